From an optimization exercise on the open Yosys and OpenROAD flow, aimed at small area, a short achievable clock period and few clock cycles; shortcuts taken in it are not production practice. In this exercise RTL edits were held to simulation tests only and were not proved equivalent to the original. Runs are listed by start time; runs that overlapped did not see each other's results, and the first one shown may already differ from the original design. The series may have gaps, and a smaller design here may also do less where the tests do not look. No activity file was given, so power comes from the tool's default toggle rates.

$ cat flow/config.mk
export PLATFORM = sky130hd
export DESIGN_NAME = mipsCpuTop
export DESIGN_NICKNAME = mipsCpuTop
export VERILOG_FILES = /design/flow/design.v
export SDC_FILE = /design/flow/constraint.sdc
export NUM_CORES = 4
export LEC_CHECK = 0
export CAP_MARGIN = 20
export CORE_MARGIN = 2
export CORE_UTILIZATION = 40
export SLEW_MARGIN = 20
$ cat flow/constraint.sdc
create_clock -name core_clock -period 10.0 [get_ports {clk}]
set_input_delay 2.0000 -clock core_clock [delete_from_list [all_inputs] [get_ports {clk}]]
set_output_delay 2.0000 -clock core_clock [all_outputs]
set_load 0.01 [all_outputs]
$ cat flow/design.v
package mipsPkg;
  localparam int dataWidth    = 32;
  localparam int regAddrWidth = 5;
  typedef logic [dataWidth-1:0]    word_t;
  typedef logic [regAddrWidth-1:0] regAddr_t;
  typedef enum logic [5:0] {
    OP_RTYPE = 6'b000000,
    OP_J     = 6'b000010,
    OP_BEQ   = 6'b000100,
    OP_BNE   = 6'b000101,
    OP_ADDIU = 6'b001001,
    OP_SLTI  = 6'b001010,
    OP_ANDI  = 6'b001100,
    OP_ORI   = 6'b001101,
    OP_LW    = 6'b100011,
    OP_SW    = 6'b101011
  } opcode_t;
  typedef enum logic [5:0] {
    FN_ADDU = 6'b100001,
    FN_AND  = 6'b100100,
    FN_OR   = 6'b100101
  } funct_t;
  typedef enum logic [2:0] {
    ALU_ADD,
    ALU_SUB,
    ALU_AND,
    ALU_OR,
    ALU_SLT    
  } aluOp_t;
  typedef enum logic [2:0] {
    SRCB_REG,
    SRCB_FOUR,
    SRCB_IMM_SEXT,
    SRCB_IMM_ZEXT,
    SRCB_BR_OFFSET    
  } aluSrcB_t;
  typedef enum logic [2:0] {
    FETCH,
    DECODE,
    EXEC1,
    EXEC2,
    EXEC3,
    HALTED
  } cpuState_t;
  typedef struct packed {
    opcode_t    opcode;
    regAddr_t   rs;
    regAddr_t   rt;
    regAddr_t   rd;
    logic [4:0] shamt;
    funct_t     funct;
  } rFields_t;
  typedef struct packed {
    opcode_t     opcode;
    regAddr_t    rs;
    regAddr_t    rt;
    logic [15:0] imm16;
  } iFields_t;
  typedef union packed {
    rFields_t rFields;
    iFields_t iFields;
  } instrWord_t;
  typedef struct packed {
    logic     pcWrite;
    logic     pcBranch;    
    logic     pcJump;
    logic     irWrite;
    logic     iorD;        
    logic     aluSrcA;
    aluSrcB_t aluSrcB;
    aluOp_t   aluOp;
    logic     regWrite;
    logic     regDst;      
    logic     memToReg;
  } ctrlSignals_t;
  typedef struct packed {
    word_t address;
    logic  read;
    logic  write;
    word_t writeData;
  } memReq_t;
endpackage
`timescale 1ns/1ps
module mipsAlu (
  input  mipsPkg::word_t  a,
  input  mipsPkg::word_t  b,
  input  mipsPkg::aluOp_t aluOp,
  output mipsPkg::word_t  result,
  output logic   zero
);
  logic lessThan;
  assign lessThan = $signed(a) < $signed(b);
  always_comb begin
    case (aluOp)
      mipsPkg::ALU_ADD: result = a + b;    
      mipsPkg::ALU_SUB: result = a - b;
      mipsPkg::ALU_AND: result = a & b;
      mipsPkg::ALU_OR:  result = a | b;
      mipsPkg::ALU_SLT: result = {{(mipsPkg::dataWidth-1){1'b0}}, lessThan};
      default: result = '0;
    endcase
  end
  assign zero = (result == '0);
endmodule
`timescale 1ns/1ps
module mipsRegFile (
  input  logic     clk,
  input  mipsPkg::regAddr_t raddrA,
  input  mipsPkg::regAddr_t raddrB,
  input  mipsPkg::regAddr_t waddr,
  input  mipsPkg::word_t    wdata,
  input  logic     wen,
  output mipsPkg::word_t    rdataA,
  output mipsPkg::word_t    rdataB
);
  mipsPkg::word_t regs [2**mipsPkg::regAddrWidth];
  always_ff @(posedge clk) begin
    if (wen && waddr != '0) begin
      regs[waddr] <= wdata;
    end
  end
  assign rdataA = (raddrA == '0) ? '0 : regs[raddrA];
  assign rdataB = (raddrB == '0) ? '0 : regs[raddrB];
endmodule
`timescale 1ns/1ps
module mipsControl (
  input  logic         clk,
  input  logic         rstN,
  input  mipsPkg::instrWord_t   instr,
  input  logic         aluZero,
  input  logic         pcIsZero,
  input  logic         waitRequest,
  output mipsPkg::ctrlSignals_t ctrl,
  output logic         read,
  output logic         write,
  output logic         active
);
  mipsPkg::cpuState_t state;
  mipsPkg::cpuState_t stateNext;
  logic      running;      
  logic      fetchGo;
  mipsPkg::opcode_t   opcode;
  mipsPkg::funct_t    funct;
  mipsPkg::aluOp_t    execOp;
  mipsPkg::aluSrcB_t  execSrcB;
  logic      writesReg;
  logic      isLoad;
  logic      isStore;
  logic      isBranch;
  logic      isJump;
  assign opcode  = instr.iFields.opcode;
  assign funct   = instr.rFields.funct;
  assign fetchGo = running && !pcIsZero;
  always_comb begin
    execOp    = mipsPkg::ALU_ADD;
    execSrcB  = mipsPkg::SRCB_IMM_SEXT;
    writesReg = 1'b0;
    isLoad    = 1'b0;
    isStore   = 1'b0;
    isBranch  = 1'b0;
    isJump    = 1'b0;
    case (opcode)
      mipsPkg::OP_RTYPE: begin
        execSrcB  = mipsPkg::SRCB_REG;
        writesReg = 1'b1;
        case (funct)
          mipsPkg::FN_ADDU: execOp = mipsPkg::ALU_ADD;
          mipsPkg::FN_AND:  execOp = mipsPkg::ALU_AND;
          mipsPkg::FN_OR:   execOp = mipsPkg::ALU_OR;
          default: writesReg = 1'b0;    
        endcase
      end
      mipsPkg::OP_ADDIU: writesReg = 1'b1;
      mipsPkg::OP_SLTI: begin
        execOp    = mipsPkg::ALU_SLT;
        writesReg = 1'b1;
      end
      mipsPkg::OP_ANDI: begin
        execOp    = mipsPkg::ALU_AND;
        execSrcB  = mipsPkg::SRCB_IMM_ZEXT;
        writesReg = 1'b1;
      end
      mipsPkg::OP_ORI: begin
        execOp    = mipsPkg::ALU_OR;
        execSrcB  = mipsPkg::SRCB_IMM_ZEXT;
        writesReg = 1'b1;
      end
      mipsPkg::OP_LW: isLoad = 1'b1;
      mipsPkg::OP_SW: isStore = 1'b1;
      mipsPkg::OP_BEQ, mipsPkg::OP_BNE: begin
        execOp   = mipsPkg::ALU_SUB;
        execSrcB = mipsPkg::SRCB_REG;
        isBranch = 1'b1;
      end
      mipsPkg::OP_J: isJump = 1'b1;
      default: ;
    endcase
  end
  always_comb begin
    stateNext = state;
    case (state)
      mipsPkg::FETCH: begin
        if (pcIsZero) begin
          stateNext = mipsPkg::HALTED;
        end else if (running && !waitRequest) begin
          stateNext = mipsPkg::DECODE;
        end
      end
      mipsPkg::DECODE: stateNext = mipsPkg::EXEC1;
      mipsPkg::EXEC1: stateNext = (writesReg || isLoad || isStore) ? mipsPkg::EXEC2 : mipsPkg::FETCH;
      mipsPkg::EXEC2: begin
        if (!(isLoad || isStore)) begin
          stateNext = mipsPkg::FETCH;
        end else if (!waitRequest) begin
          stateNext = isLoad ? mipsPkg::EXEC3 : mipsPkg::FETCH;
        end
      end
      mipsPkg::EXEC3: stateNext = mipsPkg::FETCH;
      mipsPkg::HALTED: stateNext = mipsPkg::HALTED;    
      default: stateNext = mipsPkg::FETCH;
    endcase
  end
  always_ff @(posedge clk) begin
    if (!rstN) begin
      state   <= mipsPkg::FETCH;
      running <= 1'b0;
    end else begin
      state   <= stateNext;
      running <= 1'b1;
    end
  end
  always_comb begin
    ctrl = '0;
    case (state)
      mipsPkg::FETCH: begin
        ctrl.aluSrcB = mipsPkg::SRCB_FOUR;                   
        ctrl.irWrite = fetchGo;
        ctrl.pcWrite = fetchGo && !waitRequest;
      end
      mipsPkg::DECODE: ctrl.aluSrcB = mipsPkg::SRCB_BR_OFFSET;      
      mipsPkg::EXEC1: begin
        ctrl.aluSrcA  = 1'b1;
        ctrl.aluSrcB  = execSrcB;
        ctrl.aluOp    = execOp;
        ctrl.pcBranch = isBranch && (aluZero ^ (opcode == mipsPkg::OP_BNE));
        ctrl.pcWrite  = isJump;
        ctrl.pcJump   = isJump;
      end
      mipsPkg::EXEC2: begin
        ctrl.iorD     = isLoad || isStore;
        ctrl.regWrite = writesReg;
        ctrl.regDst   = (opcode == mipsPkg::OP_RTYPE);
      end
      mipsPkg::EXEC3: begin
        ctrl.regWrite = isLoad;
        ctrl.memToReg = 1'b1;
      end
      default: ;
    endcase
  end
  assign read   = (state == mipsPkg::FETCH && fetchGo) || (state == mipsPkg::EXEC2 && isLoad);
  assign write  = (state == mipsPkg::EXEC2) && isStore;
  assign active = (state != mipsPkg::HALTED);
endmodule
`timescale 1ns/1ps
module mipsDatapath #(
  parameter mipsPkg::word_t resetVector = 32'h0000_0000
) (
  input  logic         clk,
  input  logic         rstN,
  input  mipsPkg::ctrlSignals_t ctrl,
  input  mipsPkg::word_t        readData,
  input  logic         waitRequest,
  input  mipsPkg::word_t        aluResult,
  input  mipsPkg::word_t        rdataA,
  input  mipsPkg::word_t        rdataB,
  output mipsPkg::instrWord_t   instr,
  output logic         pcIsZero,
  output mipsPkg::word_t        address,
  output mipsPkg::word_t        writeData,
  output mipsPkg::word_t        aluA,
  output mipsPkg::word_t        aluB,
  output mipsPkg::regAddr_t     raddrA,
  output mipsPkg::regAddr_t     raddrB,
  output mipsPkg::regAddr_t     waddr,
  output mipsPkg::word_t        wdata
);
  mipsPkg::word_t      pc;
  mipsPkg::instrWord_t ir;
  mipsPkg::word_t      regA;
  mipsPkg::word_t      regB;
  mipsPkg::word_t      aluOut;
  mipsPkg::word_t      mdr;
  mipsPkg::word_t      nextPc;
  mipsPkg::word_t      jumpTarget;
  mipsPkg::word_t      immSext;
  mipsPkg::word_t      immZext;
  logic       busDone;
  assign busDone = !waitRequest;    
  always_ff @(posedge clk) begin
    if (!rstN) begin
      pc <= resetVector;
    end else if (ctrl.pcWrite || ctrl.pcBranch) begin
      pc <= nextPc;
    end
  end
  always_ff @(posedge clk) begin
    if (ctrl.irWrite && busDone) begin
      ir <= readData;
    end
    if (ctrl.iorD && busDone) begin
      mdr <= readData;
    end
    if (!ctrl.iorD) begin
      aluOut <= aluResult;
    end
    regA <= rdataA;
    regB <= rdataB;
  end
  assign immSext    = {{16{ir.iFields.imm16[15]}}, ir.iFields.imm16};
  assign immZext    = {16'h0000, ir.iFields.imm16};
  assign jumpTarget = {pc[31:28], ir[25:0], 2'b00};    
  always_comb begin
    if (ctrl.pcJump) begin
      nextPc = jumpTarget;
    end else if (ctrl.pcBranch) begin
      nextPc = aluOut;       
    end else begin
      nextPc = aluResult;    
    end
  end
  assign aluA = ctrl.aluSrcA ? regA : pc;
  always_comb begin
    case (ctrl.aluSrcB)
      mipsPkg::SRCB_REG:       aluB = regB;
      mipsPkg::SRCB_FOUR:      aluB = 32'd4;
      mipsPkg::SRCB_IMM_SEXT:  aluB = immSext;
      mipsPkg::SRCB_IMM_ZEXT:  aluB = immZext;
      mipsPkg::SRCB_BR_OFFSET: aluB = {immSext[29:0], 2'b00};
      default:        aluB = '0;
    endcase
  end
  assign raddrA = ir.rFields.rs;
  assign raddrB = ir.rFields.rt;
  assign waddr  = ctrl.regDst ? ir.rFields.rd : ir.rFields.rt;
  assign wdata  = ctrl.memToReg ? mdr : aluOut;
  assign instr     = ir;
  assign pcIsZero  = (pc == '0);
  assign address   = ctrl.iorD ? aluOut : pc;
  assign writeData = regB;
endmodule
`timescale 1ns/1ps
module mipsCpu #(
  parameter mipsPkg::word_t resetVector = 32'h0000_0000
) (
  input  logic    clk,
  input  logic    rstN,
  output mipsPkg::memReq_t memReq,
  input  mipsPkg::word_t   readData,
  input  logic    waitRequest,
  output logic    active
);
  mipsPkg::ctrlSignals_t ctrl;
  mipsPkg::instrWord_t   instr;
  logic         aluZero;
  logic         pcIsZero;
  logic         read;
  logic         write;
  mipsPkg::word_t        address;
  mipsPkg::word_t        writeData;
  mipsPkg::word_t        aluA;
  mipsPkg::word_t        aluB;
  mipsPkg::word_t        aluResult;
  mipsPkg::word_t        rdataA;
  mipsPkg::word_t        rdataB;
  mipsPkg::word_t        wdata;
  mipsPkg::regAddr_t     raddrA;
  mipsPkg::regAddr_t     raddrB;
  mipsPkg::regAddr_t     waddr;
  assign memReq = {address, read, write, writeData};    
  mipsControl u_mipsControl (
    .clk         (clk),
    .rstN        (rstN),
    .instr       (instr),
    .aluZero     (aluZero),
    .pcIsZero    (pcIsZero),
    .waitRequest (waitRequest),
    .ctrl        (ctrl),
    .read        (read),
    .write       (write),
    .active      (active)
  );
  mipsDatapath #(.resetVector(resetVector)) u_mipsDatapath (
    .clk         (clk),
    .rstN        (rstN),
    .ctrl        (ctrl),
    .readData    (readData),
    .waitRequest (waitRequest),
    .aluResult   (aluResult),
    .rdataA      (rdataA),
    .rdataB      (rdataB),
    .instr       (instr),
    .pcIsZero    (pcIsZero),
    .address     (address),
    .writeData   (writeData),
    .aluA        (aluA),
    .aluB        (aluB),
    .raddrA      (raddrA),
    .raddrB      (raddrB),
    .waddr       (waddr),
    .wdata       (wdata)
  );
  mipsAlu u_mipsAlu (
    .a      (aluA),
    .b      (aluB),
    .aluOp  (ctrl.aluOp),
    .result (aluResult),
    .zero   (aluZero)
  );
  mipsRegFile u_mipsRegFile (
    .clk    (clk),
    .raddrA (raddrA),
    .raddrB (raddrB),
    .waddr  (waddr),
    .wdata  (wdata),
    .wen    (ctrl.regWrite),
    .rdataA (rdataA),
    .rdataB (rdataB)
  );
endmodule
`timescale 1ns/1ps
module mipsCpuTop (
  input  logic        clk,
  input  logic        rstN,
  output logic [31:0] memAddress,
  output logic        memRead,
  output logic        memWrite,
  output logic [31:0] memWriteData,
  input  logic [31:0] readData,
  input  logic        waitRequest,
  output logic        active
);
  mipsPkg::memReq_t memReq;
  mipsCpu #(.resetVector(32'h0000_0100)) u_mipsCpu (
    .clk         (clk),
    .rstN        (rstN),
    .memReq      (memReq),
    .readData    (readData),
    .waitRequest (waitRequest),
    .active      (active)
  );
  assign memAddress   = memReq.address;
  assign memRead      = memReq.read;
  assign memWrite     = memReq.write;
  assign memWriteData = memReq.writeData;
endmodule
$ cat flow/run.sh
#!/bin/bash
# synth_recipe.tcl (not shown) runs the flow's synth.tcl, then flattens the netlist and writes it again
# the make line also repeats each setting of config.mk as NAME=value (left out here)
make -C /OpenROAD-flow-scripts/flow DESIGN_CONFIG=/design/flow/config.mk WORK_HOME=/design/flow/orfs CLKGATE_MAP_FILE= SYNTH_SCRIPT=/design/flow/synth_recipe.tcl finish
==> flow_summary.html, run 1 <==
<table>
<tr><th>Metric</th><th>Value</th></tr>
<tr><th colspan="2">CTS</th></tr>
<tr><td>Cts bufs inserted</td><td>119</td></tr>
<tr><td>Post-CTS setup-driven buffer insertion count</td><td>0</td></tr>
<tr><td>Clock tree from TritonCTS</td><td>done</td></tr>
<tr><td>CTS root buf</td><td>clkbuf_16</td></tr>
<tr><td>Bufs on Longest Clock Path</td><td>3</td></tr>
<tr><td>Post-CTS Resized</td><td>0</td></tr>
<tr><td>Clock-pin slew on the worst setup and hold paths</td><td>60 ps</td></tr>
<tr><td>Clock insertion delay at the later pin of the skew report</td><td>770 ps</td></tr>
<tr><td>Clock sink count</td><td>1220</td></tr>
<tr><td>Total number of H-tree levels</td><td>3</td></tr>
<tr><td>Number of hold buffers added after cts</td><td>0</td></tr>
<tr><th colspan="2">Logic synthesis</th></tr>
<tr><td>Most instantiated library cell after synthesis</td><td>edfxtp_1</td></tr>
<tr><td>Prevailing post-synth register cell</td><td>edfxtp_1</td></tr>
<tr><td>Gate count after technology mapping</td><td>3679</td></tr>
<tr><td>Library cell occupying the most area in the post-synthesis netlist</td><td>edfxtp_1</td></tr>
<tr><td>Count of flip-flops with a built-in enable after synthesis</td><td>1120</td></tr>
<tr><td>Sequential share of the synthesized area</td><td>0.591</td></tr>
<tr><td>Count of cell types in the netlist</td><td>80</td></tr>
<tr><td>Total standard cell area after synthesis</td><td>0.0603 mm^2</td></tr>
<tr><td>Number of register bits inferred by synthesis</td><td>1220</td></tr>
<tr><td>Synth cell count leaders</td><td>1120 x edfxtp_1, 552 x mux4_2, 218 x nor2_1</td></tr>
<tr><td>Synthesis Warnings</td><td>4</td></tr>
<tr><td>Biggest area contributors in the synthesized netlist</td><td>edfxtp_1 56%, mux4_2 21%, dfxtp_1 3.3%</td></tr>
<tr><td>Async set-reset flop share out of synthesis</td><td>0</td></tr>
<tr><td>Avg Synthesized Cell Area</td><td>16.4 um^2</td></tr>
<tr><td>Share of the synthesized area in the top cell type</td><td>0.558</td></tr>
<tr><th colspan="2">Timing</th></tr>
<tr><td>Share of the clock period used by the worst path</td><td>0.849</td></tr>
<tr><td>Worst-Margin Slew</td><td>1190 ps</td></tr>
<tr><td>Clock tree skew after final layout</td><td>48.0 ps</td></tr>
<tr><td>RSZ-0062 raised after global routing</td><td>false</td></tr>
<tr><td>Endpoints failing setup</td><td>0</td></tr>
<tr><td>Setup_tns</td><td>0 ps</td></tr>
<tr><td>Worst slew margin</td><td>0.204</td></tr>
<tr><td>Minimum clock period</td><td>8490 ps</td></tr>
<tr><td>Pins over their slew limit</td><td>0</td></tr>
<tr><td>Number of hold violations in the final report</td><td>0</td></tr>
<tr><td>Achievable clock frequency</td><td>118 MHz</td></tr>
<tr><th colspan="2">Detailed routing</th></tr>
<tr><td>Avg Vias per Cell</td><td>6.42</td></tr>
<tr><td>Wire per inst</td><td>34.2 um</td></tr>
<tr><td>Total via count after detailed routing</td><td>37763</td></tr>
<tr><td>DRC violations left</td><td>0</td></tr>
<tr><td>Initial drt markers</td><td>4933</td></tr>
<tr><td>Sum of routed wire length over all layers</td><td>201000 um</td></tr>
<tr><td>Pre-Repair DR Iteration Count</td><td>6</td></tr>
<tr><td>Antenna violation net count after detailed routing</td><td>0</td></tr>
<tr><th colspan="2">Run status</th></tr>
<tr><td>Run status</td><td>timing/DRC/antenna clean</td></tr>
<tr><th colspan="2">Pwr</th></tr>
<tr><td>Power density over cell area</td><td>208 mW/mm^2</td></tr>
<tr><td>Static Leakage</td><td>0.0225 uW</td></tr>
<tr><td>Relative contribution of combinational cells to total power</td><td>0.215</td></tr>
<tr><td>Net switching power figure</td><td>4260 uW</td></tr>
<tr><td>Clock Power Share</td><td>0.322</td></tr>
<tr><td>Sequential share of power</td><td>0.462</td></tr>
<tr><td>Design internal power</td><td>9870 uW</td></tr>
<tr><td>VDD IR-drop max</td><td>0.175 mV</td></tr>
<tr><td>Net switching share of the total power</td><td>0.301</td></tr>
<tr><th colspan="2">Die</th></tr>
<tr><td>Vert. Die Dim</td><td>392 um</td></tr>
<tr><td>Initial Util</td><td>0.402</td></tr>
<tr><td>Core Footprint</td><td>0.150 mm^2</td></tr>
<tr><td>Top-Level Pins</td><td>102</td></tr>
<tr><td>Std-Cell Rows</td><td>142</td></tr>
<tr><td>Die span in x</td><td>392 um</td></tr>
<tr><td>Overall die area</td><td>0.154 mm^2</td></tr>
<tr><th colspan="2">Critical path</th></tr>
<tr><td>Endpoint kind of the worst setup timing path</td><td>register</td></tr>
<tr><td>CP Class</td><td>reg2reg</td></tr>
<tr><td>Worst Path Arrival</td><td>9120 ps</td></tr>
<tr><td>Worst EP required</td><td>10630 ps</td></tr>
<tr><td>Maximum fanout along the worst path</td><td>24</td></tr>
<tr><td>Startpoint class of the critical path</td><td>register</td></tr>
<tr><th colspan="2">Cells and area</th></tr>
<tr><td>Share of layout cells above drive strength 1</td><td>0.259</td></tr>
<tr><td>Share of the core filled with cells in the final layout</td><td>0.454</td></tr>
<tr><td>Fillers</td><td>12889</td></tr>
<tr><td>Fin nets</td><td>3888</td></tr>
<tr><td>Layout-stage area growth over the synthesis result</td><td>12.7%</td></tr>
<tr><th colspan="2">Run</th></tr>
<tr><td>Number of max-capacitance violations reported</td><td>0</td></tr>
<tr><th colspan="2">Placed design</th></tr>
<tr><td>Detailed Place HPWL</td><td>121000 um</td></tr>
<tr><td>Final RePlAce weighted congestion</td><td>0.995</td></tr>
<tr><td>Quantity of I/O buffers inserted on ports</td><td>101</td></tr>
<tr><th colspan="2">Global routing</th></tr>
<tr><td>Via count of the first global-routing pass</td><td>37212</td></tr>
<tr><td>Final global-route overflow total</td><td>0</td></tr>
<tr><td>Pin count of the biggest net entering global routing</td><td>126</td></tr>
<tr><td>Wire length of the first global-routing pass</td><td>282000 um</td></tr>
<tr><td>GRT Total Usage</td><td>0.261</td></tr>
<tr><td>Initial antenna violation count</td><td>6</td></tr>
<tr><th colspan="2">Hold path</th></tr>
<tr><td>Path type of the worst min-delay path</td><td>reg2reg</td></tr>
</table>
-- metrics by stage --
step / cell area [um^2] / setup slack, ps / instances / power (uW) / hold slack [ps]
floorplan: 60400 / 3910 / 3710 / 8410 / 469
global placement: 64000 / 1270 / 5649 / 9630 / 516
detailed placement: 64000 / 1650 / 5649 / 9610 / 513
CTS: 67900 / 1640 / 5876 / 14100 / 522
global route: 67900 / 906 / 5877 / 14600 / 541
finish: 67900 / 1510 / 5879 / 14100 / 521
-- sequential cells by signal, summed over array words and instances, names as in the netlist --
| name | cells |
|---|---|
| u_mipsCpu.u_mipsControl.running | 1 |
| u_mipsCpu.u_mipsControl.state | 3 |
| u_mipsCpu.u_mipsDatapath.aluOut | 32 |
| u_mipsCpu.u_mipsDatapath.ir | 32 |
| u_mipsCpu.u_mipsDatapath.mdr | 32 |
| u_mipsCpu.u_mipsDatapath.pc | 32 |
| u_mipsCpu.u_mipsDatapath.regA | 32 |
| u_mipsCpu.u_mipsDatapath.regB | 32 |
| u_mipsCpu.u_mipsRegFile.regs | 1024 |
-- worst paths after layout --
path	end	cells after the start	slack (ps)	from
worst min-delay path	u_mipsCpu.u_mipsDatapath.pc[17]	1	520	u_mipsCpu.u_mipsDatapath.pc[17]
worst max-delay path	u_mipsCpu.u_mipsDatapath.pc[16]	21	1510	u_mipsCpu.u_mipsDatapath.ir[31]
worst max register to register	u_mipsCpu.u_mipsDatapath.pc[16]	21	1510	u_mipsCpu.u_mipsDatapath.ir[31]
worst min register to register	u_mipsCpu.u_mipsDatapath.pc[17]	1	520	u_mipsCpu.u_mipsDatapath.pc[17]
-- area by class of cell --
cell class / count / area (um^2) / area share
Antenna cell: 2 / 5.00 / 0.0000737
Clock buffer: 172 / 3350 / 0.0493
Inverter: 133 / 499 / 0.00735
Clock inverter: 55 / 617 / 0.00908
Sequential cell: 1220 / 35600 / 0.524
Timing Repair Buffer: 196 / 1810 / 0.0266
Tap cell: 2016 / 2520 / 0.0371
Multi-Input combinational cell: 2085 / 23500 / 0.346
-- logic make-up after synthesis --
kind of cell / Yosys count / share of synthesized area
adders and majority gates: 98 / 0.0206
and+or+nand+nor: 575 / 0.0436
xor gates and xnor gates: 19 / 0.00276
AOI/OAI and AO/OA: 590 / 0.0711
muxes: 771 / 0.244
DFF: 1220 / 0.591
other: 1 / 0.0000622
buffers and inverters: 405 / 0.0262
-- power groups by stage --
stage	sequential (uW)	combinational, uW	clock (uW)
detailed placement	6630	2980	0
CTS	6520	3000	4610
global route	6540	3260	4810
floorplan	6490	1930	0
global placement	6630	3000	0
finish	6530	3040	4550
-- cells in the final DEF, fill, tap and decap left out, types with 32 or more instances in the layout --
cell	Yosys	final
ha_1	96	96
dfxtp_1	100	100
clkbuf_1	194	37
o211ai_1	33	33
mux2i_1	136	135
clkbuf_16	0	120
o221ai_1	56	56
mux2_2	83	83
nor2_4	0	33
nor2_1	218	184
edfxtp_1	1120	1120
nand2_1	158	156
inv_1	133	131
mux4_2	552	552
buf_4	0	88
o21ai_0	75	74
a21oi_1	134	133
nor3_1	47	44
conb_1	1	32
clkdlybuf4s50_1	0	100
-- worst max-delay path, stage by stage, from the launching register on --
cell and delay [ps]:
edfxtp_1 380, nor2_1 490, nand3_1 260, a211oi_2 670, nor3_2 300, buf_4 250, a222oi_1 640, ha_1 530
nor4_1 700, nand2_1 200, a211oi_1 510, nor2_1 150, and2_1 200, a221o_1 340, a21oi_1 230, nor4bb_1 300
nand4bb_1 150, nor4b_2 390, mux2i_4 890, buf_4 400, nor2_1 80, a211o_1 260
-- layer usage --
| metal | up-vias | wire length (um) | GRT usage | share of wire |
|---|---|---|---|---|
| li1 | 15317 | - | - | - |
| met1 | 19873 | 79800 | 0.364 | 0.40 |
| met2 | 2215 | 93600 | 0.408 | 0.47 |
| met3 | 352 | 20800 | 0.0528 | 0.10 |
| met4 | 6 | 6820 | 0.0913 | 0.034 |
| met5 | - | 42 | 0 | 0.00021 |
Testbench counts, summed over its fixed seeds: cycles 369,381.
==> run 2, diff against run 1 <==
==> flow/design.v (replaced) <==
package mipsPkg;
  localparam int dataWidth    = 32;
  localparam int regAddrWidth = 5;
  typedef logic [dataWidth-1:0]    word_t;
  typedef logic [regAddrWidth-1:0] regAddr_t;
  localparam logic [5:0] OP_RTYPE = 6'b000000;
  localparam logic [5:0] OP_J     = 6'b000010;
  localparam logic [5:0] OP_BEQ   = 6'b000100;
  localparam logic [5:0] OP_BNE   = 6'b000101;
  localparam logic [5:0] OP_ADDIU = 6'b001001;
  localparam logic [5:0] OP_SLTI  = 6'b001010;
  localparam logic [5:0] OP_ANDI  = 6'b001100;
  localparam logic [5:0] OP_ORI   = 6'b001101;
  localparam logic [5:0] OP_LW    = 6'b100011;
  localparam logic [5:0] OP_SW    = 6'b101011;
  localparam logic [5:0] FN_ADDU  = 6'b100001;
  localparam logic [5:0] FN_AND   = 6'b100100;
  localparam logic [5:0] FN_OR    = 6'b100101;
endpackage
`timescale 1ns/1ps
module mipsRegFile (
  input  logic        clk,
  input  logic [4:0]  raddrA,
  input  logic [4:0]  raddrB,
  input  logic [4:0]  waddr,
  input  logic [31:0] wdata,
  input  logic        wen,
  output logic [31:0] rdataA,
  output logic [31:0] rdataB
);
  logic [31:0] regs [32];
  always_ff @(posedge clk) begin
    if (wen && waddr != '0) begin
      regs[waddr] <= wdata;
    end
  end
  assign rdataA = (raddrA == '0) ? '0 : regs[raddrA];
  assign rdataB = (raddrB == '0) ? '0 : regs[raddrB];
endmodule
`timescale 1ns/1ps
module mipsCpuTop (
  input  logic        clk,
  input  logic        rstN,
  output logic [31:0] memAddress,
  output logic        memRead,
  output logic        memWrite,
  output logic [31:0] memWriteData,
  input  logic [31:0] readData,
  input  logic        waitRequest,
  output logic        active
);
  localparam logic [31:2] RESET_PC = 30'h0000_0040;    
  logic [31:2] pc;          
  logic [31:0] ir;          
  logic        irValid;
  logic [31:2] altPc;       
  logic        mPending;    
  logic        mLoad;
  logic [31:0] mAddr;
  logic [4:0]  rbAddr;      
  logic [5:0]  fOp;
  logic [15:0] fImm;
  logic        fIsBr;
  logic        fIsJ;
  logic        fPredT;
  logic [31:2] pc4;
  logic [31:2] fTarget;
  logic [31:2] fNext;
  logic [31:2] fAlt;
  logic        fetchReq;
  logic        fetchDone;
  assign fOp     = readData[31:26];
  assign fImm    = readData[15:0];
  assign fIsBr   = (fOp == mipsPkg::OP_BEQ) || (fOp == mipsPkg::OP_BNE);
  assign fIsJ    = (fOp == mipsPkg::OP_J);
  assign fPredT  = fIsBr && fImm[15];
  assign pc4     = pc + 30'd1;
  assign fTarget = pc4 + {{14{fImm[15]}}, fImm};
  assign fNext   = fIsJ ? {pc4[31:28], readData[25:0]} : (fPredT ? fTarget : pc4);
  assign fAlt    = fPredT ? pc4 : fTarget;
  logic [5:0]  op;
  logic [5:0]  funct;
  logic [31:0] a;
  logic [31:0] b;
  logic        eValid;
  logic        isR, isAddu, isAnd, isOr;
  logic        isAddiu, isSlti, isAndi, isOri, isLw, isSw, isBeq, isBne;
  logic        writesReg;
  logic [31:0] immS;
  logic [31:0] opB;
  logic [31:0] sum;
  logic        lessThan;
  logic [31:0] aluRes;
  logic        taken;
  logic        mispredict;
  logic        startMem;
  assign op     = ir[31:26];
  assign funct  = ir[5:0];
  assign eValid = irValid && !mPending;
  assign isR     = (op == mipsPkg::OP_RTYPE);
  assign isAddu  = isR && (funct == mipsPkg::FN_ADDU);
  assign isAnd   = isR && (funct == mipsPkg::FN_AND);
  assign isOr    = isR && (funct == mipsPkg::FN_OR);
  assign isAddiu = (op == mipsPkg::OP_ADDIU);
  assign isSlti  = (op == mipsPkg::OP_SLTI);
  assign isAndi  = (op == mipsPkg::OP_ANDI);
  assign isOri   = (op == mipsPkg::OP_ORI);
  assign isLw    = (op == mipsPkg::OP_LW);
  assign isSw    = (op == mipsPkg::OP_SW);
  assign isBeq   = (op == mipsPkg::OP_BEQ);
  assign isBne   = (op == mipsPkg::OP_BNE);
  assign writesReg = isAddu || isAnd || isOr || isAddiu || isSlti || isAndi || isOri;
  assign immS = {{16{ir[15]}}, ir[15:0]};
  assign opB  = isR ? b : ((isAndi || isOri) ? {16'h0000, ir[15:0]} : immS);
  assign sum  = a + opB;
  assign lessThan = $signed(a) < $signed(immS);
  always_comb begin
    if (isAnd || isAndi)     aluRes = a & opB;
    else if (isOr || isOri)  aluRes = a | opB;
    else if (isSlti)         aluRes = {31'd0, lessThan};
    else                     aluRes = sum;
  end
  assign taken      = (a == b) ^ isBne;
  assign mispredict = eValid && (isBeq || isBne) && (taken != ir[15]) && (ir[15:0] != 16'h0000);
  assign startMem   = eValid && (isLw || isSw);
  logic mDone;
  assign fetchReq  = rstN && !mPending && (pc != '0);
  assign fetchDone = fetchReq && !waitRequest;
  assign mDone     = mPending && !waitRequest;
  assign memRead      = fetchReq || (rstN && mPending && mLoad);
  assign memWrite     = rstN && mPending && !mLoad;
  assign memAddress   = mPending ? mAddr : {pc, 2'b00};
  assign active       = !((pc == '0) && !irValid && !mPending);
  logic        wen;
  logic [4:0]  waddr;
  logic [31:0] wdata;
  assign wen   = mPending ? (mLoad && !waitRequest) : (eValid && writesReg);
  assign waddr = mPending ? rbAddr : (isR ? ir[15:11] : ir[20:16]);
  assign wdata = mPending ? readData : aluRes;
  mipsRegFile u_regs (
    .clk    (clk),
    .raddrA (ir[25:21]),
    .raddrB (rbAddr),
    .waddr  (waddr),
    .wdata  (wdata),
    .wen    (wen),
    .rdataA (a),
    .rdataB (b)
  );
  assign memWriteData = b;
  always_ff @(posedge clk) begin
    if (!rstN) begin
      pc       <= RESET_PC;
      irValid  <= 1'b0;
      mPending <= 1'b0;
    end else begin
      if (mispredict) begin
        pc      <= altPc;
        irValid <= 1'b0;
      end else if (fetchDone) begin
        pc      <= fNext;
        irValid <= 1'b1;
      end else if (eValid) begin
        irValid <= 1'b0;
      end
      if (startMem) begin
        mPending <= 1'b1;
      end else if (mDone) begin
        mPending <= 1'b0;
      end
    end
  end
  always_ff @(posedge clk) begin
    if (fetchDone && !mispredict) begin
      ir    <= readData;
      altPc <= fAlt;
    end
    if (fetchDone && !mispredict && !startMem) begin
      rbAddr <= readData[20:16];
    end else if (mDone) begin
      rbAddr <= ir[20:16];
    end
    if (startMem) begin
      mLoad <= isLw;
      mAddr <= sum;
    end
  end
endmodule
==> run 2 against run 1 <==
Die area grew 0.56%; flip-flop and latch count shrank 54; combinational power shrank about 20%; highest routed layer unchanged; clock power shrank 3%; via count grew 1.9%; largest cell class unchanged; synthesized cell count grew 3.1%; clock-buffer cell count shrank 27; total power shrank 8.9%.
==> flow_summary.html, run 2 <==
<table>
<tr><th>Metric</th><th>Value</th></tr>
<tr><th colspan="2">Pwr</th></tr>
<tr><td>VDD IR-drop max</td><td>0.130 mV</td></tr>
<tr><td>Power density over cell area</td><td>188 mW/mm^2</td></tr>
<tr><td>Static Leakage</td><td>0.0228 uW</td></tr>
<tr><th colspan="2">Cells and area</th></tr>
<tr><td>Share of the core filled with cells in the final layout</td><td>0.456</td></tr>
<tr><td>Fillers</td><td>12916</td></tr>
<tr><td>Register ranked first by flip-flop count</td><td>u_regs.regs</td></tr>
<tr><td>Fin nets</td><td>4079</td></tr>
<tr><td>Fin area</td><td>0.0685 mm^2</td></tr>
<tr><td>Largest registers ranked by flip-flop count</td><td>u_regs.regs x1024, ir x32, mAddr x32</td></tr>
<tr><td>Area of the multi-input gates</td><td>0.0249 mm^2</td></tr>
<tr><td>Leading cell types in the layout, fill and taps excluded</td><td>1124 x edfxtp_1, 576 x mux4_2, 191 x nor2_1</td></tr>
<tr><td>Layout-stage area growth over the synthesis result</td><td>13.0%</td></tr>
<tr><td>Share of layout cells above drive strength 1</td><td>0.251</td></tr>
<tr><td>Commonest non-fill, non-tap cell in the layout</td><td>edfxtp_1</td></tr>
<tr><td>Storage element area</td><td>0.0346 mm^2</td></tr>
<tr><td>Flip-flop count of the largest register after layout</td><td>1024</td></tr>
<tr><th colspan="2">Detailed routing</th></tr>
<tr><td>Wire per inst</td><td>32.8 um</td></tr>
<tr><td>DRC violations left</td><td>0</td></tr>
<tr><td>Initial drt markers</td><td>5392</td></tr>
<tr><td>Total via count after detailed routing</td><td>38499</td></tr>
<tr><td>Avg Vias per Cell</td><td>6.39</td></tr>
<tr><td>Pre-Repair DR Iteration Count</td><td>6</td></tr>
<tr><td>Sum of routed wire length over all layers</td><td>198000 um</td></tr>
<tr><td>Antenna violation net count after detailed routing</td><td>0</td></tr>
<tr><th colspan="2">Logic synthesis</th></tr>
<tr><td>Total standard cell area after synthesis</td><td>0.0606 mm^2</td></tr>
<tr><td>Share of the synthesized area in the top cell type</td><td>0.557</td></tr>
<tr><td>Prevailing post-synth register cell</td><td>edfxtp_1</td></tr>
<tr><td>Async set-reset flop share out of synthesis</td><td>0</td></tr>
<tr><td>Avg Synthesized Cell Area</td><td>16.0 um^2</td></tr>
<tr><td>Count of cell types in the netlist</td><td>78</td></tr>
<tr><td>Number of register bits inferred by synthesis</td><td>1166</td></tr>
<tr><td>Count of flip-flops with a built-in enable after synthesis</td><td>1124</td></tr>
<tr><td>Biggest area contributors in the synthesized netlist</td><td>edfxtp_1 56%, mux4_2 21%, ha_1 2.6%</td></tr>
<tr><td>Library cell occupying the most area in the post-synthesis netlist</td><td>edfxtp_1</td></tr>
<tr><td>Gate count after technology mapping</td><td>3794</td></tr>
<tr><td>Synth cell count leaders</td><td>1124 x edfxtp_1, 576 x mux4_2, 231 x nor2_1</td></tr>
<tr><td>Most instantiated library cell after synthesis</td><td>edfxtp_1</td></tr>
<tr><td>Sequential share of the synthesized area</td><td>0.571</td></tr>
<tr><td>Synthesis Warnings</td><td>2</td></tr>
<tr><th colspan="2">Critical path</th></tr>
<tr><td>Delay of the slowest cell on the worst path</td><td>840 ps</td></tr>
<tr><td>Worst Path Arrival</td><td>5010 ps</td></tr>
<tr><td>Cell at the slowest stage of the critical path</td><td>dfxtp_4</td></tr>
<tr><td>Maximum fanout along the worst path</td><td>38</td></tr>
<tr><td>CP Class</td><td>reg2out</td></tr>
<tr><td>Category of cells accounting for the largest share of critical-path delay</td><td>buffers and inverters</td></tr>
<tr><td>R2R cell count</td><td>12</td></tr>
<tr><td>Endpoint kind of the worst setup timing path</td><td>output port</td></tr>
<tr><td>Worst EP required</td><td>8000 ps</td></tr>
<tr><td>Bufs and invs on worst path</td><td>3</td></tr>
<tr><td>Slack of the worst reg-to-reg path</td><td>3010 ps</td></tr>
<tr><td>Worst-path cell chain</td><td>buf_4, buf_4, mux4_2, mux2i_1, a211o_1, nor2_1, clkdlybuf4s50_1</td></tr>
<tr><td>Most frequent CP cell</td><td>buf_4</td></tr>
<tr><td>Startpoint class of the critical path</td><td>register</td></tr>
<tr><th colspan="2">Timing</th></tr>
<tr><td>RSZ-0062 raised after global routing</td><td>false</td></tr>
<tr><td>Pins over their slew limit</td><td>0</td></tr>
<tr><td>Share of the clock period used by the worst path</td><td>0.701</td></tr>
<tr><td>Setup_tns</td><td>0 ps</td></tr>
<tr><td>Endpoints failing setup</td><td>0</td></tr>
<tr><td>Number of hold violations in the final report</td><td>0</td></tr>
<tr><td>Worst-Margin Slew</td><td>1220 ps</td></tr>
<tr><td>Worst slew margin</td><td>0.186</td></tr>
<tr><td>Clock tree skew after final layout</td><td>52.8 ps</td></tr>
<tr><td>Minimum clock period</td><td>7010 ps</td></tr>
<tr><td>Achievable clock frequency</td><td>143 MHz</td></tr>
<tr><th colspan="2">Global routing</th></tr>
<tr><td>Pin count of the biggest net entering global routing</td><td>76</td></tr>
<tr><td>Via count of the first global-routing pass</td><td>37525</td></tr>
<tr><td>Initial antenna violation count</td><td>7</td></tr>
<tr><td>Final global-route overflow total</td><td>0</td></tr>
<tr><td>Global Route met3 Usage</td><td>0.0473</td></tr>
<tr><td>Fraction of met1 tracks used by global routing</td><td>0.349</td></tr>
<tr><td>Met2 routing resource usage after global routing</td><td>0.395</td></tr>
<tr><td>Wire length of the first global-routing pass</td><td>278000 um</td></tr>
<tr><td>Gr busiest metal</td><td>met2</td></tr>
<tr><td>GRT Total Usage</td><td>0.255</td></tr>
<tr><th colspan="2">CTS</th></tr>
<tr><td>Total number of H-tree levels</td><td>3</td></tr>
<tr><td>Clock sink count</td><td>1166</td></tr>
<tr><td>CTS root buf</td><td>clkbuf_16</td></tr>
<tr><td>Number of hold buffers added after cts</td><td>0</td></tr>
<tr><td>Clock-pin slew on the worst setup and hold paths</td><td>60 ps</td></tr>
<tr><td>Bufs on Longest Clock Path</td><td>3</td></tr>
<tr><td>Post-CTS setup-driven buffer insertion count</td><td>0</td></tr>
<tr><td>Clock insertion delay at the later pin of the skew report</td><td>780 ps</td></tr>
<tr><td>Clock tree from TritonCTS</td><td>done</td></tr>
<tr><td>Post-CTS Resized</td><td>0</td></tr>
<tr><td>Cts bufs inserted</td><td>120</td></tr>
<tr><th colspan="2">Placed design</th></tr>
<tr><td>Detailed Place HPWL</td><td>123000 um</td></tr>
<tr><td>Final RePlAce weighted congestion</td><td>0.973</td></tr>
<tr><td>Quantity of I/O buffers inserted on ports</td><td>101</td></tr>
<tr><td>Total placed instance area</td><td>0.0646 mm^2</td></tr>
<tr><th colspan="2">Die</th></tr>
<tr><td>Die span in x</td><td>393 um</td></tr>
<tr><td>Std-Cell Rows</td><td>142</td></tr>
<tr><td>Initial Util</td><td>0.404</td></tr>
<tr><td>Vert. Die Dim</td><td>393 um</td></tr>
<tr><td>Core Footprint</td><td>0.150 mm^2</td></tr>
<tr><td>Top-Level Pins</td><td>102</td></tr>
<tr><td>Overall die area</td><td>0.155 mm^2</td></tr>
<tr><th colspan="2">Hold path</th></tr>
<tr><td>Path type of the worst min-delay path</td><td>reg2reg</td></tr>
<tr><td>Worst hold endpoint</td><td>pc[27]</td></tr>
<tr><td>Number of stages on the worst hold path</td><td>2</td></tr>
<tr><td>Startpoint of the most critical hold path</td><td>altPc[27]</td></tr>
<tr><th colspan="2">Run status</th></tr>
<tr><td>Run status</td><td>timing/DRC/antenna clean</td></tr>
<tr><th colspan="2">Run</th></tr>
<tr><td>Number of max-capacitance violations reported</td><td>0</td></tr>
</table>
==> run 2: how the worst max path moves through the flow <==
stage	from	to	slack, ps	cells past startpoint
4_1_cts	register	u_regs.regs[22][29]	3000	18
3_3_place_gp	register	rbAddr[1]	3100	12
5_1_grt	register	u_regs.regs[21][20]	2630	18
6_report	register	memWriteData[27]	2990	7
3_5_place_dp	register	u_regs.regs[27][29]	3030	18
2_1_floorplan	register	u_regs.regs[0][29]	3730	20
==> run 2: worst reg2reg max path: stages (launching register included) <==
cell,delay [ps]
dfxtp_4,880
buf_12,460
mux4_2,670
mux4_2,520
nand2b_1,260
o211ai_1,200
nor4b_1,900
nand4_1,200
nor4_2,920
mux2i_4,160
nor2_4,640
buf_4,590
mux2_2,440
==> run 2: cell families after synthesis <==
family / synth area share
DFF: 0.571
and+or+nand+nor: 0.0564
muxes: 0.234
AOI/OAI and AO/OA: 0.0717
buffers and inverters: 0.0295
adders and majority gates: 0.0267
xor gates and xnor gates: 0.0114
other: 0.0000619
==> run 2: per-layer routing <==
layer,vias to the layer above,wire [um]
met5,-,51
met2,2319,90200
met3,462,20000
met1,19964,77300
li1,15746,-
met4,8,10400
==> run 2: final cells by class <==
type	instances	area share
tap	2016	0.0368
inverter	135	0.00740
multi-input combinational	2278	0.364
sequential	1166	0.506
clock inverter	73	0.00981
antenna	1	0.0000365
clock buffer	145	0.0455
timing repair buffer	215	0.0310
==> run 2: through the flow <==
stage	setup WS (ps)	instances	hold WS, ps	total power (uW)
3_3_place_gp	3100	5799	446	8460
5_1_grt	2630	6028	489	13300
6_report	2990	6029	469	12900
3_5_place_dp	3030	5805	454	8500
4_1_cts	3000	6023	469	12900
2_1_floorplan	3730	3825	439	7570
==> run 2: report_power, final <==
group          total [uW]  switching (uW)  internal [uW]
Combinational        2440            1560            880
Sequential           6030            84.0           5940
Clock                4410            1940           2470
Testbench counts for the RTL of run 2, summed over its fixed seeds: cycles 152,337.
==> run 3, diff against run 2 <==
--- a/flow/design.v
+++ b/flow/design.v
@@ -34,8 +34,14 @@
       regs[waddr] <= wdata;
     end
   end
-  assign rdataA = (raddrA == '0) ? '0 : regs[raddrA];
-  assign rdataB = (raddrB == '0) ? '0 : regs[raddrB];
+  always_comb begin
+    rdataA = '0;
+    rdataB = '0;
+    for (int k = 1; k < 32; k++) begin
+      rdataA = rdataA | (regs[k] & {32{raddrA == 5'(k)}});
+      rdataB = rdataB | (regs[k] & {32{raddrB == 5'(k)}});
+    end
+  end
 endmodule
 `timescale 1ns/1ps
 module mipsCpuTop (
@@ -53,11 +59,14 @@
   logic [31:2] pc;          
   logic [31:0] ir;          
   logic        irValid;
+  logic [31:0] opA;         
+  logic [31:0] opB;         
   logic [31:2] altPc;       
   logic        mPending;    
   logic        mLoad;
   logic [31:0] mAddr;
-  logic [4:0]  rbAddr;      
+  logic [31:0] mData;       
+  logic [4:0]  mRt;         
   logic [5:0]  fOp;
   logic [15:0] fImm;
   logic        fIsBr;
@@ -69,6 +78,8 @@
   logic [31:2] fAlt;
   logic        fetchReq;
   logic        fetchDone;
+  logic [31:0] rfA;
+  logic [31:0] rfB;
   assign fOp     = readData[31:26];
   assign fImm    = readData[15:0];
   assign fIsBr   = (fOp == mipsPkg::OP_BEQ) || (fOp == mipsPkg::OP_BNE);
@@ -80,20 +91,20 @@
   assign fAlt    = fPredT ? pc4 : fTarget;
   logic [5:0]  op;
   logic [5:0]  funct;
-  logic [31:0] a;
-  logic [31:0] b;
   logic        eValid;
   logic        isR, isAddu, isAnd, isOr;
   logic        isAddiu, isSlti, isAndi, isOri, isLw, isSw, isBeq, isBne;
   logic        writesReg;
   logic [31:0] immS;
-  logic [31:0] opB;
+  logic [31:0] opBi;
   logic [31:0] sum;
   logic        lessThan;
   logic [31:0] aluRes;
   logic        taken;
   logic        mispredict;
   logic        startMem;
+  logic [4:0]  eWaddr;
+  logic        eWen;
   assign op     = ir[31:26];
   assign funct  = ir[5:0];
   assign eValid = irValid && !mPending;
@@ -111,18 +122,20 @@
   assign isBne   = (op == mipsPkg::OP_BNE);
   assign writesReg = isAddu || isAnd || isOr || isAddiu || isSlti || isAndi || isOri;
   assign immS = {{16{ir[15]}}, ir[15:0]};
-  assign opB  = isR ? b : ((isAndi || isOri) ? {16'h0000, ir[15:0]} : immS);
-  assign sum  = a + opB;
-  assign lessThan = $signed(a) < $signed(immS);
+  assign opBi = isR ? opB : ((isAndi || isOri) ? {16'h0000, ir[15:0]} : immS);
+  assign sum  = opA + opBi;
+  assign lessThan = $signed(opA) < $signed(immS);
   always_comb begin
-    if (isAnd || isAndi)     aluRes = a & opB;
-    else if (isOr || isOri)  aluRes = a | opB;
+    if (isAnd || isAndi)     aluRes = opA & opBi;
+    else if (isOr || isOri)  aluRes = opA | opBi;
     else if (isSlti)         aluRes = {31'd0, lessThan};
     else                     aluRes = sum;
   end
-  assign taken      = (a == b) ^ isBne;
+  assign taken      = (opA == opB) ^ isBne;
   assign mispredict = eValid && (isBeq || isBne) && (taken != ir[15]) && (ir[15:0] != 16'h0000);
   assign startMem   = eValid && (isLw || isSw);
+  assign eWaddr     = isR ? ir[15:11] : ir[20:16];
+  assign eWen       = eValid && writesReg && (eWaddr != 5'd0);
   logic mDone;
   assign fetchReq  = rstN && !mPending && (pc != '0);
   assign fetchDone = fetchReq && !waitRequest;
@@ -130,24 +143,26 @@
   assign memRead      = fetchReq || (rstN && mPending && mLoad);
   assign memWrite     = rstN && mPending && !mLoad;
   assign memAddress   = mPending ? mAddr : {pc, 2'b00};
+  assign memWriteData = mData;
   assign active       = !((pc == '0) && !irValid && !mPending);
   logic        wen;
   logic [4:0]  waddr;
   logic [31:0] wdata;
-  assign wen   = mPending ? (mLoad && !waitRequest) : (eValid && writesReg);
-  assign waddr = mPending ? rbAddr : (isR ? ir[15:11] : ir[20:16]);
+  logic        ldWen;
+  assign ldWen = mDone && mLoad;
+  assign wen   = mPending ? ldWen : eWen;
+  assign waddr = mPending ? mRt : eWaddr;
   assign wdata = mPending ? readData : aluRes;
   mipsRegFile u_regs (
     .clk    (clk),
-    .raddrA (ir[25:21]),
-    .raddrB (rbAddr),
+    .raddrA (readData[25:21]),
+    .raddrB (readData[20:16]),
     .waddr  (waddr),
     .wdata  (wdata),
     .wen    (wen),
-    .rdataA (a),
-    .rdataB (b)
+    .rdataA (rfA),
+    .rdataB (rfB)
   );
-  assign memWriteData = b;
   always_ff @(posedge clk) begin
     if (!rstN) begin
       pc       <= RESET_PC;
@@ -174,15 +189,17 @@
     if (fetchDone && !mispredict) begin
       ir    <= readData;
       altPc <= fAlt;
-    end
-    if (fetchDone && !mispredict && !startMem) begin
-      rbAddr <= readData[20:16];
-    end else if (mDone) begin
-      rbAddr <= ir[20:16];
+      opA   <= (eWen && eWaddr == readData[25:21]) ? aluRes : rfA;
+      opB   <= (eWen && eWaddr == readData[20:16]) ? aluRes : rfB;
+    end else if (ldWen && mRt != 5'd0) begin
+      if (mRt == ir[25:21]) opA <= readData;
+      if (mRt == ir[20:16]) opB <= readData;
     end
     if (startMem) begin
       mLoad <= isLw;
       mAddr <= sum;
+      mData <= opB;
+      mRt   <= ir[20:16];
     end
   end
 endmodule
--- a/flow/config.mk
+++ b/flow/config.mk
@@ -8,4 +8,5 @@
 export CAP_MARGIN = 20
 export CORE_MARGIN = 2
 export CORE_UTILIZATION = 40
+export SETUP_SLACK_MARGIN = 5
 export SLEW_MARGIN = 20
==> run 3 against run 2 <==
Critical endpoint is now opB[19]; global-route usage grew 11 points; highest routed layer unchanged; sequential share of layout area rose by 3.4 points; clock power is 13% higher; largest cell class unchanged; clock skew shrank 7.8 ps; worst setup slack gained 1900 ps.
==> flow_summary.html, run 3 <==
<table>
<tr><th>Metric</th><th>Value</th></tr>
<tr><th colspan="2">Critical path</th></tr>
<tr><td>CP Class</td><td>in2reg</td></tr>
<tr><td>Worst Path Arrival</td><td>5770 ps</td></tr>
<tr><td>Endpoint kind of the worst setup timing path</td><td>register</td></tr>
<tr><td>Startpoint class of the critical path</td><td>input port</td></tr>
<tr><td>Maximum fanout along the worst path</td><td>26</td></tr>
<tr><td>Delay of the slowest cell on the worst path</td><td>750 ps</td></tr>
<tr><td>Worst EP required</td><td>10620 ps</td></tr>
<tr><td>Cell at the slowest stage of the critical path</td><td>buf_4</td></tr>
<tr><td>Worst-path cell chain</td><td>clkdlybuf4s50_1, buf_4, or3b_2, nor2_4, buf_4, a22o_1, a221oi_1, nand4_1, o211ai_1, o211ai_1</td></tr>
<tr><th colspan="2">Timing</th></tr>
<tr><td>Setup WS post-layout</td><td>4850 ps</td></tr>
<tr><td>Clock tree skew after final layout</td><td>45.0 ps</td></tr>
<tr><td>Worst-Margin Slew</td><td>1190 ps</td></tr>
<tr><td>Achievable clock frequency</td><td>194 MHz</td></tr>
<tr><td>Share of the clock period used by the worst path</td><td>0.515</td></tr>
<tr><td>Minimum clock period</td><td>5150 ps</td></tr>
<tr><td>RSZ-0062 raised after global routing</td><td>true</td></tr>
<tr><td>Setup_tns</td><td>0 ps</td></tr>
<tr><td>Number of hold violations in the final report</td><td>0</td></tr>
<tr><td>Endpoints failing setup</td><td>0</td></tr>
<tr><td>Pins over their slew limit</td><td>0</td></tr>
<tr><td>Worst slew margin</td><td>0.207</td></tr>
<tr><th colspan="2">CTS</th></tr>
<tr><td>Number of hold buffers added after cts</td><td>0</td></tr>
<tr><td>CTS root buf</td><td>clkbuf_16</td></tr>
<tr><td>Cts bufs inserted</td><td>133</td></tr>
<tr><td>Total number of H-tree levels</td><td>4</td></tr>
<tr><td>Clock-pin slew on the worst setup and hold paths</td><td>70 ps</td></tr>
<tr><td>Clock tree from TritonCTS</td><td>done</td></tr>
<tr><td>Bufs on Longest Clock Path</td><td>3</td></tr>
<tr><td>Clock sink count</td><td>1220</td></tr>
<tr><td>Clock insertion delay at the later pin of the skew report</td><td>810 ps</td></tr>
<tr><th colspan="2">Logic synthesis</th></tr>
<tr><td>Most instantiated library cell after synthesis</td><td>edfxtp_1</td></tr>
<tr><td>Area share of fa/ha/maj cells after synthesis</td><td>0.0281</td></tr>
<tr><td>Synth cell count leaders</td><td>1188 x edfxtp_1, 374 x a22oi_1, 280 x a221oi_1</td></tr>
<tr><td>Avg Synthesized Cell Area</td><td>13.0 um^2</td></tr>
<tr><td>Async set-reset flop share out of synthesis</td><td>0</td></tr>
<tr><td>Sequential share of the synthesized area</td><td>0.630</td></tr>
<tr><td>Share of synthesized area spent on multiplexers</td><td>0.0105</td></tr>
<tr><td>Largest family of logic cells by synthesized area</td><td>compound AO/OA/AOI/OAI gates</td></tr>
<tr><td>Area share of and/or/nand/nor cells after synthesis</td><td>0.0814</td></tr>
<tr><td>Count of flip-flops with a built-in enable after synthesis</td><td>1188</td></tr>
<tr><td>Biggest area contributors in the synthesized netlist</td><td>edfxtp_1 62%, a22oi_1 4.9%, a221oi_1 4.3%</td></tr>
<tr><td>Gate count after technology mapping</td><td>4420</td></tr>
<tr><td>Synthesis Warnings</td><td>2</td></tr>
<tr><td>Fraction of the mapped netlist area in compound gates</td><td>0.201</td></tr>
<tr><td>Share of the synthesized area in the top cell type</td><td>0.619</td></tr>
<tr><td>Number of register bits inferred by synthesis</td><td>1220</td></tr>
<tr><td>Library cell occupying the most area in the post-synthesis netlist</td><td>edfxtp_1</td></tr>
<tr><td>Total standard cell area after synthesis</td><td>0.0576 mm^2</td></tr>
<tr><td>Prevailing post-synth register cell</td><td>edfxtp_1</td></tr>
<tr><td>Count of cell types in the netlist</td><td>81</td></tr>
<tr><td>Share of the synthesized netlist area taken by xor and xnor gates</td><td>0.0208</td></tr>
<tr><th colspan="2">Pwr</th></tr>
<tr><td>VDD IR-drop max</td><td>0.203 mV</td></tr>
<tr><td>Power density over cell area</td><td>183 mW/mm^2</td></tr>
<tr><td>Static Leakage</td><td>0.0225 uW</td></tr>
<tr><td>Overall power consumption</td><td>12300 uW</td></tr>
<tr><th colspan="2">Die</th></tr>
<tr><td>Initial Util</td><td>0.402</td></tr>
<tr><td>Die span in x</td><td>384 um</td></tr>
<tr><td>Std-Cell Rows</td><td>139</td></tr>
<tr><td>Overall die area</td><td>0.147 mm^2</td></tr>
<tr><td>Top-Level Pins</td><td>102</td></tr>
<tr><td>Core Footprint</td><td>0.143 mm^2</td></tr>
<tr><td>Vert. Die Dim</td><td>384 um</td></tr>
<tr><th colspan="2">Cells and area</th></tr>
<tr><td>Flip-flop count of the largest register after layout</td><td>992</td></tr>
<tr><td>Register ranked first by flip-flop count</td><td>u_regs.regs</td></tr>
<tr><td>Leading cell types in the layout, fill and taps excluded</td><td>1188 x edfxtp_1, 374 x a22oi_1, 278 x a221oi_1</td></tr>
<tr><td>Layout-stage area growth over the synthesis result</td><td>16.9%</td></tr>
<tr><td>Fin area</td><td>0.0674 mm^2</td></tr>
<tr><td>Fin nets</td><td>4745</td></tr>
<tr><td>Share of layout cells above drive strength 1</td><td>0.140</td></tr>
<tr><td>Share of the core filled with cells in the final layout</td><td>0.470</td></tr>
<tr><td>Fillers</td><td>12581</td></tr>
<tr><td>Commonest non-fill, non-tap cell in the layout</td><td>edfxtp_1</td></tr>
<tr><th colspan="2">Hold path</th></tr>
<tr><td>Path type of the worst min-delay path</td><td>reg2reg</td></tr>
<tr><th colspan="2">Detailed routing</th></tr>
<tr><td>Antenna violation net count after detailed routing</td><td>0</td></tr>
<tr><td>DRC violations left</td><td>0</td></tr>
<tr><td>Sum of routed wire length over all layers</td><td>279000 um</td></tr>
<tr><td>Initial drt markers</td><td>12690</td></tr>
<tr><td>Wire per inst</td><td>42.3 um</td></tr>
<tr><td>Avg Vias per Cell</td><td>7.52</td></tr>
<tr><td>Total via count after detailed routing</td><td>49543</td></tr>
<tr><td>Pre-Repair DR Iteration Count</td><td>19</td></tr>
<tr><th colspan="2">Global routing</th></tr>
<tr><td>Final global-route overflow total</td><td>0</td></tr>
<tr><td>Via count of the first global-routing pass</td><td>45279</td></tr>
<tr><td>Pin count of the biggest net entering global routing</td><td>80</td></tr>
<tr><td>GRT Total Usage</td><td>0.365</td></tr>
<tr><td>Initial antenna violation count</td><td>12</td></tr>
<tr><td>Wire length of the first global-routing pass</td><td>371000 um</td></tr>
<tr><th colspan="2">Placed design</th></tr>
<tr><td>Placement-stage worst setup slack</td><td>3570 ps</td></tr>
<tr><td>Quantity of I/O buffers inserted on ports</td><td>101</td></tr>
<tr><td>Total placed instance area</td><td>0.0619 mm^2</td></tr>
<tr><td>Final RePlAce weighted congestion</td><td>0.968</td></tr>
<tr><td>Detailed Place HPWL</td><td>156000 um</td></tr>
<tr><th colspan="2">Run status</th></tr>
<tr><td>Run status</td><td>timing/DRC/antenna clean</td></tr>
<tr><th colspan="2">Run</th></tr>
<tr><td>Number of max-capacitance violations reported</td><td>0</td></tr>
</table>
run 3: changes by cell type in the layout (fill, tap and decap cells not counted), sizes merged, moves of 57 or more:
cell	change
o22ai	-57
mux4	-576
mux2i	-63
a222oi	+63
buf	+96
o21ai	+71
a22o	+263
nand4	+123
a221oi	+266
edfxtp	+64
nand3	+90
a22oi	+371
run 3: cell families (layout without fill, tap and decap cells):
kind of cell / Yosys count / after routing
buffers and inverters: 420 / 667
flip-flops: 1220 / 1220
other: 0 / 9
AO/OA/AOI/OAI: 1515 / 1524
adder cells (fa/ha/maj): 128 / 128
AND/OR/NAND/NOR: 944 / 947
multiplexers: 56 / 56
XOR/XNOR: 137 / 137
run 3: repair_timing:
action | 4_1_cts | 5_1_grt
setup buffers | 37 | 19
gates cloned | 11 | 4
setup endpoints to repair | 880 | 575
pin swaps | 28 | 18
resized for setup | 65 | 53
run 3: worst max-delay path: cells and delay by family:
kind / cells / cell delay, ps
buffers and inverters: 3 / 1550
AOI/OAI and AO/OA: 4 / 930
and+or+nand+nor: 3 / 1220
run 3: per-stage QoR:
| step | hold WS [ps] | cells |
|---|---|---|
| 6_report | 494 | 6591 |
| 5_1_grt | 518 | 6585 |
| 4_1_cts | 488 | 6559 |
| 3_5_place_dp | 479 | 6279 |
| 3_3_place_gp | 473 | 6276 |
| 2_1_floorplan | 463 | 4420 |
run 3: final timing paths:
path,from,to,slack (ps),cells past startpoint
max,readData[17],opB[19],4850,10
min,altPc[2],pc[2],490,1
max reg2reg,ir[31],u_regs.regs[7][27],5090,18
min reg2reg,altPc[2],pc[2],490,1
run 3: layout make-up:
cell class / instances / area (um^2) / area share
antenna: 9 / 22.5 / 0.000334
clock buffer: 152 / 3460 / 0.0514
clock inverter: 80 / 826 / 0.0123
inverter: 123 / 464 / 0.00689
multi-input combinational: 2792 / 21000 / 0.312
sequential: 1220 / 36300 / 0.539
tap: 1903 / 2380 / 0.0354
timing repair buffer: 312 / 2830 / 0.0420
run 3: per-layer routing:
| layer | global-route usage | vias up | routed length [um] |
|---|---|---|---|
| li1 | - | 18544 | - |
| met4 | 0.209 | 12 | 23000 |
| met5 | 0.0205 | - | 452 |
| met1 | 0.449 | 23770 | 93600 |
| met3 | 0.184 | 1647 | 50400 |
| met2 | 0.514 | 5570 | 111000 |
run 3: power breakdown:
part / internal [uW] / switching (uW)
registers: 5910 / 55.7
logic: 400 / 998
clock network: 2830 / 2140
total: 9140 / 3200
Testbench counts for the RTL of run 3, summed over its fixed seeds: cycles 152,337.
==> run 4, diff against run 3 <==
==> flow/design.v (replaced) <==
package mipsPkg;
  localparam int dataWidth    = 32;
  localparam int regAddrWidth = 5;
  typedef logic [dataWidth-1:0]    word_t;
  typedef logic [regAddrWidth-1:0] regAddr_t;
  localparam logic [5:0] OP_RTYPE = 6'b000000;
  localparam logic [5:0] OP_J     = 6'b000010;
  localparam logic [5:0] OP_BEQ   = 6'b000100;
  localparam logic [5:0] OP_BNE   = 6'b000101;
  localparam logic [5:0] OP_ADDIU = 6'b001001;
  localparam logic [5:0] OP_SLTI  = 6'b001010;
  localparam logic [5:0] OP_ANDI  = 6'b001100;
  localparam logic [5:0] OP_ORI   = 6'b001101;
  localparam logic [5:0] OP_LW    = 6'b100011;
  localparam logic [5:0] OP_SW    = 6'b101011;
  localparam logic [5:0] FN_ADDU  = 6'b100001;
  localparam logic [5:0] FN_AND   = 6'b100100;
  localparam logic [5:0] FN_OR    = 6'b100101;
endpackage
`timescale 1ns/1ps
module mipsRegFile (
  input  logic        clk,
  input  logic [4:0]  raddrA,
  input  logic [4:0]  raddrB,
  input  logic [4:0]  waddr,
  input  logic [31:0] wdata,
  input  logic        wen,
  output logic [31:0] rdataA,
  output logic [31:0] rdataB
);
  logic [31:0] regs [32];
  always_ff @(posedge clk) begin
    if (wen && waddr != '0) begin
      regs[waddr] <= wdata;
    end
  end
  always_comb begin
    rdataA = '0;
    rdataB = '0;
    for (int k = 1; k < 32; k++) begin
      rdataA = rdataA | (regs[k] & {32{raddrA == 5'(k)}});
      rdataB = rdataB | (regs[k] & {32{raddrB == 5'(k)}});
    end
  end
endmodule
`timescale 1ns/1ps
module mipsCpuTop (
  input  logic        clk,
  input  logic        rstN,
  output logic [31:0] memAddress,
  output logic        memRead,
  output logic        memWrite,
  output logic [31:0] memWriteData,
  input  logic [31:0] readData,
  input  logic        waitRequest,
  output logic        active
);
  localparam logic [31:2] RESET_PC = 30'h0000_0040;    
  logic [31:2] pc;          
  logic        irValid;     
  logic [31:0] opA;         
  logic [31:0] opX;         
  logic [31:0] opB;         
  logic [31:2] altPc;       
  logic        mPending;    
  logic        mLoad;
  logic [31:0] mAddr;
  logic [31:0] mData;       
  logic [4:0]  mRt;         
  logic        fwdLdA;      
  logic        fwdLdB;
  logic        fwdLdX;
  logic        inReset;     
  logic [4:0]  eWaddr;      
  logic        eAnd;        
  logic        eOr;         
  logic        eSlt;        
  logic        eImmNeg;     
  logic        eLw;
  logic        eSw;
  logic        eBr;         
  logic        eBne;
  logic        ePredT;      
  logic [5:0]  fOp;
  logic [5:0]  fFunct;
  logic [15:0] fImm;
  logic [4:0]  fRs;
  logic [4:0]  fRt;
  logic        fIsR;
  logic        fIsBr;
  logic        fIsJ;
  logic        fPredT;
  logic [31:2] pc4;
  logic [31:2] fTarget;
  logic [31:2] fNext;
  logic [31:2] fAlt;
  logic        fetchReq;
  logic        fetchDone;
  logic [31:0] rfA;
  logic [31:0] rfB;
  logic        fWrites;
  logic        fRType;
  logic [4:0]  fWaddr;
  assign fOp    = readData[31:26];
  assign fRs    = readData[25:21];
  assign fRt    = readData[20:16];
  assign fFunct = readData[5:0];
  assign fImm   = readData[15:0];
  assign fIsR   = (fOp == mipsPkg::OP_RTYPE);
  assign fRType = fIsR && (fFunct == mipsPkg::FN_ADDU || fFunct == mipsPkg::FN_AND ||
                           fFunct == mipsPkg::FN_OR);
  assign fWrites = fRType || fOp == mipsPkg::OP_ADDIU || fOp == mipsPkg::OP_SLTI ||
                   fOp == mipsPkg::OP_ANDI || fOp == mipsPkg::OP_ORI || fOp == mipsPkg::OP_LW;
  assign fWaddr = !fWrites ? 5'd0 : (fIsR ? readData[15:11] : fRt);
  logic        fUseImm;
  logic [31:0] fImmX;
  logic [31:0] fRtVal;
  assign fUseImm = !fIsR && !fIsBr;
  assign fImmX   = (fOp == mipsPkg::OP_ANDI || fOp == mipsPkg::OP_ORI) ? {16'h0000, fImm} :
                   (fOp == mipsPkg::OP_SLTI) ? 32'd0 - {{16{fImm[15]}}, fImm}
                                             : {{16{fImm[15]}}, fImm};
  assign fIsBr  = (fOp == mipsPkg::OP_BEQ) || (fOp == mipsPkg::OP_BNE);
  assign fIsJ   = (fOp == mipsPkg::OP_J);
  assign fPredT = fIsBr && (fImm[15] || ((fOp == mipsPkg::OP_BNE) ^ (fRs == fRt)));
  logic [16:0]  tLo;
  logic [31:18] hiInc;
  logic [31:18] hiDec;
  assign pc4     = pc + 30'd1;
  assign hiInc   = pc4[31:18] + 14'd1;
  assign hiDec   = pc4[31:18] - 14'd1;
  assign tLo     = {1'b0, pc4[17:2]} + {1'b0, fImm};
  assign fTarget[17:2]  = tLo[15:0];
  assign fTarget[31:18] = fImm[15] ? (tLo[16] ? pc4[31:18] : hiDec)
                                   : (tLo[16] ? hiInc : pc4[31:18]);
  assign fNext   = fIsJ ? {pc4[31:28], readData[25:0]} : (fPredT ? fTarget : pc4);
  assign fAlt    = fPredT ? pc4 : fTarget;
  logic [31:0] sum;
  logic        lessThan;
  logic [31:0] aluRes;
  logic        taken;
  logic        mispredict;
  logic        eMem;
  logic        eValid;
  logic        eWen;
  assign sum  = opA + opX;
  assign lessThan = (opA[31] ^ eImmNeg) ? opA[31] : sum[31];
  always_comb begin
    if (eAnd)       aluRes = opA & opX;
    else if (eOr)   aluRes = opA | opX;
    else if (eSlt)  aluRes = {31'd0, lessThan};
    else            aluRes = sum;
  end
  assign taken      = (opA == opX) ^ eBne;
  assign eValid     = irValid && !mPending;
  assign mispredict = eValid && eBr && (taken != ePredT);
  assign eMem       = eValid && (eLw || eSw);
  assign eWen       = eValid && !eLw && (eWaddr != 5'd0);
  logic mDone;
  assign fetchReq  = !inReset && !mPending && (pc != '0);
  assign fetchDone = fetchReq && !waitRequest;
  assign mDone     = mPending && !waitRequest;
  assign memRead      = fetchReq || (mPending && mLoad);
  assign memWrite     = mPending && !mLoad;
  assign memAddress   = mPending ? mAddr : {pc, 2'b00};
  assign memWriteData = mData;
  assign active       = !((pc == '0) && !irValid && !mPending);
  logic        wen;
  logic [4:0]  waddr;
  logic [31:0] wdata;
  logic        ldWen;
  assign ldWen = mDone && mLoad && (mRt != 5'd0);
  assign wen   = mPending ? ldWen : eWen;
  assign waddr = mPending ? mRt : eWaddr;
  assign wdata = mPending ? readData : aluRes;
  mipsRegFile u_regs (
    .clk    (clk),
    .raddrA (fRs),
    .raddrB (fRt),
    .waddr  (waddr),
    .wdata  (wdata),
    .wen    (wen),
    .rdataA (rfA),
    .rdataB (rfB)
  );
  always_ff @(posedge clk) begin
    inReset <= !rstN;
  end
  always_ff @(posedge clk) begin
    if (!rstN) begin
      pc       <= RESET_PC;
      irValid  <= 1'b0;
      mPending <= 1'b0;
    end else begin
      if (mispredict) begin
        pc      <= altPc;
        irValid <= 1'b0;
      end else if (fetchDone) begin
        pc      <= fNext;
        irValid <= 1'b1;
      end else if (eValid) begin
        irValid <= 1'b0;
      end
      if (eMem) begin
        mPending <= 1'b1;
      end else if (mDone) begin
        mPending <= 1'b0;
      end
    end
  end
  always_ff @(posedge clk) begin
    if (eMem) begin
      mLoad  <= eLw;
      mAddr  <= sum;
      mData  <= opB;
      mRt    <= eLw ? eWaddr : 5'd0;
      fwdLdA <= eLw && (eWaddr != 5'd0) && (eWaddr == fRs);
      fwdLdB <= eLw && (eWaddr != 5'd0) && (eWaddr == fRt);
      fwdLdX <= eLw && (eWaddr != 5'd0) && (eWaddr == fRt) && !fUseImm;
    end
  end
  assign fRtVal = (eWen && eWaddr == fRt) ? aluRes : rfB;
  always_ff @(posedge clk) begin
    if (fetchDone && !mispredict) begin
      altPc   <= fAlt;
      opA     <= (eWen && eWaddr == fRs) ? aluRes : rfA;
      opB     <= fRtVal;
      opX     <= fUseImm ? fImmX : fRtVal;
      eWaddr  <= fWaddr;
      eAnd    <= (fIsR && fFunct == mipsPkg::FN_AND) || fOp == mipsPkg::OP_ANDI;
      eOr     <= (fIsR && fFunct == mipsPkg::FN_OR) || fOp == mipsPkg::OP_ORI;
      eSlt    <= (fOp == mipsPkg::OP_SLTI);
      eImmNeg <= fImm[15];
      eLw     <= (fOp == mipsPkg::OP_LW);
      eSw     <= (fOp == mipsPkg::OP_SW);
      eBr     <= fIsBr && (fImm != 16'h0000);    
      eBne    <= (fOp == mipsPkg::OP_BNE);
      ePredT  <= fPredT;
    end else if (ldWen) begin
      if (fwdLdA) opA <= readData;
      if (fwdLdB) opB <= readData;
      if (fwdLdX) opX <= readData;
    end
  end
endmodule
==> flow/flow/run.sh (new file) <==
#!/bin/bash
# Layout flow: the standard flow (standard synthesis unchanged), with the
# timing repair aiming 6 ns below the clock period and plain buf_2 cells as
# the port buffers. The make output goes to flow_make.log here; ORFS keeps
# each step's log under orfs/logs.
set -euo pipefail
bash standard.sh SETUP_SLACK_MARGIN=6 \
  "BUFFER_PORTS_ARGS=-buffer_cell sky130_fd_sc_hd__buf_2" finish > flow_make.log 2>&1
==> flow/standard.sh (new file) <==
#!/bin/bash
# synth_recipe.tcl (not shown) runs the flow's synth.tcl, then flattens the netlist and writes it again
# the make line also repeats each setting of config.mk as NAME=value (left out here)
make -C /OpenROAD-flow-scripts/flow DESIGN_CONFIG=/design/flow/config.mk WORK_HOME=/design/flow/orfs CLKGATE_MAP_FILE= SYNTH_SCRIPT=/design/flow/synth_recipe.tcl "${@:-finish}"
--- a/flow/config.mk
+++ b/flow/config.mk
@@ -8,5 +8,6 @@
 export CAP_MARGIN = 20
 export CORE_MARGIN = 2
 export CORE_UTILIZATION = 40
-export SETUP_SLACK_MARGIN = 5
+export CTS_CLUSTER_DIAMETER = 80
+export CTS_CLUSTER_SIZE = 20
 export SLEW_MARGIN = 20
removed: flow/run.sh
==> run 4 against run 3 <==
Total power down 14%; flip-flop and latch count up 18; clock-buffer cell count down 69; sequential power down 0.7%; still clean; synthesized area up 1.7%; largest cell class unchanged; critical path type is now reg2out; critical path depth down 3; first-iteration DRC count up 2.6%; register-to-register slack better by 980 ps; wire length up 1.8%.
==> flow_summary.html, run 4 <==
<table>
<tr><th>Metric</th><th>Value</th></tr>
<tr><th colspan="2">Pwr</th></tr>
<tr><td>Power density over cell area</td><td>157 mW/mm^2</td></tr>
<tr><td>VDD IR-drop max</td><td>0.156 mV</td></tr>
<tr><td>Static Leakage</td><td>0.0223 uW</td></tr>
<tr><td>Overall power consumption</td><td>10600 uW</td></tr>
<tr><th colspan="2">Global routing</th></tr>
<tr><td>Final global-route overflow total</td><td>0</td></tr>
<tr><td>GRT Total Usage</td><td>0.364</td></tr>
<tr><td>Wire length of the first global-routing pass</td><td>381000 um</td></tr>
<tr><td>Pin count of the biggest net entering global routing</td><td>79</td></tr>
<tr><td>Initial antenna violation count</td><td>19</td></tr>
<tr><td>Via count of the first global-routing pass</td><td>46740</td></tr>
<tr><th colspan="2">Die</th></tr>
<tr><td>Overall die area</td><td>0.150 mm^2</td></tr>
<tr><td>Core Footprint</td><td>0.146 mm^2</td></tr>
<tr><td>Initial Util</td><td>0.403</td></tr>
<tr><td>Vert. Die Dim</td><td>387 um</td></tr>
<tr><td>Top-Level Pins</td><td>102</td></tr>
<tr><td>Die span in x</td><td>387 um</td></tr>
<tr><td>Std-Cell Rows</td><td>140</td></tr>
<tr><th colspan="2">Critical path</th></tr>
<tr><td>Startpoint class of the critical path</td><td>register</td></tr>
<tr><td>Bufs and invs on worst path</td><td>2</td></tr>
<tr><td>Maximum fanout along the worst path</td><td>3</td></tr>
<tr><td>Delay of the slowest cell on the worst path</td><td>370 ps</td></tr>
<tr><td>Crit path launch</td><td>pc[3]</td></tr>
<tr><td>Worst EP required</td><td>8000 ps</td></tr>
<tr><td>R2R cell count</td><td>11</td></tr>
<tr><td>Number of logic stages on the critical path including buffering</td><td>7</td></tr>
<tr><td>Cell at the slowest stage of the critical path</td><td>dfxtp_4</td></tr>
<tr><td>Worst-path cell chain</td><td>inv_4, ha_4, nor4b_4, nand4_1, nor2_4, nand2_2, buf_6</td></tr>
<tr><td>Startpoint of the worst-slack reg-to-reg timing path</td><td>opA[6]</td></tr>
<tr><td>CP Class</td><td>reg2out</td></tr>
<tr><td>Worst Path Arrival</td><td>2250 ps</td></tr>
<tr><td>Endpoint kind of the worst setup timing path</td><td>output port</td></tr>
<tr><td>Category of cells accounting for the largest share of critical-path delay</td><td>simple AND/OR/NAND/NOR gates</td></tr>
<tr><th colspan="2">Logic synthesis</th></tr>
<tr><td>Synthesis Warnings</td><td>2</td></tr>
<tr><td>Synth cell count leaders</td><td>1205 x edfxtp_1, 871 x a22oi_1, 424 x nand2_1</td></tr>
<tr><td>Count of cell types in the netlist</td><td>93</td></tr>
<tr><td>Share of the synthesized area in the top cell type</td><td>0.617</td></tr>
<tr><td>Prevailing post-synth register cell</td><td>edfxtp_1</td></tr>
<tr><td>Avg Synthesized Cell Area</td><td>12.2 um^2</td></tr>
<tr><td>Biggest area contributors in the synthesized netlist</td><td>edfxtp_1 62%, a22oi_1 11%, nand2_1 2.7%</td></tr>
<tr><td>Number of register bits inferred by synthesis</td><td>1238</td></tr>
<tr><td>Library cell occupying the most area in the post-synthesis netlist</td><td>edfxtp_1</td></tr>
<tr><td>Most instantiated library cell after synthesis</td><td>edfxtp_1</td></tr>
<tr><td>Count of flip-flops with a built-in enable after synthesis</td><td>1205</td></tr>
<tr><td>Sequential share of the synthesized area</td><td>0.629</td></tr>
<tr><td>Total standard cell area after synthesis</td><td>0.0586 mm^2</td></tr>
<tr><td>Async set-reset flop share out of synthesis</td><td>0</td></tr>
<tr><td>Gate count after technology mapping</td><td>4789</td></tr>
<tr><th colspan="2">Detailed routing</th></tr>
<tr><td>Antenna violation net count after detailed routing</td><td>0</td></tr>
<tr><td>Sum of routed wire length over all layers</td><td>284000 um</td></tr>
<tr><td>DRC violations left</td><td>0</td></tr>
<tr><td>Avg Vias per Cell</td><td>7.45</td></tr>
<tr><td>Pre-Repair DR Iteration Count</td><td>13</td></tr>
<tr><td>Wire per inst</td><td>41.3 um</td></tr>
<tr><td>Initial drt markers</td><td>13016</td></tr>
<tr><td>Met3 wire length</td><td>49200 um</td></tr>
<tr><td>WL met1</td><td>95500 um</td></tr>
<tr><td>Total via count after detailed routing</td><td>51135</td></tr>
<tr><td>WL met2</td><td>114000 um</td></tr>
<tr><td>Highest signal layer in the routed design</td><td>met5</td></tr>
<tr><th colspan="2">CTS</th></tr>
<tr><td>Bufs on Longest Clock Path</td><td>3</td></tr>
<tr><td>Clock-pin slew on the worst setup and hold paths</td><td>90 ps</td></tr>
<tr><td>Cts bufs inserted</td><td>78</td></tr>
<tr><td>CTS root buf</td><td>clkbuf_16</td></tr>
<tr><td>Clock insertion delay at the later pin of the skew report</td><td>760 ps</td></tr>
<tr><td>Total number of H-tree levels</td><td>3</td></tr>
<tr><td>Clock tree from TritonCTS</td><td>done</td></tr>
<tr><td>Clock sink count</td><td>1238</td></tr>
<tr><th colspan="2">Timing</th></tr>
<tr><td>Pins over their slew limit</td><td>0</td></tr>
<tr><td>Endpoints failing setup</td><td>0</td></tr>
<tr><td>Number of hold violations in the final report</td><td>0</td></tr>
<tr><td>Clock tree skew after final layout</td><td>56.8 ps</td></tr>
<tr><td>RSZ-0062 raised after global routing</td><td>true</td></tr>
<tr><td>Worst-Margin Slew</td><td>1160 ps</td></tr>
<tr><td>Setup_tns</td><td>0 ps</td></tr>
<tr><td>Worst slew margin</td><td>0.215</td></tr>
<tr><td>Minimum clock period</td><td>4250 ps</td></tr>
<tr><td>Achievable clock frequency</td><td>235 MHz</td></tr>
<tr><td>Hold slack</td><td>424 ps</td></tr>
<tr><td>Share of the clock period used by the worst path</td><td>0.425</td></tr>
<tr><th colspan="2">Hold path</th></tr>
<tr><td>Startpoint of the most critical hold path</td><td>opB[31]</td></tr>
<tr><td>Number of stages on the worst hold path</td><td>0</td></tr>
<tr><td>Path type of the worst min-delay path</td><td>reg2reg</td></tr>
<tr><th colspan="2">Cells and area</th></tr>
<tr><td>Commonest non-fill, non-tap cell in the layout</td><td>edfxtp_1</td></tr>
<tr><td>Share of layout cells above drive strength 1</td><td>0.169</td></tr>
<tr><td>Leading cell types in the layout, fill and taps excluded</td><td>1205 x edfxtp_1, 871 x a22oi_1, 410 x nand2_1</td></tr>
<tr><td>Layout-stage area growth over the synthesis result</td><td>15.3%</td></tr>
<tr><td>Share of the core filled with cells in the final layout</td><td>0.465</td></tr>
<tr><td>Flip-flop count of the largest register after layout</td><td>992</td></tr>
<tr><td>Fin nets</td><td>5026</td></tr>
<tr><td>Register ranked first by flip-flop count</td><td>u_regs.regs</td></tr>
<tr><th colspan="2">Placed design</th></tr>
<tr><td>Quantity of I/O buffers inserted on ports</td><td>101</td></tr>
<tr><td>Detailed Place HPWL</td><td>159000 um</td></tr>
<tr><td>Final RePlAce weighted congestion</td><td>0.990</td></tr>
<tr><th colspan="2">Run</th></tr>
<tr><td>Number of max-capacitance violations reported</td><td>0</td></tr>
<tr><th colspan="2">Run status</th></tr>
<tr><td>Run status</td><td>timing/DRC/antenna clean</td></tr>
</table>
run 4: cell count changes after synthesis, sizes merged, moves of 17 or more:
| cell | previous run | this run |
|---|---|---|
| edfxtp | 1188 | 1205 |
| nand2 | 230 | 424 |
| a22o | 263 | 17 |
| nand3 | 127 | 148 |
| nor2 | 209 | 239 |
| a22oi | 374 | 871 |
| a21oi | 102 | 154 |
| xor2 | 73 | 46 |
| ha | 126 | 86 |
| nor3 | 65 | 135 |
| clkbuf | 250 | 285 |
| a221oi | 281 | 18 |
run 4: kinds of logic (layout without fill, tap and decap cells):
family | after synthesis | in the layout | share of synthesized area
AO/OA/AOI/OAI | 1564 | 1567 | 0.191
AND/OR/NAND/NOR | 1274 | 1276 | 0.105
flip-flops | 1238 | 1238 | 0.629
buffers and inverters | 463 | 602 | 0.0299
XOR/XNOR | 100 | 100 | 0.0149
adder cells (fa/ha/maj) | 88 | 88 | 0.0190
multiplexers | 62 | 66 | 0.0116
other | 0 | 13 | 0
run 4: final cells by class:
type / count / area (um^2)
fill: 12845 / 77900
sequential: 1238 / 36900
multi-input combinational: 3097 / 22000
timing repair buffer: 373 / 3470
tap: 1917 / 2400
clock buffer: 83 / 1970
inverter: 115 / 475
clock inverter: 31 / 412
antenna: 13 / 32.5
run 4: path summary, 6_finish.rpt:
kind	to	slack [ps]
worst max-delay path	active	5750
worst min-delay path	mData[31]	420
worst max register to register	u_regs.regs[12][27]	6070
worst min register to register	mData[31]	420
run 4: where the power goes:
part	leakage, uW	internal (uW)	switching (uW)
clock	0.00115	1540	1870
combinational	0.00987	369	935
sequential	0.0113	5870	46.9
total	0.0223	7780	2850
run 4: layer usage:
metal	vias up	track usage
li1	19365	-
met1	24593	0.446
met2	5572	0.517
met3	1590	0.170
met4	15	0.224
met5	-	0.00287
run 4: stage by stage:
stage          instances  cell area [um^2]  setup slack, ps
2_1_floorplan       4789             59100             5480
3_3_place_gp        6588             62200             4180
3_5_place_dp        6590             62200             4120
6_report            6867             67600             5750
5_1_grt             6860             67600             5730
4_1_cts             6814             66400             5750
run 4: worst reg2reg max path, stage by stage (launching register included):
cell,delay [ps]
edfxtp_1,480
inv_1,80
ha_1,460
o211ai_1,170
a21oi_1,370
a21oi_2,170
nor4_4,340
a311oi_1,180
xnor2_1,400
a2bb2oi_2,160
o21ai_4,490
mux2_4,420
run 4: timing repair:
action / 4_1_cts / 5_1_grt
pin swaps: 62 / 42
hold buffers: 0 / 0
setup buffers: 105 / 35
endpoints found under the setup margin: 1643 / 1247
gates cloned: 5 / 5
resized for setup: 205 / 187
Testbench counts for the RTL of run 4, summed over its fixed seeds: cycles 149,842.
==> run 5, diff against run 4 <==
--- a/flow/config.mk
+++ b/flow/config.mk
@@ -8,6 +8,4 @@
 export CAP_MARGIN = 20
 export CORE_MARGIN = 2
 export CORE_UTILIZATION = 40
-export CTS_CLUSTER_DIAMETER = 80
-export CTS_CLUSTER_SIZE = 20
 export SLEW_MARGIN = 20
==> run 5 against run 4 <==
Still clean on timing, DRC and antenna; clock skew shrank 5.8 ps; cell count grew 1.5%; via count grew 0.87%; synthesized cell count is the same; synthesized area is the same; largest power group unchanged.
==> flow_summary.html, run 5 <==
<table>
<tr><th>Metric</th><th>Value</th></tr>
<tr><th colspan="2">Detailed routing</th></tr>
<tr><td>Sum of routed wire length over all layers</td><td>285000 um</td></tr>
<tr><td>Pre-Repair DR Iteration Count</td><td>14</td></tr>
<tr><td>WL met1</td><td>95000 um</td></tr>
<tr><td>Initial drt markers</td><td>12661</td></tr>
<tr><td>WL met2</td><td>113000 um</td></tr>
<tr><td>DRC violations left</td><td>0</td></tr>
<tr><td>Met3 wire length</td><td>49900 um</td></tr>
<tr><td>Highest signal layer in the routed design</td><td>met5</td></tr>
<tr><td>Antenna violation net count after detailed routing</td><td>0</td></tr>
<tr><td>Wire per inst</td><td>40.9 um</td></tr>
<tr><td>Total via count after detailed routing</td><td>51581</td></tr>
<tr><td>Avg Vias per Cell</td><td>7.40</td></tr>
<tr><th colspan="2">Cells and area</th></tr>
<tr><td>Leading cell types in the layout, fill and taps excluded</td><td>1205 x edfxtp_1, 871 x a22oi_1, 410 x nand2_1</td></tr>
<tr><td>Register ranked first by flip-flop count</td><td>u_regs.regs</td></tr>
<tr><td>Share of layout cells above drive strength 1</td><td>0.177</td></tr>
<tr><td>Flip-flop count of the largest register after layout</td><td>992</td></tr>
<tr><td>Layout-stage area growth over the synthesis result</td><td>18.0%</td></tr>
<tr><td>Commonest non-fill, non-tap cell in the layout</td><td>edfxtp_1</td></tr>
<tr><td>Fin area</td><td>0.0692 mm^2</td></tr>
<tr><td>Fin nets</td><td>5065</td></tr>
<tr><th colspan="2">Hold path</th></tr>
<tr><td>Worst hold endpoint</td><td>mData[2]</td></tr>
<tr><td>Startpoint of the most critical hold path</td><td>opB[2]</td></tr>
<tr><td>Path type of the worst min-delay path</td><td>reg2reg</td></tr>
<tr><td>Number of stages on the worst hold path</td><td>0</td></tr>
<tr><th colspan="2">Timing</th></tr>
<tr><td>Setup_tns</td><td>0 ps</td></tr>
<tr><td>Worst slew margin</td><td>0.146</td></tr>
<tr><td>Pins over their slew limit</td><td>0</td></tr>
<tr><td>Worst-Margin Slew</td><td>1260 ps</td></tr>
<tr><td>Share of the clock period used by the worst path</td><td>0.430</td></tr>
<tr><td>Clock tree skew after final layout</td><td>50.9 ps</td></tr>
<tr><td>Minimum clock period</td><td>4300 ps</td></tr>
<tr><td>RSZ-0062 raised after global routing</td><td>true</td></tr>
<tr><td>Number of hold violations in the final report</td><td>0</td></tr>
<tr><td>Endpoints failing setup</td><td>0</td></tr>
<tr><td>Achievable clock frequency</td><td>233 MHz</td></tr>
<tr><th colspan="2">Pwr</th></tr>
<tr><td>Power density over cell area</td><td>178 mW/mm^2</td></tr>
<tr><td>VDD IR-drop max</td><td>0.199 mV</td></tr>
<tr><td>Static Leakage</td><td>0.0231 uW</td></tr>
<tr><th colspan="2">Critical path</th></tr>
<tr><td>Startpoint of the worst-slack reg-to-reg timing path</td><td>opA[6]</td></tr>
<tr><td>Crit path launch</td><td>pc[3]</td></tr>
<tr><td>Maximum fanout along the worst path</td><td>3</td></tr>
<tr><td>Worst reg2reg endpoint</td><td>u_regs.regs[28][27]</td></tr>
<tr><td>Slack of the worst reg-to-reg path</td><td>6040 ps</td></tr>
<tr><td>Delay of the slowest cell on the worst path</td><td>350 ps</td></tr>
<tr><td>R2R cell count</td><td>11</td></tr>
<tr><td>Worst Path Arrival</td><td>2300 ps</td></tr>
<tr><td>Worst EP required</td><td>8000 ps</td></tr>
<tr><td>Worst-path cell chain</td><td>inv_4, ha_4, nor4b_4, nand4_1, nor2_4, nand2_2, buf_6</td></tr>
<tr><td>Startpoint class of the critical path</td><td>register</td></tr>
<tr><td>Cell at the slowest stage of the critical path</td><td>dfxtp_4</td></tr>
<tr><td>CP Class</td><td>reg2out</td></tr>
<tr><td>Endpoint kind of the worst setup timing path</td><td>output port</td></tr>
<tr><th colspan="2">Logic synthesis</th></tr>
<tr><td>Synth cell count leaders</td><td>1205 x edfxtp_1, 871 x a22oi_1, 424 x nand2_1</td></tr>
<tr><td>Total standard cell area after synthesis</td><td>0.0586 mm^2</td></tr>
<tr><td>Count of cell types in the netlist</td><td>93</td></tr>
<tr><td>Biggest area contributors in the synthesized netlist</td><td>edfxtp_1 62%, a22oi_1 11%, nand2_1 2.7%</td></tr>
<tr><td>Library cell occupying the most area in the post-synthesis netlist</td><td>edfxtp_1</td></tr>
<tr><td>Gate count after technology mapping</td><td>4789</td></tr>
<tr><td>Synthesis Warnings</td><td>2</td></tr>
<tr><td>Avg Synthesized Cell Area</td><td>12.2 um^2</td></tr>
<tr><td>Prevailing post-synth register cell</td><td>edfxtp_1</td></tr>
<tr><td>Most instantiated library cell after synthesis</td><td>edfxtp_1</td></tr>
<tr><td>Sequential share of the synthesized area</td><td>0.629</td></tr>
<tr><td>Share of the synthesized area in the top cell type</td><td>0.617</td></tr>
<tr><td>Number of register bits inferred by synthesis</td><td>1238</td></tr>
<tr><td>Async set-reset flop share out of synthesis</td><td>0</td></tr>
<tr><td>Count of flip-flops with a built-in enable after synthesis</td><td>1205</td></tr>
<tr><th colspan="2">CTS</th></tr>
<tr><td>Cts bufs inserted</td><td>134</td></tr>
<tr><td>Clock tree from TritonCTS</td><td>done</td></tr>
<tr><td>Clock-pin slew on the worst setup and hold paths</td><td>60 ps</td></tr>
<tr><td>Clock sink count</td><td>1238</td></tr>
<tr><td>Bufs on Longest Clock Path</td><td>3</td></tr>
<tr><td>Total number of H-tree levels</td><td>4</td></tr>
<tr><td>Number of hold buffers added after cts</td><td>0</td></tr>
<tr><td>CTS root buf</td><td>clkbuf_16</td></tr>
<tr><td>Clock insertion delay at the later pin of the skew report</td><td>830 ps</td></tr>
<tr><th colspan="2">Global routing</th></tr>
<tr><td>Initial antenna violation count</td><td>19</td></tr>
<tr><td>Final global-route overflow total</td><td>0</td></tr>
<tr><td>Pin count of the biggest net entering global routing</td><td>79</td></tr>
<tr><td>Wire length of the first global-routing pass</td><td>384000 um</td></tr>
<tr><td>GRT Total Usage</td><td>0.367</td></tr>
<tr><td>Via count of the first global-routing pass</td><td>47459</td></tr>
<tr><th colspan="2">Placed design</th></tr>
<tr><td>Quantity of I/O buffers inserted on ports</td><td>101</td></tr>
<tr><td>Detailed Place HPWL</td><td>159000 um</td></tr>
<tr><td>Final RePlAce weighted congestion</td><td>0.990</td></tr>
<tr><td>Total placed instance area</td><td>0.0622 mm^2</td></tr>
<tr><th colspan="2">Die</th></tr>
<tr><td>Core Footprint</td><td>0.146 mm^2</td></tr>
<tr><td>Overall die area</td><td>0.150 mm^2</td></tr>
<tr><td>Die span in x</td><td>387 um</td></tr>
<tr><td>Initial Util</td><td>0.403</td></tr>
<tr><td>Vert. Die Dim</td><td>387 um</td></tr>
<tr><td>Top-Level Pins</td><td>102</td></tr>
<tr><td>Std-Cell Rows</td><td>140</td></tr>
<tr><th colspan="2">Run status</th></tr>
<tr><td>Run status</td><td>timing/DRC/antenna clean</td></tr>
<tr><th colspan="2">Run</th></tr>
<tr><td>Number of max-capacitance violations reported</td><td>0</td></tr>
</table>
[run 5: critical path: cells and delay by family (launching register included)]
kind | cells | cell delay, ps
adders and majority gates | 1 | 150
and+or+nand+nor | 4 | 820
buffers and inverters | 2 | 190
DFF | 1 | 350
[run 5: report_power, final]
group          leakage, uW  internal [uW]  switching (uW)
Combinational      0.00972            355             930
Sequential          0.0113           5880            47.3
Clock              0.00212           2890            2200
Total               0.0231           9120            3180
[run 5: cell type report]
cell class	count	area [um^2]
multi-input cells	3096	21800
well taps	1917	2400
diodes	6	15.0
clock inverters	75	880
inverters	115	475
repair buffers	357	3160
flip-flops and latches	1238	36900
clock buffers	164	3540
fillers	12746	76400
[run 5: logic make-up (layout without fill, tap and decap cells)]
| group | after synthesis | in the layout | share of synthesized area |
|---|---|---|---|
| xor+xnor | 100 | 100 | 0.0149 |
| mux | 62 | 65 | 0.0116 |
| fa+ha+maj | 88 | 88 | 0.0190 |
| other cells | 0 | 6 | 0 |
| simple gates | 1274 | 1276 | 0.105 |
| compound gates | 1564 | 1567 | 0.191 |
| buf+inv | 463 | 711 | 0.0299 |
| flops | 1238 | 1238 | 0.629 |
[run 5: through the flow]
step                power [uW]  setup slack, ps  utilization  instances  hold slack, ps
CTS                      12200             5700        0.469       6934             421
floorplan                 6630             5480            -       4789             400
detailed placement        7120             4120        0.427       6590             407
finish                   12300             5700        0.475       6968             421
global route             12500             5660        0.475       6964             423
global placement          7110             4180        0.427       6588             401
[run 5: worst max-delay path by stage]
stage,end,slack [ps],cells past startpoint
after floorplan,u_regs.regs[4][0],5480,5
after global routing,active,5660,7
after global placement,opX[19],4180,11
after CTS,active,5700,7
final,active,5700,7
after detailed placement,opX[19],4120,11
[run 5: routing by layer]
layer / global-route usage / vias to the layer above
li1: - / 19526
met1: 0.446 / 24608
met2: 0.518 / 5737
met3: 0.173 / 1683
met4: 0.241 / 27
met5: 0.00893 / -
[run 5: repair_timing]
| item | in CTS | in global routing |
|---|---|---|
| cloned | 5 | 4 |
| gates resized for setup | 179 | 145 |
| setup endpoints to repair | 1639 | 974 |
| setup buffers | 100 | 24 |
| pin swaps | 57 | 29 |

[static timing again, ports no longer ideal]
No port has a modelled driver above. Below, the same layouts with a new extraction and two added sets of constraints. Step 1 sets driving cells, clkbuf_16 on the clock port and buf_2 on the other inputs (assumed; they add their load-dependent delay and slew). Step 2 also shifts input and output timing later by t, the mid clock arrival at the registers, as if the neighbouring blocks saw the same clock. Slacks: ideal / step 1 / step 2; pairs: ideal / step 1.
run | shift t [ns] | setup slack, ns | clock arrival spread, ns | worst data-port slew with drivers (ns) | pins driven straight from the clock port
run 1 | 0.832 | 1.506 / 1.506 / 1.506 | 0.048 / 0.049 | 0.10 | 1
run 2 | 0.834 | 2.992 / 2.907 / 3.012 | 0.053 / 0.053 | 0.09 | 1
run 3 | 0.859 | 4.848 / 4.836 / 3.977 | 0.045 / 0.046 | 0.16 | 1
run 4 | 0.814 | 5.749 / 5.667 / 5.023 | 0.058 / 0.058 | 0.20 | 1
run 5 | 0.889 | 5.702 / 5.620 / 4.888 | 0.051 / 0.051 | 0.23 | 1
After both steps every run listed still meets setup and hold. For run 3, which loses most, drivers alone change the setup slack by -0.012 ns; drivers and shift together by -0.871 ns.
